Background: an optimization exercise with open tools, aiming at small area. Do not read the settings as production practice.
Where RTL was checked, it was by simulation tests only, not by an equivalence proof against the original.
Runs are listed by start time; runs that overlapped did not see each other's results, and the first one shown may already differ from the original design.
Some runs may be left out. An edit can pass the tests and still lose a function that they never use.
The RTL of runs 6 and 8 was laid out without a check of its function.
No activity file was given, so power comes from the tool's default toggle rates.

==> flow/design.v <==
module wm_pixel_window #(
  parameter int IMG_W   = 256,
  parameter int IMG_H   = 256,
  parameter int WM_SYMS = 4096
) (
  input  logic       clk,
  input  logic       rst_n,
  input  logic       start,
  input  logic [7:0] pix_in,
  input  logic       pix_valid,
  output logic       pix_ready,
  input  logic [7:0] wm_byte,
  input  logic       wm_valid,
  output logic       wm_ready,
  output logic [7:0] data1,
  output logic [7:0] data2,
  output logic [7:0] data3,
  output logic [7:0] data4,
  output logic [1:0] wm_data,
  output logic       out_valid,
  output logic       busy,
  output logic       frame_done
);
  localparam int CW = $clog2(IMG_W);
  localparam int RW = $clog2(IMG_H);
  localparam int SR_LEN = IMG_W + 1;    
  logic          r_busy;
  logic [RW-1:0] r_row;
  logic [CW-1:0] r_col;
  logic          r_sym_avail;
  logic [7:0]    r_wm_byte;
  logic          r_win;                 
  logic [7:0]    r_sr [1:SR_LEN];
  logic       w_interior, w_needs_sym, w_accept, w_wm_accept, w_last, w_sym_win;
  logic [1:0] w_idx;
  logic [1:0] w_sym;
  assign w_interior  = (r_row != '0) && (r_col != '0);
  assign w_sym_win   = (r_row < RW'(17)) || ((r_row == RW'(17)) && (r_col < CW'(17)));
  assign w_needs_sym = w_interior && w_sym_win;
  assign busy        = r_busy;
  assign pix_ready   = r_busy && (!w_needs_sym || r_sym_avail);
  assign wm_ready    = r_busy && !r_sym_avail;
  assign w_accept    = pix_valid && pix_ready;
  assign w_wm_accept = wm_valid && wm_ready;
  assign w_last      = (r_row == RW'(IMG_H - 1)) && (r_col == CW'(IMG_W - 1));
  assign w_idx       = r_col[1:0] - r_row[1:0];
  assign frame_done  = out_valid && !r_busy;
  always_comb begin
    case (w_idx)
      2'd0: w_sym = r_wm_byte[7:6];
      2'd1: w_sym = r_wm_byte[5:4];
      2'd2: w_sym = r_wm_byte[3:2];
      default: w_sym = r_wm_byte[1:0];
    endcase
  end
  always_ff @(posedge clk or negedge rst_n) begin
    if (!rst_n) begin
      r_busy      <= 1'b0;
      r_row       <= '0;
      r_col       <= '0;
      r_sym_avail <= 1'b0;
      r_win       <= 1'b0;
      data1       <= '0;
      wm_data     <= '0;
      out_valid   <= 1'b0;
    end else begin
      out_valid <= w_accept;
      if (!r_busy) begin
        r_busy      <= start;
        r_sym_avail <= 1'b0;
      end else begin
        if (w_wm_accept) r_sym_avail <= 1'b1;
        if (w_accept) begin
          if (w_last) r_busy <= 1'b0;
          if (r_col == CW'(IMG_W - 1)) r_row <= r_row + RW'(1);
          r_col <= r_col + CW'(1);
          if (w_needs_sym && (w_idx == 2'd3)) r_sym_avail <= 1'b0;
        end
      end
      if (w_accept) begin
        data1   <= pix_in;
        r_win   <= w_interior;
        wm_data <= w_needs_sym ? w_sym : 2'b00;
      end
    end
  end
  always_ff @(posedge clk) begin
    if (w_wm_accept) r_wm_byte <= wm_byte;
    if (w_accept) begin
      r_sr[1] <= data1;
      for (int i = 2; i <= SR_LEN; i++) r_sr[i] <= r_sr[i-1];
    end
  end
  assign data2 = r_win ? r_sr[1]      : data1;
  assign data3 = r_win ? r_sr[IMG_W]  : data1;
  assign data4 = r_win ? r_sr[SR_LEN] : data1;
endmodule
==> flow/run.sh <==
#!/bin/bash
# synth_recipe.tcl (not shown) runs the flow's synth.tcl, then flattens the netlist and writes it again
# the make line also repeats each setting of config.mk as NAME=value (left out here)
make -C /OpenROAD-flow-scripts/flow DESIGN_CONFIG=/design/flow/config.mk WORK_HOME=/design/flow/orfs CLKGATE_MAP_FILE= SYNTH_SCRIPT=/design/flow/synth_recipe.tcl finish
==> flow/config.mk <==
export PLATFORM = sky130hd
export DESIGN_NAME = wm_pixel_window
export DESIGN_NICKNAME = wm_pixel_window
export VERILOG_FILES = /design/flow/design.v
export SDC_FILE = /design/flow/constraint.sdc
export NUM_CORES = 4
export LEC_CHECK = 0
export CAP_MARGIN = 20
export CORE_MARGIN = 2
export CORE_UTILIZATION = 40
export SLEW_MARGIN = 20
==> flow/constraint.sdc <==
create_clock -name core_clock -period 6.0 [get_ports {clk}]
set_input_delay 1.2000 -clock core_clock [delete_from_list [all_inputs] [get_ports {clk}]]
set_output_delay 1.2000 -clock core_clock [all_outputs]
set_load 0.01 [all_outputs]
==> results.cfg, run 1 <==
[floorplan]
die_w_um = 403.5
rows = 146
boundaryPins = 60
initial_utilization_pct = 40.31
core_um2 = 158400
die_area_um2 = 162800
die_h_um = 403.5

[clock_network]
hold_buffers = 0
cts_setup_buffers = 0
cts_root_buffer = clkbuf_16
cts_sinks = 2094
insertion_delay_ns = 0.79
cts.path.max_buffers = 3
cts-htree-levels = 4
path_clk_slew_ns = 0.06
cts_buffers = 194
cts_resized = 0
cts_tree = built

[synth]
ys_seq_elements = 2094
synth_cell_types = 37
syn_avg_cell_area_um2 = 28.27
mappedNetlistArea_um2 = 63840
syn-instance-count = 2258
yosys_warnings = 2
yosysSeqAreaShare_pct = 98.26
syn-num-nets = 2286

[drt]
wl_mm = 78.21
drt_iter0_markers = 2294
vias = 21370
viasPerCell = 4.473
drcViolationCount = 0
firstDrtPassIters = 5
avgRoutedWirePerCell_um = 16.38
postRouteAntennaNets = 0

[sta]
slew_viol_final = 0
rsz0062_at_grt = no
setup_tns_ns = 0
relSlewSlack_pct = 41.54
hold_viol_final = 0
timing.final.ws_setup_ns = 1.671
finClkSkew_ns = 0.03629
period_share_pct = 72.16
min_period_ns = 4.329
tightest_slew_ns = 0.8770
hold_ws_ns = 0.3815
clock.fmax_ghz = 0.2310
setup_viol = 0

[global_routing]
grt_usage_pct = 9.437
grt_pass1_vias = 21150
grt_max_degree = 166
grt.overflow.total = 0
grt_pass1_wl_mm = 121.3
antenna_found_initial = 0

[min_path]
hold_path.class = reg -> reg

[pwr]
ir_worst_vdd_mv = 0.3071
power-per-cell-area_nw_per_um2 = 392.0
p_leak_nw = 19.61

[critical_path]
crit_slowest_cell = clkdlybuf4s50_1
worst_ep_required_time_ns = 4.80
end_kind = output port
startpoint_type = flip-flop
crit_family = simple AND/OR/NAND/NOR gates
r2r_slack_ns = 2.50
path_class = reg -> out
critPathBufInv = 2
arrival_ns = 3.13
slowest_delay_ns = 0.53
crit_path_cell_trace = inv_1, ha_1, or4b_1, and2_4, nand4b_4, and2_1, clkdlybuf4s50_1
cp_max_fo = 14

[final_layout]
fin_util_pct = 46.53
num-fill-cells = 12470
syn_to_final_growth_pct = 15.43
finalInstanceArea_um2 = 73690
layout-drive-gt1-share_pct = 11.84
final_nets = 2565
register_area_um2 = 62730
multi_input_area_um2 = 1049

[job]
cap_violations = 0

[place]
dp_slack_ns = 2.202
dpl.hpwl_mm = 33.24
place_area_um2 = 67400
portBuffers = 59
place_congestion = 0.7443

[run_status]
status = finished clean
==> sequential cells by signal, summed over array words and instances, names as in the netlist <==
register and count:
data1 8, out_valid 1, r_busy 1, r_col 8, r_row 8, r_sr 2056, r_sym_avail 1, r_win 1
r_wm_byte 8, wm_data 2
==> per-layer routing <==
layer	wire, um	vias up	GRT usage (%)
li1	-	9713	-
met1	40810	11110	14.87
met2	31350	382	12.07
met3	3952	164	2.837
met4	2104	0	3.818
met5	0	-	0
==> synth_stat cells, drive strengths merged <==
master | number | area share (%)
nor3b | 1 | 0.012
and3 | 6 | 0.059
mux4 | 2 | 0.071
nand4b | 1 | 0.037
and2 | 4 | 0.043
mux2 | 10 | 0.22
edfxtp | 2064 | 97
xor2 | 1 | 0.014
nand2 | 53 | 0.32
or4b | 1 | 0.016
nor2b | 2 | 0.020
buf | 2 | 0.035
nand3b | 3 | 0.035
o22a | 1 | 0.014
inv | 7 | 0.041
nand4 | 3 | 0.029
or3 | 1 | 0.018
clkbuf | 4 | 0.024
a41oi | 2 | 0.057
ha | 7 | 0.14
xnor2 | 15 | 0.21
nor3 | 4 | 0.031
dfrtp | 30 | 1.2
a21oi | 1 | 0.0078
o21ai | 3 | 0.024
o32a | 1 | 0.016
nor4b | 1 | 0.014
nand3 | 12 | 0.094
a22o | 2 | 0.027
nand2b | 9 | 0.088
nor2 | 5 | 0.029
==> path summary, 6_finish.rpt <==
kind                         startpoint  cells past startpoint      endpoint
max                            r_row[0]                      7     pix_ready
min                        r_sr[182][6]                      0  r_sr[183][6]
max reg2reg                    r_row[0]                      8  r_sr[224][6]
min reg2reg                r_sr[182][6]                      0  r_sr[183][6]
max in group asynchronous         rst_n                      1         r_win
min in group asynchronous         rst_n                      1      data1[2]
==> stage by stage <==
step	power, W	cells
final	0.02889	4776
after global routing	0.02998	4775
after CTS	0.02935	4775
after detailed placement	0.01727	4413
after global placement	0.01724	4413
after floorplan	0.01710	2258
==> final cells by class <==
class | count | area share (%)
well taps | 2072 | 3.518
inverters | 7 | 0.05773
repair buffers | 89 | 1.338
flip-flops and latches | 2094 | 85.13
diodes | 1 | 0.003396
clock buffers | 243 | 6.895
multi-input cells | 151 | 1.423
clock inverters | 119 | 1.637
==> power by group <==
| part | switching (W) | internal (W) | leakage, nW |
|---|---|---|---|
| registers | 0.000107 | 0.0162 | 15.5 |
| clock network | 0.00511 | 0.00682 | 3.06 |
| logic | 0.000419 | 0.000192 | 1.01 |
==> cells in the final DEF (no fill, tap or decap), types with 9 or more instances in the layout <==
cell and n:
dfrtp_1 29, clkbuf_1 47, clkbuf_16 196, bufinv_16 18, xnor2_1 15, nand2b_1 9
nand2_1 52, edfxtp_1 2064, buf_12 14, clkinv_2 31, clkdlybuf4s50_1 58, nand3_1 12
clkinv_1 46, buf_4 16
==> cells by family (layout without fill, tap and decap cells) <==
group | count (synthesis) | in the layout | share of synthesized area, %
XOR/XNOR | 16 | 16 | 0.2195
adder cells (fa/ha/maj) | 7 | 7 | 0.1372
flip-flops | 2094 | 2094 | 98.26
AO/OA/AOI/OAI | 10 | 10 | 0.1450
AND/OR/NAND/NOR | 106 | 106 | 0.8487
other | 0 | 1 | 0
buffers and inverters | 13 | 458 | 0.09994
multiplexers | 12 | 12 | 0.2881
==> run 2, diff against run 1 <==
--- a/flow/config.mk
+++ b/flow/config.mk
@@ -5,7 +5,9 @@
 export SDC_FILE = /design/flow/constraint.sdc
 export NUM_CORES = 4
 export LEC_CHECK = 0
+export ABC_AREA = 1
 export CAP_MARGIN = 20
 export CORE_MARGIN = 2
-export CORE_UTILIZATION = 40
+export CORE_UTILIZATION = 75
+export PLACE_DENSITY = 0.85
 export SLEW_MARGIN = 20
==> run 2 against run 1 <==
  * The run now fails in clock tree synthesis (4_1_cts)
  * Synthesized area up 0.14%
  * Synthesized cell count up 3.8%
==> results.cfg, run 2 <==
[synth]
yosysTopAreaCell = edfxtp_1
synth.most_common_cell = edfxtp_1
yosysSeqAreaShare_pct = 98.13
syn-instance-count = 2344
yosys_warnings = 2
synth_ff_type = edfxtp_1
async_flop_share_pct = 1.433
ys_seq_elements = 2094
ys_top_cells_by_count = edfxtp_1 (2,064), nand2_1 (134), dfrtp_1 (30)
synth_edf_count = 2064
synth_top_area_share_pct = 96.95
syn-num-nets = 2372
synthTopCellsByArea = edfxtp_1 (97%), dfrtp_1 (1.2%), nand2_1 (0.79%)
mappedNetlistArea_um2 = 63930
synth_cell_types = 28
syn_avg_cell_area_um2 = 27.27

[place]
place_congestion = 0.7990
dpl.hpwl_mm = 45.78
portBuffers = 59
place_area_um2 = 66430
place_inst = 3576

[run_status]
tool.error = [ERROR DPL-0033] detailed placement checks failed during check placement.
status = did not finish
lastStage = clock tree synthesis (4_1_cts)

[clock_network]
cts-htree-levels = 4
cts_setup_buffers = 0
cts_buffers = 183
cts_sinks = 2094
cts_resized = 0
cts.path.max_buffers = 3
hold_buffers = 0
cts_root_buffer = clkbuf_16

[floorplan]
die_h_um = 296.0
rows = 107
boundaryPins = 60
initial_utilization_pct = 75.32
die_w_um = 296.0
run 2: power by group through the flow:
| stage | Sequential (W) | Clock, W | Combinational, W |
|---|---|---|---|
| after floorplan | 0.0171 | 0 | 0.000485 |
| after global placement | 0.0169 | 0 | 0.000725 |
| after detailed placement | 0.0169 | 0 | 0.000842 |
run 2: logic make-up after synthesis:
kind of cell               share of synthesized area (%)
AOI/OAI and AO/OA                                 0.1116
xor gates and xnor gates                          0.2055
adders and majority gates                         0.1370
buffers and inverters                             0.2114
DFF                                                98.13
and+or+nand+nor                                    1.208
run 2: metrics by stage:
| step | worst slack [ns] | power (W) |
|---|---|---|
| floorplan | -0.9454 | 0.01756 |
| global placement | 2.243 | 0.01760 |
| detailed placement | 2.050 | 0.01775 |
run 2: worst max path at each step:
stage	startpoint	endpoint	slack, ns	cells past startpoint
after floorplan	pix_valid	out_valid	-0.95	3
after detailed placement	pix_valid	r_sr[47][4]	2.05	4
after global placement	pix_valid	r_sr[45][4]	2.24	4
==> run 3, diff against run 2 <==
==> flow/flow/run.sh (new file) <==
#!/bin/bash
# Standard synthesis and layout, with a leaner clock tree (small buffers, no dummy loads)
# and the smallest buffer on the ports. Each tool's log is under orfs/logs; the whole
# output of the make run goes to standard.log.
set -euo pipefail
export CTS_ARGS="-sink_clustering_enable -repair_clock_nets -dont_use_dummy_load -sink_clustering_size 20 -buf_list sky130_fd_sc_hd__clkbuf_4"
export BUFFER_PORTS_ARGS="-buffer_cell sky130_fd_sc_hd__buf_1"
bash standard.sh > standard.log 2>&1
==> flow/standard.sh (new file) <==
#!/bin/bash
# synth_recipe.tcl (not shown) runs the flow's synth.tcl, then flattens the netlist and writes it again
# the make line also repeats each setting of config.mk as NAME=value (left out here)
make -C /OpenROAD-flow-scripts/flow DESIGN_CONFIG=/design/flow/config.mk WORK_HOME=/design/flow/orfs CLKGATE_MAP_FILE= SYNTH_SCRIPT=/design/flow/synth_recipe.tcl "${@:-finish}"
==> flow/config.mk (replaced) <==
export PLATFORM = sky130hd
export DESIGN_NAME = wm_pixel_window
export DESIGN_NICKNAME = wm_pixel_window
export VERILOG_FILES = /design/flow/design.v
export SDC_FILE = /design/flow/constraint.sdc
export NUM_CORES = 4
export LEC_CHECK = 0
export CAP_MARGIN = 10
export CORE_MARGIN = 2
export CORE_UTILIZATION = 55
export PLACE_DENSITY = 0.7
export SLEW_MARGIN = 10
removed: flow/run.sh
==> run 3 against run 2 <==
  * Synthesized cell count shrank 3.7%
  * Synthesized area shrank 0.14%
  * Now clean on timing, DRC and antenna
==> results.cfg, run 3 <==
[run_status]
status = finished clean

[sta]
period_share_pct = 71.88
setup_tns_ns = 0
min_period_ns = 4.313
rsz0062_at_grt = no
hold_ws_ns = 0.2522
relSlewSlack_pct = 37.87
finClkSkew_ns = 0.1293
tightest_slew_ns = 0.9320
slew_viol_final = 0
clock.fmax_ghz = 0.2319
hold_viol_final = 0
setup_viol = 0

[global_routing]
grt.overflow.total = 0
grt_max_degree = 169
grt_pass1_vias = 22670
grt_pass1_wl_mm = 120.7
antenna_found_initial = 2
grt_usage_pct = 13.02

[synth]
yosysTopAreaCell = edfxtp_1
synth.most_common_cell = edfxtp_1
yosysSeqAreaShare_pct = 98.26
synth_ff_type = edfxtp_1
syn-instance-count = 2258
synthTopCellsByArea = edfxtp_1 (97%), dfrtp_1 (1.2%), nand2_1 (0.31%)
ys_top_cells_by_count = edfxtp_1 (2,064), nand2_1 (52), dfrtp_1 (30)
mappedNetlistArea_um2 = 63840
synth_edf_count = 2064
syn_avg_cell_area_um2 = 28.27
yosys_warnings = 2
synth_cell_types = 37
ys_seq_elements = 2094
async_flop_share_pct = 1.433
syn-num-nets = 2286
synth_top_area_share_pct = 97.09

[final_layout]
multi_input_area_um2 = 1049
final_nets = 2866
fin_util_pct = 61.15
num-fill-cells = 7540
mostFrequentLayoutCells = edfxtp_1 (2,064), clkbuf_4 (485), buf_1 (58)
largest_register_ff_count = 2056
finalInstanceArea_um2 = 70110
instances_no_fill = 4354
register_area_um2 = 62730
layout-drive-gt1-share_pct = 18.90
final_common_cell = edfxtp_1
syn_to_final_growth_pct = 9.829
largest_register = r_sr

[critical_path]
worst_ep_required_time_ns = 4.80
crit_family = flip-flops
startpoint_type = flip-flop
critPathBufInv = 2
end_kind = output port
crit_slowest_cell = dfrtp_1
cp_max_fo = 22
slowest_delay_ns = 0.80
path_class = reg -> out
arrival_ns = 3.11
crit_path_cell_trace = buf_4, nand2b_1, nand2_1, buf_1

[clock_network]
cts_setup_buffers = 0
cts_root_buffer = clkbuf_4
cts_tree = built
cts_sinks = 2094
path_clk_slew_ns = 0.06
insertion_delay_ns = 1.19
cts-htree-levels = 5
cts.path.max_buffers = 4
cts_buffers = 485

[drt]
postRouteAntennaNets = 0
firstDrtPassIters = 5
vias = 22420
wl_mm = 77.13
viasPerCell = 5.150
drcViolationCount = 0
drt_iter0_markers = 1952
avgRoutedWirePerCell_um = 17.71

[job]
cap_violations = 0

[min_path]
hold_path.class = in -> reg

[floorplan]
rows = 124
die_area_um2 = 118800
core_um2 = 114700
die_w_um = 344.7
boundaryPins = 60
initial_utilization_pct = 55.68
die_h_um = 344.7

[place]
place_inst = 3854
portBuffers = 59
place_congestion = 0.7219
place_area_um2 = 66370
dpl.hpwl_mm = 31.67

[pwr]
ir_worst_vdd_mv = 0.1830
power-per-cell-area_nw_per_um2 = 356.3
p_leak_nw = 18.68
-- run 3: per-layer routing --
metal / global-route usage [%] / wire, um / vias to the layer above
met3: 4.167 / 3839 / 175
met2: 15.53 / 31190 / 573
met1: 21.27 / 40200 / 11400
met4: 6.809 / 1902 / 0
li1: - / - / 10270
met5: 0 / 0 / -
-- run 3: kinds of logic after synthesis --
logic type | synth area share (%)
fa+ha+maj | 0.1372
compound gates | 0.1450
flops | 98.26
mux | 0.2881
simple gates | 0.8487
xor+xnor | 0.2195
buf+inv | 0.09994
-- run 3: report_power, final --
part	switching [W]	leakage (nW)	internal, W	total, W
logic	0.000408	0.899	0.000133	0.000541
registers	0.0000966	15.5	0.0162	0.0163
clock network	0.00445	2.23	0.00366	0.00811
-- run 3: repair_timing --
| item | 4_1_cts | 5_1_grt |
|---|---|---|
| hold buffers | 9 | 0 |
| endpoints found under the hold margin | 32 | 0 |
| resized for setup | 0 | 0 |
-- run 3: worst paths after layout --
path / slack [ns] / depth (start not counted) / to / start
setup / recovery: 1.69 / 4 / data2[3] / r_win
hold / removal: 0.25 / 2 / data1[3] / pix_in[3]
setup reg to reg: 2.28 / 8 / r_sr[42][4] / r_row[0]
hold reg to reg: 0.32 / 0 / r_sr[235][2] / r_sr[234][2]
max in group asynchronous: 4.69 / 2 / data1[1] / rst_n
min in group asynchronous: 0.68 / 2 / wm_data[0] / rst_n
-- run 3: through the flow --
| stage | setup slack, ns | power, W |
|---|---|---|
| floorplan | -1.162 | 0.01710 |
| global placement | 2.530 | 0.01715 |
| detailed placement | 2.379 | 0.01719 |
| CTS | 1.392 | 0.02548 |
| global route | 1.315 | 0.02618 |
| finish | 1.687 | 0.02498 |
-- run 3: area by class of cell --
type                       count  share of cell area [%]
timing repair buffer          99                   1.064
sequential                  2094                   89.47
inverter                       7                 0.06067
multi-input combinational    151                   1.495
clock buffer                 485                   5.193
antenna                        6                 0.02141
tap                         1512                   2.698
==> run 4, diff against run 3 <==
==> flow/flow/run.sh (replaced) <==
#!/bin/bash
# Standard synthesis and layout, with a leaner clock tree (small buffers, larger sink
# clusters, no dummy loads) and the smallest buffer on the ports. Each tool's log is
# under orfs/logs; the whole output of the make run goes to standard.log.
set -euo pipefail
export CTS_ARGS="-sink_clustering_enable -repair_clock_nets -dont_use_dummy_load -sink_clustering_size 12 -sink_clustering_max_diameter 50 -buf_list sky130_fd_sc_hd__clkbuf_4"
export BUFFER_PORTS_ARGS="-buffer_cell sky130_fd_sc_hd__buf_1"
bash standard.sh > standard.log 2>&1
--- a/flow/config.mk
+++ b/flow/config.mk
@@ -7,6 +7,6 @@
 export LEC_CHECK = 0
 export CAP_MARGIN = 10
 export CORE_MARGIN = 2
-export CORE_UTILIZATION = 55
-export PLACE_DENSITY = 0.7
+export CORE_UTILIZATION = 65
+export PLACE_DENSITY = 0.75
 export SLEW_MARGIN = 10
==> run 4 against run 3 <==
  * Sequential cell count unchanged
  * Worst hold slack worse by 0.085 ns
  * Register-to-register slack about the same
  * Die area down 15%
  * Critical path type unchanged
  * Critical path depth up 3
  * Critical endpoint is now pix_ready
  * Largest cell class unchanged
  * Largest power group unchanged
  * Final cell count down 13%
  * Count of clock-buffer cells in the layout down 290
  * Fmax up 2.6%
==> results.cfg, run 4 <==
[global_routing]
grt.overflow.total = 0
grt_usage_pct = 14.86
grt_pass1_vias = 20210
antenna_found_initial = 4
grt_pass1_wl_mm = 113.4
grt_max_degree = 190

[final_layout]
largest_register = r_sr
syn_to_final_growth_pct = 5.576
mostFrequentLayoutCells = edfxtp_1 (2,064), clkbuf_4 (195), buf_1 (58)
largest_register_ff_count = 2056
fin_util_pct = 69.49
final_common_cell = edfxtp_1
final_nets = 2558
layout-drive-gt1-share_pct = 9.375

[clock_network]
cts_buffers = 195
insertion_delay_ns = 1.06
path_clk_slew_ns = 0.11
hold_buffers = 0
cts_resized = 0
cts_setup_buffers = 0
cts_root_buffer = clkbuf_4
cts_tree = built
cts-htree-levels = 4
cts_sinks = 2094
cts.path.max_buffers = 3

[critical_path]
cp_max_fo = 14
startpoint_type = flip-flop
arrival_ns = 3.00
crit_slowest_cell = or4b_1
end_kind = output port
path_class = reg -> out
crit_path_cell_trace = inv_1, ha_1, or4b_1, and2_4, nand4b_4, and2_1, buf_1
worst_ep_required_time_ns = 4.80
critPathBufInv = 2
slowest_delay_ns = 0.48
crit_family = simple AND/OR/NAND/NOR gates

[synth]
synth_cell_types = 37
synth_top_area_share_pct = 97.09
synth.most_common_cell = edfxtp_1
async_flop_share_pct = 1.433
yosysTopAreaCell = edfxtp_1
ys_seq_elements = 2094
synthTopCellsByArea = edfxtp_1 (97%), dfrtp_1 (1.2%), nand2_1 (0.31%)
syn-num-nets = 2286
synth_ff_type = edfxtp_1
yosys_warnings = 2
ys_top_cells_by_count = edfxtp_1 (2,064), nand2_1 (52), dfrtp_1 (30)
syn_avg_cell_area_um2 = 28.27
synth_edf_count = 2064
mappedNetlistArea_um2 = 63840
syn-instance-count = 2258
yosysSeqAreaShare_pct = 98.26

[sta]
period_share_pct = 70.02
min_period_ns = 4.201
tightest_slew_ns = 0.9008
hold_ws_ns = 0.1669
slew_viol_final = 0
rsz0062_at_grt = no
setup_tns_ns = 0
hold_viol_final = 0
relSlewSlack_pct = 39.95
finClkSkew_ns = 0.09621
setup_viol = 0
clock.fmax_ghz = 0.2380

[pwr]
ir_worst_vdd_mv = 0.2022
power-per-cell-area_nw_per_um2 = 328.4
p_total_w = 0.02214
p_leak_nw = 17.23

[place]
dpl.hpwl_mm = 33.58
portBuffers = 59
place_congestion = 0.7372

[job]
cap_violations = 0

[run_status]
status = finished clean

[drt]
drcViolationCount = 0
wl_mm = 74.32
drt_iter0_markers = 2210
postRouteAntennaNets = 0
viasPerCell = 5.519
firstDrtPassIters = 5
avgRoutedWirePerCell_um = 19.53
vias = 21000

[floorplan]
core_um2 = 96990
rows = 114
die_w_um = 317.4
die_h_um = 317.4
die_area_um2 = 100700
initial_utilization_pct = 65.82
boundaryPins = 60

[min_path]
hold_path.class = in -> async
==> run 4: cell type report <==
cell class,count,area (um2)
fill,5531,29590
sequential,2094,62730
timing repair buffer,81,513.0
inverter,7,42.54
tap,1276,1597
antenna,2,5.005
multi-input combinational,151,1049
clock buffer,195,1464
==> run 4: final timing paths <==
kind | start | end | slack (ns) | cells past startpoint
worst min-delay path | rst_n | data1[7] | 0.17 | 2
worst min register to register | r_sr[127][1] | r_sr[128][1] | 0.33 | 0
max in group asynchronous | rst_n | r_busy | 5.38 | 2
min in group core_clock | r_sr[127][1] | r_sr[128][1] | 0.33 | 0
worst max register to register | r_row[0] | r_sr[127][1] | 2.29 | 8
worst max-delay path | r_row[0] | pix_ready | 1.80 | 7
==> run 4: power by group <==
group | internal (W) | leakage, nW | switching [W]
Combinational | 0.000120 | 0.791 | 0.000426
Sequential | 0.0162 | 15.5 | 0.000102
Clock | 0.00150 | 0.897 | 0.00378
==> run 4: through the flow <==
step	setup WS, ns	instances	cell area [um2]
floorplan	-1.162	2258	63860
global placement	2.515	3609	65930
detailed placement	2.349	3609	65930
CTS	1.622	3804	67390
global route	1.563	3806	67400
finish	1.799	3806	67400
==> run 4: logic make-up (layout without fill, tap and decap cells) <==
logic type	count (synthesis)	in the layout	synth area share, %
DFF	2094	2094	98.26
other	0	2	0
AOI/OAI and AO/OA	10	10	0.1450
muxes	12	12	0.2881
buffers and inverters	13	283	0.09994
and+or+nand+nor	106	106	0.8487
adders and majority gates	7	7	0.1372
xor gates and xnor gates	16	16	0.2195
==> run 4: metal layers <==
layer | wire (um) | up-vias | track usage [%]
li1 | - | 9561 | -
met3 | 3908 | 142 | 3.419
met2 | 29620 | 498 | 18.30
met1 | 39180 | 10800 | 26.13
met4 | 1615 | 0 | 5.548
met5 | 0 | - | 0
==> run 5, diff against run 4 <==
==> flow/flow/run.sh (replaced) <==
#!/bin/bash
# Standard synthesis and layout, with a leaner clock tree (small buffers, larger sink
# clusters, no dummy loads) and the smallest buffer on the ports. Each tool's log is
# under orfs/logs; the whole output of the make run goes to standard.log.
set -euo pipefail
export CTS_ARGS="-sink_clustering_enable -repair_clock_nets -dont_use_dummy_load -sink_clustering_size 20 -sink_clustering_max_diameter 60 -buf_list sky130_fd_sc_hd__clkbuf_8"
export BUFFER_PORTS_ARGS="-buffer_cell sky130_fd_sc_hd__buf_1"
bash standard.sh > standard.log 2>&1
==> run 5 against run 4 <==
  * Sequential share of layout area decreased by 0.24 points
  * Sequential power barely moved
  * Synthesized area stayed put
  * Register-to-register slack improved by 0.05 ns
  * Critical path depth is the same
  * Critical path type unchanged
  * Largest cell class unchanged
  * Largest power group unchanged
==> results.cfg, run 5 <==
[run_status]
status = finished clean

[final_layout]
final_nets = 2482
multi_input_area_um2 = 1049
syn_to_final_growth_pct = 5.852
instances_no_fill = 3731
finalInstanceArea_um2 = 67580
register_area_um2 = 62730
largest_register_ff_count = 2056
num-fill-cells = 5341
mostFrequentLayoutCells = edfxtp_1 (2,064), clkbuf_8 (119), buf_1 (58)
final_common_cell = edfxtp_1
largest_register = r_sr
layout-drive-gt1-share_pct = 6.566

[synth]
ys_seq_elements = 2094
synth_edf_count = 2064
async_flop_share_pct = 1.433
syn-instance-count = 2258
synthTopCellsByArea = edfxtp_1 (97%), dfrtp_1 (1.2%), nand2_1 (0.31%)
synth_cell_types = 37
yosys.area_share.adder_pct = 0.1372
syn_avg_cell_area_um2 = 28.27
synthMuxAreaShare_pct = 0.2881
synth_comb_area_leader = simple AND/OR/NAND/NOR gates
synth.most_common_cell = edfxtp_1
synth-simple-area-share_pct = 0.8486
syn-num-nets = 2286
synth-compound-area-share_pct = 0.1450
synth_top_area_share_pct = 97.09
yosysTopAreaCell = edfxtp_1
yosys_warnings = 2
ys_top_cells_by_count = edfxtp_1 (2,064), nand2_1 (52), dfrtp_1 (30)
synth_ff_type = edfxtp_1
synth_xor_area_share_pct = 0.2195
yosysSeqAreaShare_pct = 98.26
mappedNetlistArea_um2 = 63840

[sta]
tightest_slew_ns = 0.9185
setup_viol = 0
rsz0062_at_grt = no
period_share_pct = 64.99
finClkSkew_ns = 0.07351
hold_viol_final = 0
min_period_ns = 3.900
slew_viol_final = 0
hold_ws_ns = 0.3407
clock.fmax_ghz = 0.2564
relSlewSlack_pct = 38.76

[clock_network]
insertion_delay_ns = 0.79
cts_root_buffer = clkbuf_8
path_clk_slew_ns = 0.11
cts_tree = built
cts_sinks = 2094
cts_resized = 0
cts.path.max_buffers = 3
cts_buffers = 119
hold_buffers = 0
cts_setup_buffers = 0
cts-htree-levels = 3

[critical_path]
worst_ep_required_time_ns = 4.80
r2r_end = r_sr[119][0]
startpoint_type = flip-flop
reg2reg_from = r_row[0]
rr_worst_depth = 8
end_kind = output port
r2r_slack_ns = 2.34
path_class = reg -> out
arrival_ns = 2.70
cp_max_fo = 14

[pwr]
power-per-cell-area_nw_per_um2 = 330.0
p_leak_nw = 17.19
ir_worst_vdd_mv = 0.2321

[floorplan]
initial_utilization_pct = 65.82
die_area_um2 = 100700
boundaryPins = 60
rows = 114
die_w_um = 317.4
die_h_um = 317.4
core_um2 = 96990

[drt]
drcViolationCount = 0
postRouteAntennaNets = 0
viasPerCell = 5.510
avgRoutedWirePerCell_um = 19.50
wl_mm = 72.74
vias = 20560
drt_iter0_markers = 2004
firstDrtPassIters = 6

[global_routing]
grt_pass1_wl_mm = 109.8
grt_max_degree = 190
grt.overflow.total = 0
grt_usage_pct = 14.28
antenna_found_initial = 4
grt_pass1_vias = 19400

[place]
dpl.hpwl_mm = 33.58
place_inst = 3609
place_area_um2 = 65930
portBuffers = 59
place_congestion = 0.7372

[min_path]
min_path_cells = 0
hold_path.class = reg -> reg
worst_hold_path.endpoint = r_sr[117][6]
hold_path_startpoint = r_sr[116][6]

[job]
cap_violations = 0
run 5: cell families after synthesis:
logic type / Yosys count
xor+xnor: 16
simple gates: 106
buf+inv: 13
flops: 2094
compound gates: 10
fa+ha+maj: 7
mux: 12
run 5: area by class of cell:
| cell class | instances | share of cell area [%] |
|---|---|---|
| antenna | 3 | 0.01111 |
| inverter | 7 | 0.06295 |
| tap | 1276 | 2.363 |
| sequential | 2094 | 92.83 |
| timing repair buffer | 81 | 0.7591 |
| multi-input combinational | 151 | 1.552 |
| clock buffer | 119 | 2.424 |
run 5: critical path, stage by stage (launching register included):
cell	delay, ns
dfrtp_1	0.47
inv_1	0.12
ha_1	0.20
or4b_1	0.47
and2_4	0.17
nand4b_4	0.20
and2_1	0.16
buf_1	0.15
run 5: how the worst max path moves through the flow:
stage          startpoint            to  depth (start not counted)
6_report         r_row[0]     pix_ready                          7
4_1_cts          r_row[0]     pix_ready                          7
3_5_place_dp     r_row[0]  r_sr[129][1]                          8
5_1_grt          r_row[0]     pix_ready                          7
3_3_place_gp    pix_valid  r_sr[127][1]                          5
2_1_floorplan    r_row[0]      data1[0]                          9
run 5: metal layers:
layer | global-route usage [%] | wire [um] | vias to the layer above
met3 | 2.566 | 3542 | 124
li1 | - | - | 9325
met5 | 0 | 0 | -
met2 | 18.33 | 29230 | 417
met4 | 4.439 | 1564 | 0
met1 | 25.34 | 38400 | 10690
run 5: metrics by stage:
stage	worst slack [ns]	total power [W]	TNS (ns)	util [%]
5_1_grt	1.942	0.02313	0	69.67
4_1_cts	2.005	0.02261	0	69.66
3_3_place_gp	2.515	0.01717	0	67.97
2_1_floorplan	-1.162	0.01710	-1988.48	-
3_5_place_dp	2.349	0.01720	0	67.97
6_report	2.100	0.02230	0	69.67
run 5: report_power, final:
part | switching (W) | internal, W | total, W
registers | 0.000102 | 0.0162 | 0.0163
clock network | 0.00366 | 0.00178 | 0.00544
logic | 0.000425 | 0.000121 | 0.000546
==> run 6, diff against run 5 <==
--- a/flow/design.v
+++ b/flow/design.v
@@ -56,31 +56,32 @@
   always_ff @(posedge clk or negedge rst_n) begin
     if (!rst_n) begin
       r_busy      <= 1'b0;
-      r_row       <= '0;
-      r_col       <= '0;
-      r_sym_avail <= 1'b0;
       r_win       <= 1'b0;
       data1       <= '0;
       wm_data     <= '0;
       out_valid   <= 1'b0;
     end else begin
       out_valid <= w_accept;
-      if (!r_busy) begin
-        r_busy      <= start;
-        r_sym_avail <= 1'b0;
-      end else begin
-        if (w_wm_accept) r_sym_avail <= 1'b1;
-        if (w_accept) begin
-          if (w_last) r_busy <= 1'b0;
-          if (r_col == CW'(IMG_W - 1)) r_row <= r_row + RW'(1);
-          r_col <= r_col + CW'(1);
-          if (w_needs_sym && (w_idx == 2'd3)) r_sym_avail <= 1'b0;
-        end
-      end
+      if (!r_busy) r_busy <= start;
+      else if (w_accept && w_last) r_busy <= 1'b0;
       if (w_accept) begin
         data1   <= pix_in;
         r_win   <= w_interior;
         wm_data <= w_needs_sym ? w_sym : 2'b00;
+      end
+    end
+  end
+  always_ff @(posedge clk) begin
+    if (!r_busy) begin
+      r_row       <= '0;
+      r_col       <= '0;
+      r_sym_avail <= 1'b0;
+    end else begin
+      if (w_wm_accept) r_sym_avail <= 1'b1;
+      if (w_accept) begin
+        if (r_col == CW'(IMG_W - 1)) r_row <= r_row + RW'(1);
+        r_col <= r_col + CW'(1);
+        if (w_needs_sym && (w_idx == 2'd3)) r_sym_avail <= 1'b0;
       end
     end
   end
==> run 6 against run 5 <==
  * Power is 10% higher
  * Still clean on timing, DRC and antenna
  * Global-route usage down 0.053 points
  * Clock power about the same
  * Sequential power increased by 7%
  * First-iteration DRC count down 3.3%
  * Count of clock-buffer cells in the layout increased by 2
  * Synthesized cell count grew 1.2%
==> results.cfg, run 6 <==
[floorplan]
rows = 114
boundaryPins = 60
core_um2 = 96990
die_area_um2 = 100700
die_h_um = 317.3
die_w_um = 317.3
initial_utilization_pct = 65.77

[synth]
ys_seq_elements = 2094
synth_top_area_share_pct = 97.16
synthMuxAreaShare_pct = 0.3060
async_flop_share_pct = 0.6208
synth_cell_types = 43
yosys_warnings = 2
mappedNetlistArea_um2 = 63790
ys_top_cells_by_count = edfxtp_1 (2,064), nand2_1 (61), dfxtp_1 (17)
syn-instance-count = 2284
syn_avg_cell_area_um2 = 27.93
synth-simple-area-share_pct = 0.8630
yosysTopAreaCell = edfxtp_1
synth_ff_type = edfxtp_1
synth_edf_count = 2064
synthTopCellsByArea = edfxtp_1 (97%), dfxtp_1 (0.53%), dfrtp_1 (0.51%)
synth_comb_area_leader = simple AND/OR/NAND/NOR gates
yosysSeqAreaShare_pct = 98.21
yosys.area_share.adder_pct = 0.1373
synth-compound-area-share_pct = 0.3060
syn-num-nets = 2312
synth.most_common_cell = edfxtp_1
synth_xor_area_share_pct = 0.02746

[critical_path]
r2r_slack_ns = 2.13
slowest_delay_ns = 0.94
end_kind = flip-flop
crit_slowest_cell = nor2_4
startpoint_type = flip-flop
crit_family = simple AND/OR/NAND/NOR gates
worst_ep_required_time_ns = 6.37
cp_max_fo = 90
crit_path_cell_trace = inv_1, ha_1, nor4b_1, o32ai_1, nor4bb_4, nor2_4, buf_12, buf_4
reg2reg_from = r_row[1]
path_class = reg -> reg
arrival_ns = 4.24
rr_worst_depth = 8
critPathBufInv = 3
r2r_end = r_sr[126][6]

[final_layout]
instances_no_fill = 3772
final_common_cell = edfxtp_1
layout-drive-gt1-share_pct = 6.659
fin_util_pct = 69.85
final_nets = 2523
syn_to_final_growth_pct = 6.206
mostFrequentLayoutCells = edfxtp_1 (2,064), clkbuf_8 (121), nand2_1 (60)
largest_register = r_sr
largest_register_ff_count = 2056
num-fill-cells = 5288

[place]
place_inst = 3648
portBuffers = 59
dp_slack_ns = 1.935
place_congestion = 0.7894
dpl.hpwl_mm = 34.55

[clock_network]
hold_buffers = 0
cts_sinks = 2094
cts.path.max_buffers = 3
cts_setup_buffers = 0
cts_resized = 0
path_clk_slew_ns = 0.11
insertion_delay_ns = 0.81
cts_tree = built
cts_buffers = 121
cts_root_buffer = clkbuf_8
cts-htree-levels = 3

[global_routing]
grt_pass1_wl_mm = 109.4
grt.overflow.total = 0
grt_pass1_vias = 19730
grt_max_degree = 178
antenna_found_initial = 6
grt_usage_pct = 14.23

[pwr]
ir_worst_vdd_mv = 0.2613
p_leak_nw = 17.02
p_total_w = 0.02453
power-per-cell-area_nw_per_um2 = 362.1

[sta]
setup_viol = 0
clock.fmax_ghz = 0.2582
min_period_ns = 3.872
relSlewSlack_pct = 18.61
rsz0062_at_grt = no
finClkSkew_ns = 0.09920
hold_viol_final = 0
tightest_slew_ns = 1.218
timing.final.ws_setup_ns = 2.128
slew_viol_final = 0
period_share_pct = 64.54

[drt]
avgRoutedWirePerCell_um = 19.46
postRouteAntennaNets = 0
vias = 20690
viasPerCell = 5.486
drt_iter0_markers = 1938
firstDrtPassIters = 7
wl_mm = 73.41
drcViolationCount = 0

[job]
cap_violations = 0

[run_status]
status = finished clean

[min_path]
worst_hold_path.endpoint = r_sr[97][2]
hold_path_startpoint = r_sr[96][2]
min_path_cells = 0
hold_path.class = reg -> reg
## run 6: cell count changes after synthesis, moves of 6 or more
cell,previous run,this run
mux2_4,7,0
xnor2_1,15,2
dfrtp_1,30,13
mux2_1,0,8
or4_1,0,7
mux2i_1,0,6
inv_1,6,12
a21oi_1,1,9
o31ai_1,0,9
dfxtp_1,0,17
nand2_1,52,61
## run 6: worst register-to-register path, delay by kind of cell (launching register included)
family,cells,cell delay [ns]
simple gates,3,1.22
buf+inv,3,1.14
compound gates,1,0.48
flops,1,0.45
fa+ha+maj,1,0.18
## run 6: final cells by class
cell class	instances	area (um2)	share of cell area, %
Sequential cell	2094	62650	92.47
Clock buffer	121	1665	2.458
Tap cell	1276	1597	2.357
Multi-Input combinational cell	169	1086	1.603
Timing Repair Buffer	96	699.4	1.032
Inverter	13	48.80	0.07203
Antenna cell	3	7.507	0.01108
## run 6: power breakdown
group	switching, W	total [W]	internal, W
sequential	0.000270	0.0175	0.0173
clock	0.00365	0.00546	0.00181
combinational	0.00126	0.00155	0.000287
total	0.00518	0.0245	0.0193
## run 6: per-stage QoR
| step | hold slack (ns) | instance area, um2 | TNS [ns] |
|---|---|---|---|
| after floorplan | 0.4003 | 63840 | -1863.91 |
| after global placement | 0.4002 | 66080 | 0 |
| after detailed placement | 0.4045 | 66080 | 0 |
| after CTS | 0.3086 | 67740 | 0 |
| after global routing | 0.3290 | 67750 | 0 |
| final | 0.3126 | 67750 | 0 |
## run 6: worst max path at each step
stage / startpoint / endpoint / slack, ns / cells after the start
6_report: r_row[1] / r_sr[126][6] / 2.13 / 8
2_1_floorplan: pix_valid / out_valid / -0.96 / 3
4_1_cts: r_row[1] / r_sr[186][6] / 2.10 / 8
5_1_grt: r_row[1] / r_sr[126][6] / 1.88 / 8
3_3_place_gp: pix_valid / r_sr[242][4] / 2.07 / 5
3_5_place_dp: pix_valid / r_sr[178][4] / 1.93 / 5
## run 6: logic make-up (layout without fill, tap and decap cells)
family                   count (synthesis)  after routing
XOR/XNOR                                 2              2
adder cells (fa/ha/maj)                  7              7
buffers and inverters                   21            230
flip-flops                            2094           2094
AO/OA/AOI/OAI                           30             30
multiplexers                            16             16
other                                    0              3
AND/OR/NAND/NOR                        114            114
## run 6: per-layer routing
metal	global-route usage [%]	routed length, um	vias up
met5	0	0	-
met4	3.927	1526	0
met3	3.143	3896	118
met2	18.98	30070	443
met1	24.25	37920	10660
li1	-	-	9478
==> run 7, diff against run 6 <==
--- a/flow/design.v
+++ b/flow/design.v
@@ -56,32 +56,31 @@
   always_ff @(posedge clk or negedge rst_n) begin
     if (!rst_n) begin
       r_busy      <= 1'b0;
+      r_row       <= '0;
+      r_col       <= '0;
+      r_sym_avail <= 1'b0;
       r_win       <= 1'b0;
       data1       <= '0;
       wm_data     <= '0;
       out_valid   <= 1'b0;
     end else begin
       out_valid <= w_accept;
-      if (!r_busy) r_busy <= start;
-      else if (w_accept && w_last) r_busy <= 1'b0;
+      if (!r_busy) begin
+        r_busy      <= start;
+        r_sym_avail <= 1'b0;
+      end else begin
+        if (w_wm_accept) r_sym_avail <= 1'b1;
+        if (w_accept) begin
+          if (w_last) r_busy <= 1'b0;
+          if (r_col == CW'(IMG_W - 1)) r_row <= r_row + RW'(1);
+          r_col <= r_col + CW'(1);
+          if (w_needs_sym && (w_idx == 2'd3)) r_sym_avail <= 1'b0;
+        end
+      end
       if (w_accept) begin
         data1   <= pix_in;
         r_win   <= w_interior;
         wm_data <= w_needs_sym ? w_sym : 2'b00;
-      end
-    end
-  end
-  always_ff @(posedge clk) begin
-    if (!r_busy) begin
-      r_row       <= '0;
-      r_col       <= '0;
-      r_sym_avail <= 1'b0;
-    end else begin
-      if (w_wm_accept) r_sym_avail <= 1'b1;
-      if (w_accept) begin
-        if (r_col == CW'(IMG_W - 1)) r_row <= r_row + RW'(1);
-        r_col <= r_col + CW'(1);
-        if (w_needs_sym && (w_idx == 2'd3)) r_sym_avail <= 1'b0;
       end
     end
   end
--- a/flow/config.mk
+++ b/flow/config.mk
@@ -5,8 +5,8 @@
 export SDC_FILE = /design/flow/constraint.sdc
 export NUM_CORES = 4
 export LEC_CHECK = 0
-export CAP_MARGIN = 10
+export CAP_MARGIN = 0
 export CORE_MARGIN = 2
 export CORE_UTILIZATION = 65
 export PLACE_DENSITY = 0.75
-export SLEW_MARGIN = 10
+export SLEW_MARGIN = 0
==> run 7 against run 6 <==
  * Still clean
  * Worst setup slack got worse by 0.027 ns
  * Fmax is 0.70% lower
  * Global-route usage increased by 0.053 points
  * Synthesized area is essentially flat
  * Highest routed layer unchanged
==> results.cfg, run 7 <==
[run_status]
status = finished clean

[global_routing]
grt_usage_pct = 14.28
grt_max_degree = 190
grt_pass1_wl_mm = 109.8
grt_pass1_vias = 19400
antenna_found_initial = 4
grt.overflow.total = 0

[final_layout]
fin_util_pct = 69.67
syn_to_final_growth_pct = 5.852
mostFrequentLayoutCells = edfxtp_1 (2,064), clkbuf_8 (119), buf_1 (58)
layout-drive-gt1-share_pct = 6.566
final_common_cell = edfxtp_1
num-fill-cells = 5341
finalInstanceArea_um2 = 67580
final_nets = 2482
largest_register = r_sr
instances_no_fill = 3731
largest_register_ff_count = 2056

[synth]
ys_top_cells_by_count = edfxtp_1 (2,064), nand2_1 (52), dfrtp_1 (30)
synth_cell_types = 37
synthTopCellsByArea = edfxtp_1 (97%), dfrtp_1 (1.2%), nand2_1 (0.31%)
yosysSeqAreaShare_pct = 98.26
yosysTopAreaCell = edfxtp_1
synth.most_common_cell = edfxtp_1
ys_seq_elements = 2094
syn-instance-count = 2258
synth_ff_type = edfxtp_1
synth_edf_count = 2064
yosys_warnings = 2
syn_avg_cell_area_um2 = 28.27
syn-num-nets = 2286
mappedNetlistArea_um2 = 63840
synth_top_area_share_pct = 97.09
async_flop_share_pct = 1.433

[floorplan]
die_w_um = 317.4
rows = 114
boundaryPins = 60
core_um2 = 96990
die_area_um2 = 100700
initial_utilization_pct = 65.82
die_h_um = 317.4

[critical_path]
crit_slowest_cell = dfrtp_1
arrival_ns = 2.70
worst_ep_required_time_ns = 4.80
startpoint_type = flip-flop
crit_family = simple AND/OR/NAND/NOR gates
cp_max_fo = 14
crit_path_cell_trace = inv_1, ha_1, or4b_1, and2_4, nand4b_4, and2_1, buf_1
path_class = reg -> out
end_kind = output port
r2r_slack_ns = 2.34
critPathBufInv = 2
slowest_delay_ns = 0.47

[place]
place_congestion = 0.7372
portBuffers = 59
dpl.hpwl_mm = 33.58
place_area_um2 = 65930
place_inst = 3609

[pwr]
pwr-share-seq_pct = 73.1
power-per-cell-area_nw_per_um2 = 330.0
power_switching_w = 0.004192
power_frac_comb_pct = 2.4
p_int_w = 0.01811
ir_worst_vdd_mv = 0.2321
p_leak_nw = 17.19
p_clk_share_pct = 24.4
power.share.switching_pct = 18.80

[drt]
vias = 20560
wl_mm = 72.74
drt_iter0_markers = 2004
viasPerCell = 5.510
drcViolationCount = 0
firstDrtPassIters = 6
avgRoutedWirePerCell_um = 19.50
postRouteAntennaNets = 0

[clock_network]
hold_buffers = 0
cts.path.max_buffers = 3
cts_setup_buffers = 0
cts_root_buffer = clkbuf_8
path_clk_slew_ns = 0.11
cts-htree-levels = 3
cts_resized = 0
cts_sinks = 2094
cts_buffers = 119
insertion_delay_ns = 0.79
cts_tree = built

[min_path]
hold_path.class = reg -> reg

[sta]
relSlewSlack_pct = 38.76
period_share_pct = 64.99
min_period_ns = 3.900
rsz0062_at_grt = no
finClkSkew_ns = 0.07351
slew_viol_final = 0
setup_viol = 0
hold_viol_final = 0
clock.fmax_ghz = 0.2564
tightest_slew_ns = 0.9185

[job]
cap_violations = 0
run 7: changes by cell type after synthesis, sizes merged, moves of 4 or more:
| cell | before | now |
|---|---|---|
| dfrtp | 13 | 30 |
| dfxtp | 17 | 0 |
| xnor2 | 2 | 15 |
| o31ai | 9 | 0 |
| a21oi | 9 | 1 |
| nand2 | 61 | 53 |
| or4 | 7 | 0 |
| inv | 13 | 7 |
| mux2i | 6 | 0 |
| and3 | 1 | 6 |
| nand3 | 7 | 12 |
| nor2 | 9 | 5 |
run 7: power by group through the flow:
| stage | clock network (W) | registers, W | logic, W |
|---|---|---|---|
| finish | 0.00544 | 0.0163 | 0.000546 |
| global route | 0.00619 | 0.0163 | 0.000610 |
| CTS | 0.00574 | 0.0163 | 0.000554 |
| detailed placement | 0 | 0.0166 | 0.000560 |
| global placement | 0 | 0.0166 | 0.000531 |
| floorplan | 0 | 0.0167 | 0.000369 |
run 7: cells by family (layout without fill, tap and decap cells):
group,count (synthesis),in the layout,share of synthesized area [%]
muxes,12,12,0.2881
adders and majority gates,7,7,0.1372
and+or+nand+nor,106,106,0.8487
other,0,3,0
xor gates and xnor gates,16,16,0.2195
DFF,2094,2094,98.26
buffers and inverters,13,207,0.09994
AOI/OAI and AO/OA,10,10,0.1450
run 7: worst reg2reg max path, delay by kind of cell (launching register included):
family	cells	cell delay [ns]
AND/OR/NAND/NOR	4	1.00
flip-flops	1	0.47
buffers and inverters	3	1.51
adder cells (fa/ha/maj)	1	0.20
run 7: through the flow:
stage	total power, W	TNS [ns]	setup slack, ns	hold slack (ns)
after global placement	0.01717	0	2.515	0.4002
after CTS	0.02261	0	2.005	0.3353
after floorplan	0.01710	-1988.48	-1.162	0.4003
after detailed placement	0.01720	0	2.349	0.4045
after global routing	0.02313	0	1.942	0.3561
final	0.02230	0	2.100	0.3407
run 7: final timing paths:
| check | depth (start not counted) | endpoint | start |
|---|---|---|---|
| setup / recovery | 7 | pix_ready | r_row[0] |
| hold / removal | 0 | r_sr[117][6] | r_sr[116][6] |
| min in group asynchronous | 2 | data1[7] | rst_n |
| max in group asynchronous | 2 | out_valid | rst_n |
| setup reg to reg | 8 | r_sr[119][0] | r_row[0] |
| hold reg to reg | 0 | r_sr[117][6] | r_sr[116][6] |
run 7: cell type report:
class	count	area [um2]	area share, %
Sequential cell	2094	62730	92.83
Antenna cell	3	7.507	0.01111
Timing Repair Buffer	81	513.0	0.7591
Multi-Input combinational cell	151	1049	1.552
Clock buffer	119	1638	2.424
Inverter	7	42.54	0.06295
Tap cell	1276	1597	2.363
run 7: per-layer routing:
layer	up-vias	GRT usage (%)	wire length [um]
met5	-	0	0
met4	0	4.439	1564
met3	124	2.566	3542
met2	417	18.33	29230
met1	10690	25.34	38400
li1	9325	-	-
==> run 8, diff against run 7 <==
--- a/flow/design.v
+++ b/flow/design.v
@@ -56,31 +56,32 @@
   always_ff @(posedge clk or negedge rst_n) begin
     if (!rst_n) begin
       r_busy      <= 1'b0;
-      r_row       <= '0;
-      r_col       <= '0;
-      r_sym_avail <= 1'b0;
       r_win       <= 1'b0;
       data1       <= '0;
       wm_data     <= '0;
       out_valid   <= 1'b0;
     end else begin
       out_valid <= w_accept;
-      if (!r_busy) begin
-        r_busy      <= start;
-        r_sym_avail <= 1'b0;
-      end else begin
-        if (w_wm_accept) r_sym_avail <= 1'b1;
-        if (w_accept) begin
-          if (w_last) r_busy <= 1'b0;
-          if (r_col == CW'(IMG_W - 1)) r_row <= r_row + RW'(1);
-          r_col <= r_col + CW'(1);
-          if (w_needs_sym && (w_idx == 2'd3)) r_sym_avail <= 1'b0;
-        end
-      end
+      if (!r_busy) r_busy <= start;
+      else if (w_accept && w_last) r_busy <= 1'b0;
       if (w_accept) begin
         data1   <= pix_in;
         r_win   <= w_interior;
         wm_data <= w_needs_sym ? w_sym : 2'b00;
+      end
+    end
+  end
+  always_ff @(posedge clk) begin
+    if (!r_busy) begin
+      r_row       <= '0;
+      r_col       <= '0;
+      r_sym_avail <= 1'b0;
+    end else begin
+      if (w_wm_accept) r_sym_avail <= 1'b1;
+      if (w_accept) begin
+        if (r_col == CW'(IMG_W - 1)) r_row <= r_row + RW'(1);
+        r_col <= r_col + CW'(1);
+        if (w_needs_sym && (w_idx == 2'd3)) r_sym_avail <= 1'b0;
       end
     end
   end
==> flow/flow/run.sh (replaced) <==
#!/bin/bash
# Standard synthesis and layout, with a leaner clock tree (small buffers, larger sink
# clusters, no dummy loads) and the smallest buffer on the ports. Each tool's log is
# under orfs/logs; the whole output of the make run goes to standard.log.
set -euo pipefail
export CTS_ARGS="-sink_clustering_enable -repair_clock_nets -dont_use_dummy_load -sink_clustering_size 18 -sink_clustering_max_diameter 60 -buf_list sky130_fd_sc_hd__clkbuf_8"
export BUFFER_PORTS_ARGS="-buffer_cell sky130_fd_sc_hd__buf_1"
bash standard.sh > standard.log 2>&1
--- a/flow/config.mk
+++ b/flow/config.mk
@@ -5,8 +5,8 @@
 export SDC_FILE = /design/flow/constraint.sdc
 export NUM_CORES = 4
 export LEC_CHECK = 0
-export CAP_MARGIN = 0
+export CAP_MARGIN = 10
 export CORE_MARGIN = 2
 export CORE_UTILIZATION = 65
 export PLACE_DENSITY = 0.75
-export SLEW_MARGIN = 0
+export SLEW_MARGIN = 10
==> run 8 against run 7 <==
  * Routed wire length grew 0.57%
  * Sequential power grew 7%
  * Power grew 11%
  * Die area is essentially flat
  * Global-route usage grew 0.18 points
  * Register-to-register slack lost 0.21 ns
  * Count of clock-buffer cells in the layout grew 20
  * Still clean
  * Combinational power grew to 2.8 times the previous value
  * Sequential share of layout area shrank 0.69 points
  * Critical path type is now reg -> reg
  * Synthesized cell count grew 1.2%
  * Critical endpoint is now r_sr[128][6]
  * Critical path depth grew 1
==> results.cfg, run 8 <==
[synth]
synthMuxAreaShare_pct = 0.3060
synth-compound-area-share_pct = 0.3060
synth_top_area_share_pct = 97.16
synth_cell_types = 43
yosysSeqAreaShare_pct = 98.21
async_flop_share_pct = 0.6208
yosys.area_share.adder_pct = 0.1373
yosys_warnings = 2
synth.most_common_cell = edfxtp_1
syn-num-nets = 2312
synthTopCellsByArea = edfxtp_1 (97%), dfxtp_1 (0.53%), dfrtp_1 (0.51%)
syn_avg_cell_area_um2 = 27.93
synth-simple-area-share_pct = 0.8630
ys_top_cells_by_count = edfxtp_1 (2,064), nand2_1 (61), dfxtp_1 (17)
synth_ff_type = edfxtp_1
ys_seq_elements = 2094
synth_edf_count = 2064
syn-instance-count = 2284
synth_xor_area_share_pct = 0.02746
mappedNetlistArea_um2 = 63790
yosysTopAreaCell = edfxtp_1
synth_comb_area_leader = simple AND/OR/NAND/NOR gates

[sta]
hold_viol_final = 0
setup_tns_ns = 0
hold_ws_ns = 0.3241
clock.fmax_ghz = 0.2582
tightest_slew_ns = 1.215
min_period_ns = 3.874
slew_viol_final = 0
relSlewSlack_pct = 18.83
period_share_pct = 64.56
rsz0062_at_grt = no
setup_viol = 0
finClkSkew_ns = 0.08702

[drt]
postRouteAntennaNets = 0
wl_mm = 73.15
met2_length_mm = 29.77
met3_length_mm = 4.103
firstDrtPassIters = 6
dr.max_layer_used = met4
viasPerCell = 5.499
drcViolationCount = 0
drt_iter0_markers = 2010
wl_met1_mm = 37.80
avgRoutedWirePerCell_um = 19.31
vias = 20830

[place]
place_congestion = 0.7894
place_inst = 3648
portBuffers = 59
dpl.hpwl_mm = 34.55
place_area_um2 = 66080

[floorplan]
die_h_um = 317.3
initial_utilization_pct = 65.77
rows = 114
die_w_um = 317.3
core_um2 = 96990
die_area_um2 = 100700
boundaryPins = 60

[final_layout]
finalInstanceArea_um2 = 67990
num-fill-cells = 5236
instances_no_fill = 3788
syn_to_final_growth_pct = 6.587
register_area_um2 = 62650
multi_input_area_um2 = 1086
layout-drive-gt1-share_pct = 7.328
largest_register = r_sr
final_common_cell = edfxtp_1
largest_register_ff_count = 2056
final_nets = 2541
mostFrequentLayoutCells = edfxtp_1 (2,064), clkbuf_8 (139), nand2_1 (60)

[clock_network]
path_clk_slew_ns = 0.10
cts_sinks = 2094
cts_root_buffer = clkbuf_8
cts_setup_buffers = 0
insertion_delay_ns = 0.83
cts_tree = built
cts_buffers = 139
hold_buffers = 0
cts-htree-levels = 4
cts_resized = 0
cts.path.max_buffers = 3

[pwr]
p_leak_nw = 17.15
power.share.switching_pct = 21.05
p_int_w = 0.01963
p_clk_share_pct = 23.3
pwr-share-seq_pct = 70.5
power_switching_w = 0.005233
power_frac_comb_pct = 6.2
power-per-cell-area_nw_per_um2 = 365.7
ir_worst_vdd_mv = 0.2333
p_total_w = 0.02486

[global_routing]
antenna_found_initial = 6
grt_pass1_wl_mm = 110.0
grt_max_degree = 178
grt.overflow.total = 0
grt_pass1_vias = 19810
grt_usage_pct = 14.46

[critical_path]
reg2reg_from = r_row[1]
end_kind = flip-flop
arrival_ns = 4.29
cp_max_fo = 90
worst_ep_required_time_ns = 6.41
startpoint = r_row[1]
path_class = reg -> reg
startpoint_type = flip-flop

[job]
cap_violations = 0

[min_path]
hold_path_startpoint = r_sr[96][2]
hold_path.class = reg -> reg

[run_status]
status = finished clean
## run 8: final cells by class
type                    count  share of cell area, %
diodes                      1               0.003680
clock buffers             139                  2.814
inverters                  13                0.07177
multi-input cells         169                  1.597
flip-flops and latches   2094                  92.14
well taps                1276                  2.348
repair buffers             96                  1.029
## run 8: routing by layer
| layer | up-vias | GRT usage, % |
|---|---|---|
| met3 | 120 | 3.554 |
| met2 | 468 | 18.81 |
| met5 | - | 0 |
| met1 | 10750 | 24.53 |
| li1 | 9498 | - |
| met4 | 0 | 4.673 |
## run 8: cells by family after synthesis
group | after synthesis
DFF | 2094
AOI/OAI and AO/OA | 30
and+or+nand+nor | 114
buffers and inverters | 21
adders and majority gates | 7
xor gates and xnor gates | 2
muxes | 16
## run 8: critical path, stage by stage, from the launching register on
cell and delay (ns):
dfxtp_1 0.45, inv_1 0.11, ha_1 0.18, nor4b_1 0.14
o32ai_1 0.48, nor4bb_4 0.14, nor2_4 0.93, buf_12 0.46
buf_4 0.51
## run 8: stage by stage
step                worst slack (ns)  utilization [%]
floorplan                    -0.9590                -
global placement               2.067            68.12
detailed placement             1.935            68.12
CTS                            2.084            70.10
global route                   1.863            70.10
finish                         2.126            70.10
## run 8: power groups by stage
| stage | Combinational (W) | Clock, W | Sequential (W) |
|---|---|---|---|
| finish | 0.00155 | 0.00579 | 0.0175 |
| global route | 0.00175 | 0.00656 | 0.0176 |
| CTS | 0.00157 | 0.00612 | 0.0175 |
| detailed placement | 0.00160 | 0 | 0.0178 |
| global placement | 0.00149 | 0 | 0.0178 |
| floorplan | 0.00105 | 0 | 0.0182 |
## run 8: worst paths after layout
kind	end	slack, ns	cells past startpoint
max in group asynchronous	data1[6]	5.38	2
max reg2reg	r_sr[128][6]	2.13	8
min in group asynchronous	wm_data[0]	0.34	2
min	r_sr[97][2]	0.32	0
max	r_sr[128][6]	2.13	8
min reg2reg	r_sr[97][2]	0.32	0
==> run 9, diff against run 8 <==
--- a/flow/design.v
+++ b/flow/design.v
@@ -56,32 +56,31 @@
   always_ff @(posedge clk or negedge rst_n) begin
     if (!rst_n) begin
       r_busy      <= 1'b0;
+      r_row       <= '0;
+      r_col       <= '0;
+      r_sym_avail <= 1'b0;
       r_win       <= 1'b0;
       data1       <= '0;
       wm_data     <= '0;
       out_valid   <= 1'b0;
     end else begin
       out_valid <= w_accept;
-      if (!r_busy) r_busy <= start;
-      else if (w_accept && w_last) r_busy <= 1'b0;
+      if (!r_busy) begin
+        r_busy      <= start;
+        r_sym_avail <= 1'b0;
+      end else begin
+        if (w_wm_accept) r_sym_avail <= 1'b1;
+        if (w_accept) begin
+          if (w_last) r_busy <= 1'b0;
+          if (r_col == CW'(IMG_W - 1)) r_row <= r_row + RW'(1);
+          r_col <= r_col + CW'(1);
+          if (w_needs_sym && (w_idx == 2'd3)) r_sym_avail <= 1'b0;
+        end
+      end
       if (w_accept) begin
         data1   <= pix_in;
         r_win   <= w_interior;
         wm_data <= w_needs_sym ? w_sym : 2'b00;
-      end
-    end
-  end
-  always_ff @(posedge clk) begin
-    if (!r_busy) begin
-      r_row       <= '0;
-      r_col       <= '0;
-      r_sym_avail <= 1'b0;
-    end else begin
-      if (w_wm_accept) r_sym_avail <= 1'b1;
-      if (w_accept) begin
-        if (r_col == CW'(IMG_W - 1)) r_row <= r_row + RW'(1);
-        r_col <= r_col + CW'(1);
-        if (w_needs_sym && (w_idx == 2'd3)) r_sym_avail <= 1'b0;
       end
     end
   end
==> flow/flow/run.sh (replaced) <==
#!/bin/bash
# Standard synthesis and layout, with a leaner clock tree (small buffers, larger sink
# clusters, no dummy loads) and the smallest buffer on the ports. Each tool's log is
# under orfs/logs; the whole output of the make run goes to standard.log.
set -euo pipefail
export CTS_ARGS="-sink_clustering_enable -repair_clock_nets -dont_use_dummy_load -sink_clustering_size 20 -sink_clustering_max_diameter 60 -buf_list sky130_fd_sc_hd__clkbuf_8"
export BUFFER_PORTS_ARGS="-buffer_cell sky130_fd_sc_hd__buf_1"
bash standard.sh > standard.log 2>&1
--- a/flow/config.mk
+++ b/flow/config.mk
@@ -8,5 +8,7 @@
 export CAP_MARGIN = 10
 export CORE_MARGIN = 2
 export CORE_UTILIZATION = 65
+export GPL_ROUTABILITY_DRIVEN = 0
+export GPL_TIMING_DRIVEN = 0
 export PLACE_DENSITY = 0.75
 export SLEW_MARGIN = 10
==> run 9 against run 8 <==
  * Die area barely moved
  * Synthesized area barely moved
  * Combinational power fell by 62%
  * Sequential share of layout area rose by 0.61 points
  * Clock skew fell by 0.020 ns
  * Sequential cell count did not move
  * Register-to-register slack got worse by 0.94 ns
  * Global-route usage fell by 0.090 points
  * Critical path type unchanged
  * Highest routed layer unchanged
==> results.cfg, run 9 <==
[run_status]
status = finished clean

[synth]
synth_ff_type = edfxtp_1
yosysSeqAreaShare_pct = 98.26
ys_top_cells_by_count = edfxtp_1 (2,064), nand2_1 (52), dfrtp_1 (30)
synth_top_area_share_pct = 97.09
synthTopCellsByArea = edfxtp_1 (97%), dfrtp_1 (1.2%), nand2_1 (0.31%)
syn-instance-count = 2258
synth_cell_types = 37
ys_seq_elements = 2094
syn-num-nets = 2286
mappedNetlistArea_um2 = 63840
synth.most_common_cell = edfxtp_1
yosysTopAreaCell = edfxtp_1
synth_edf_count = 2064
async_flop_share_pct = 1.433
yosys_warnings = 2
syn_avg_cell_area_um2 = 28.27

[clock_network]
hold_buffers = 0
cts-htree-levels = 3
cts.path.max_buffers = 3
cts_root_buffer = clkbuf_8
insertion_delay_ns = 0.78
cts_tree = built
cts_sinks = 2094
cts_resized = 0
path_clk_slew_ns = 0.11
cts_buffers = 118
cts_setup_buffers = 0

[place]
place_area_um2 = 66000
dpl.hpwl_mm = 34.26
portBuffers = 59

[sta]
slew_viol_final = 0
relSlewSlack_pct = 31.25
min_period_ns = 4.815
tightest_slew_ns = 1.031
setup_viol = 0
hold_viol_final = 0
rsz0062_at_grt = no
finClkSkew_ns = 0.06668
period_share_pct = 80.25
setup_tns_ns = 0
clock.fmax_ghz = 0.2077

[global_routing]
grt_max_degree = 204
grt_usage_pct = 14.37
grt_pass1_wl_mm = 111.3
grt_pass1_vias = 19650
antenna_found_initial = 5
grt.overflow.total = 0

[critical_path]
end_kind = flip-flop
crit_top_cell = buf_16
slowest_delay_ns = 0.61
worst_ep_required_time_ns = 6.65
path_class = reg -> reg
cp_max_fo = 194
startpoint_type = flip-flop
crit_slowest_cell = buf_16
arrival_ns = 5.47
crit_path_cell_trace = inv_1, ha_1, or4b_1, and2_4, nand4b_4, nand2_4, inv_4, buf_16, buf_16, buf_16, buf_16, mux2_4

[drt]
viasPerCell = 5.552
postRouteAntennaNets = 0
vias = 20690
firstDrtPassIters = 5
drt_iter0_markers = 2315
drcViolationCount = 0
wl_mm = 73.86
avgRoutedWirePerCell_um = 19.82

[floorplan]
initial_utilization_pct = 65.82
rows = 114
die_w_um = 317.4
die_h_um = 317.4
core_um2 = 96990
boundaryPins = 60
die_area_um2 = 100700

[final_layout]
final_common_cell = edfxtp_1
mostFrequentLayoutCells = edfxtp_1 (2,064), clkbuf_8 (118), buf_1 (58)
layout-drive-gt1-share_pct = 6.212
largest_register_ff_count = 2056
syn_to_final_growth_pct = 5.942
finalInstanceArea_um2 = 67630
num-fill-cells = 5428
largest_register = r_sr
final_nets = 2477

[job]
cap_violations = 0

[pwr]
power-per-cell-area_nw_per_um2 = 330.1
ir_worst_vdd_mv = 0.2323
p_leak_nw = 17.20

[min_path]
hold_path.class = in -> async
[run 9: changes by cell type after synthesis, moves of 8 or more]
cell / change
a21oi_1: -8
dfrtp_1: +17
dfxtp_1: -17
mux2_1: -8
nand2_1: -9
o31ai_1: -9
xnor2_1: +13
[run 9: path summary, 6_finish.rpt]
| check | startpoint | end | slack [ns] | cells after the start |
|---|---|---|---|---|
| min in group core_clock | r_sr[98][1] | r_sr[99][1] | 0.37 | 0 |
| max in group asynchronous | rst_n | data1[5] | 5.31 | 2 |
| worst max-delay path | r_row[0] | data1[6] | 1.18 | 12 |
| worst max register to register | r_row[0] | data1[6] | 1.18 | 12 |
| worst min-delay path | rst_n | data1[2] | 0.25 | 1 |
| worst min register to register | r_sr[98][1] | r_sr[99][1] | 0.37 | 0 |
[run 9: metal layers]
metal,global-route usage (%),part of all wire (%),vias up
met2,18.36,40,449
met5,0,0,-
li1,-,-,9321
met3,2.891,5.1,120
met4,4.087,2.3,0
met1,25.51,53,10800
[run 9: power by group]
group | total (W) | internal (W) | leakage, nW | switching, W
sequential | 0.0163 | 0.0162 | 15.5 | 0.0000944
clock | 0.00543 | 0.00177 | 0.848 | 0.00366
combinational | 0.000590 | 0.000127 | 0.804 | 0.000463
total | 0.0223 | 0.0181 | 17.2 | 0.00422
[run 9: cell type report]
type,count,area [um2],area share [%]
flip-flops and latches,2094,62730,92.75
clock buffers,118,1624,2.401
well taps,1276,1597,2.361
multi-input cells,151,1049,1.550
repair buffers,71,545.5,0.8066
plain buffers,6,50.05,0.07400
inverters,7,28.78,0.04255
diodes,4,10.01,0.01480
[run 9: logic make-up (layout without fill, tap and decap cells)]
| family | count (synthesis) | count (layout) | share of synthesized area, % |
|---|---|---|---|
| compound gates | 10 | 10 | 0.1450 |
| xor+xnor | 16 | 16 | 0.2195 |
| fa+ha+maj | 7 | 7 | 0.1372 |
| buf+inv | 13 | 202 | 0.09994 |
| flops | 2094 | 2094 | 98.26 |
| mux | 12 | 12 | 0.2881 |
| other cells | 0 | 4 | 0 |
| simple gates | 106 | 106 | 0.8487 |
[run 9: critical path: cells and delay by family, from the launching register on]
kind,cells,cell delay (ns)
muxes,1,0.35
adders and majority gates,1,0.18
DFF,1,0.47
buffers and inverters,6,2.43
and+or+nand+nor,4,0.85
[run 9: stage by stage]
step / hold WS (ns) / worst slack (ns) / utilization, % / instances / power [W]
2_1_floorplan: 0.4003 / -1.162 / - / 2258 / 0.01710
3_3_place_gp: 0.4040 / -2.565 / 67.71 / 3593 / 0.01733
3_5_place_dp: 0.4045 / 1.093 / 68.05 / 3605 / 0.01724
4_1_cts: 0.1602 / 1.099 / 69.72 / 3723 / 0.02263
5_1_grt: 0.1706 / 0.7697 / 69.73 / 3725 / 0.02315
6_report: 0.2507 / 1.185 / 69.73 / 3727 / 0.02233
==> run 10, diff against run 9 <==
--- a/flow/config.mk
+++ b/flow/config.mk
@@ -7,8 +7,6 @@
 export LEC_CHECK = 0
 export CAP_MARGIN = 10
 export CORE_MARGIN = 2
-export CORE_UTILIZATION = 65
-export GPL_ROUTABILITY_DRIVEN = 0
-export GPL_TIMING_DRIVEN = 0
-export PLACE_DENSITY = 0.75
+export CORE_UTILIZATION = 60
+export PLACE_DENSITY = 0.65
 export SLEW_MARGIN = 10
==> run 10 against run 9 <==
  * Combinational power fell by 8.3%
  * Utilization shrank 5.2 points
  * Critical endpoint is now pix_ready
  * Clock power increased by 6.4%
  * Still clean
  * Critical path depth shrank 5
  * Count of clock-buffer cells in the layout increased by 15
  * Sequential cell count unchanged
  * Cell area up 0.52%
  * Non-clock buffer count grew 16
==> results.cfg, run 10 <==
[sta]
rsz0062_at_grt = no
hold_viol_final = 0
finClkSkew_ns = 0.07662
tightest_slew_ns = 1.105
slew_viol_final = 0
timing.final.ws_setup_ns = 2.083
period_share_pct = 65.28
setup_viol = 0
min_period_ns = 3.917
relSlewSlack_pct = 26.33
clock.fmax_ghz = 0.2553

[critical_path]
arrival_ns = 2.72
end_kind = output port
crit_path_cell_trace = inv_1, ha_1, or4b_1, and2_4, nand4b_4, and2_1, buf_1
cp_max_fo = 14
reg2reg_from = r_row[0]
worst_ep_required_time_ns = 4.80
rr_worst_depth = 8
r2r_end = r_sr[122][5]
r2r_slack_ns = 2.19
path_class = reg -> out
crit_family = simple AND/OR/NAND/NOR gates
startpoint_type = flip-flop
crit_slowest_cell = dfrtp_1
critPathBufInv = 2
path_depth = 7
slowest_delay_ns = 0.48

[final_layout]
mostFrequentLayoutCells = edfxtp_1 (2,064), clkbuf_8 (133), buf_1 (58)
final_common_cell = edfxtp_1
largest_register = r_sr
multi_input_area_um2 = 1049
largest_register_ff_count = 2056
register_area_um2 = 62730
syn_to_final_growth_pct = 6.495
num-fill-cells = 6690
layout-drive-gt1-share_pct = 7.587
final_nets = 2508
finalInstanceArea_um2 = 67990

[synth]
yosysSeqAreaShare_pct = 98.26
synth_edf_count = 2064
synth_top_area_share_pct = 97.09
syn-instance-count = 2258
ys_seq_elements = 2094
syn-num-nets = 2286
mappedNetlistArea_um2 = 63840
ys_top_cells_by_count = edfxtp_1 (2,064), nand2_1 (52), dfrtp_1 (30)
synthTopCellsByArea = edfxtp_1 (97%), dfrtp_1 (1.2%), nand2_1 (0.31%)
syn_avg_cell_area_um2 = 28.27
yosysTopAreaCell = edfxtp_1
synth_cell_types = 37
async_flop_share_pct = 1.433
synth_ff_type = edfxtp_1
synth.most_common_cell = edfxtp_1
yosys_warnings = 2

[place]
dpl.hpwl_mm = 31.58
portBuffers = 59
dp_slack_ns = 2.381
place_congestion = 0.7231
place_area_um2 = 66150

[clock_network]
cts_buffers = 133
cts_root_buffer = clkbuf_8
cts_tree = built
hold_buffers = 0
cts_resized = 0
insertion_delay_ns = 0.82
path_clk_slew_ns = 0.11
cts_sinks = 2094
cts-htree-levels = 4
cts_setup_buffers = 0
cts.path.max_buffers = 3

[min_path]
worst_hold_path.endpoint = r_sr[123][5]
hold_path.class = reg -> reg
min_path_cells = 0
hold_path_startpoint = r_sr[122][5]

[job]
cap_violations = 0

[pwr]
p_leak_nw = 17.35
p_clk_share_pct = 25.6
power-per-cell-area_nw_per_um2 = 332.8
power_switching_w = 0.004284
p_int_w = 0.01834
power.share.switching_pct = 18.93
power_frac_comb_pct = 2.4
ir_worst_vdd_mv = 0.1897
pwr-share-seq_pct = 72.0

[global_routing]
antenna_found_initial = 1
grt_pass1_vias = 19760
top_usage_layer = met1
met3_usage_pct = 2.907
grt_use_met1_pct = 23.08
grt.met2_usage_pct = 16.54
grt_usage_pct = 13.23
grt_max_degree = 207
grt_pass1_wl_mm = 112.0
grt.overflow.total = 0

[floorplan]
core_um2 = 105400
die_area_um2 = 109000
die_w_um = 330.2
boundaryPins = 60
rows = 119
die_h_um = 330.2
initial_utilization_pct = 60.56

[drt]
avgRoutedWirePerCell_um = 18.66
wl_mm = 72.21
postRouteAntennaNets = 0
firstDrtPassIters = 15
vias = 20590
viasPerCell = 5.320
drt_iter0_markers = 2226
drcViolationCount = 0

[run_status]
status = finished clean
[run 10: cell counts after synthesis]
Identical to the previous run, type by type.
[run 10: cell families (layout without fill, tap and decap cells)]
logic type | Yosys count | count (layout) | share of synthesized area [%]
xor gates and xnor gates | 16 | 16 | 0.2195
buffers and inverters | 13 | 233 | 0.09994
other | 0 | 1 | 0
and+or+nand+nor | 106 | 106 | 0.8487
AOI/OAI and AO/OA | 10 | 10 | 0.1450
muxes | 12 | 12 | 0.2881
adders and majority gates | 7 | 7 | 0.1372
DFF | 2094 | 2094 | 98.26
[run 10: layout make-up]
type	instances	area share (%)
Sequential cell	2094	92.27
Clock buffer	133	2.692
Tap cell	1391	2.560
Multi-Input combinational cell	151	1.542
Timing Repair Buffer	93	0.8687
Inverter	7	0.06257
Antenna cell	1	0.003681
[run 10: how the worst max path moves through the flow]
| stage | endpoint | start | slack [ns] |
|---|---|---|---|
| finish | pix_ready | r_row[0] | 2.08 |
| global route | pix_ready | r_row[0] | 1.90 |
| CTS | pix_ready | r_row[0] | 1.94 |
| detailed placement | r_sr[152][0] | r_row[0] | 2.38 |
| global placement | r_sr[126][5] | pix_valid | 2.51 |
| floorplan | data1[0] | r_row[0] | -1.16 |
[run 10: per-stage QoR]
stage | setup TNS (ns) | hold slack [ns] | instances | utilization (%) | power (W)
2_1_floorplan | -1988.48 | 0.4003 | 2258 | - | 0.01710
3_3_place_gp | 0 | 0.4004 | 3736 | 62.75 | 0.01715
3_5_place_dp | 0 | 0.4045 | 3736 | 62.75 | 0.01718
4_1_cts | 0 | 0.3674 | 3869 | 64.49 | 0.02299
5_1_grt | 0 | 0.3771 | 3870 | 64.49 | 0.02351
6_report | 0 | 0.3607 | 3870 | 64.49 | 0.02262
[run 10: routing by layer]
layer,vias to the layer above,routed length [um]
met5,-,0
met4,0,1618
met3,120,2657
met2,303,28870
met1,10800,39070
li1,9368,-
[run 10: power by group through the flow]
stage / sequential (W) / combinational (W) / clock [W]
5_1_grt: 0.0163 / 0.000608 / 0.00658
4_1_cts: 0.0163 / 0.000554 / 0.00614
6_report: 0.0163 / 0.000541 / 0.00578
3_3_place_gp: 0.0166 / 0.000530 / 0
3_5_place_dp: 0.0166 / 0.000558 / 0
2_1_floorplan: 0.0167 / 0.000369 / 0
==> run 11, diff against run 10 <==
--- a/flow/config.mk
+++ b/flow/config.mk
@@ -7,6 +7,6 @@
 export LEC_CHECK = 0
 export CAP_MARGIN = 10
 export CORE_MARGIN = 2
-export CORE_UTILIZATION = 60
-export PLACE_DENSITY = 0.65
+export CORE_UTILIZATION = 70
+export PLACE_DENSITY = 0.8
 export SLEW_MARGIN = 10
==> run 11 against run 10 <==
  * Synthesized area stayed put
  * Count of clock-buffer cells in the layout decreased by 13
  * Sequential share of layout area increased by 0.58 points
==> results.cfg, run 11 <==
[final_layout]
largest_register = r_sr
mostFrequentLayoutCells = edfxtp_1 (2,064), clkbuf_8 (120), buf_1 (58)
final_common_cell = edfxtp_1
largest_register_ff_count = 2056
instances_no_fill = 3636
final_nets = 2488
layout-drive-gt1-share_pct = 6.794
fin_util_pct = 74.95
syn_to_final_growth_pct = 5.831
finalInstanceArea_um2 = 67560

[synth]
syn_avg_cell_area_um2 = 28.27
synth_top_area_share_pct = 97.09
ys_top_cells_by_count = edfxtp_1 (2,064), nand2_1 (52), dfrtp_1 (30)
syn-instance-count = 2258
syn-num-nets = 2286
synthTopCellsByArea = edfxtp_1 (97%), dfrtp_1 (1.2%), nand2_1 (0.31%)
async_flop_share_pct = 1.433
mappedNetlistArea_um2 = 63840
yosysTopAreaCell = edfxtp_1
ys_seq_elements = 2094
yosys_warnings = 2
synth_ff_type = edfxtp_1
synth_cell_types = 37
yosysSeqAreaShare_pct = 98.26
synth.most_common_cell = edfxtp_1
synth_edf_count = 2064

[critical_path]
worst_ep_required_time_ns = 4.80
cp_max_fo = 14
r2r_slack_ns = 2.36
arrival_ns = 2.71
end_kind = output port
startpoint_type = flip-flop
path_class = reg -> out

[global_routing]
grt.overflow.total = 0
grt_pass1_vias = 19880
grt_pass1_wl_mm = 114.5
grt_usage_pct = 16.12
grt_max_degree = 212
antenna_found_initial = 1

[floorplan]
initial_utilization_pct = 70.82
core_um2 = 90150
die_area_um2 = 93630
die_h_um = 306.0
die_w_um = 306.0
boundaryPins = 60
rows = 110

[clock_network]
cts_tree = built
cts_sinks = 2094
path_clk_slew_ns = 0.12
cts.path.max_buffers = 3
cts_root_buffer = clkbuf_8
insertion_delay_ns = 0.79
hold_buffers = 0
cts_setup_buffers = 0
cts_buffers = 120
cts_resized = 0
cts-htree-levels = 3

[drt]
postRouteAntennaNets = 0
viasPerCell = 5.658
firstDrtPassIters = 5
vias = 20570
drt_iter0_markers = 2331
drcViolationCount = 0
avgRoutedWirePerCell_um = 20.89
wl_mm = 75.94

[sta]
rsz0062_at_grt = no
setup_tns_ns = 0
tightest_slew_ns = 1.100
hold_viol_final = 0
clock.fmax_ghz = 0.2558
min_period_ns = 3.910
slew_viol_final = 0
setup_viol = 0
period_share_pct = 65.16
finClkSkew_ns = 0.07024
relSlewSlack_pct = 26.64

[pwr]
p_leak_nw = 17.25
ir_worst_vdd_mv = 0.2394
p_total_w = 0.02230
power-per-cell-area_nw_per_um2 = 330.0

[place]
place_inst = 3514
portBuffers = 59
place_area_um2 = 65910
dpl.hpwl_mm = 36.83
place_congestion = 0.7613

[min_path]
hold_path.class = reg -> reg

[run_status]
status = finished clean

[job]
cap_violations = 0
## run 11: critical path, stage by stage, from the launching register on
cell and delay [ns]:
dfrtp_1 0.49, inv_1 0.13, ha_1 0.18, or4b_1 0.47
and2_4 0.18, nand4b_4 0.19, and2_1 0.16, buf_1 0.14
## run 11: cell families (layout without fill, tap and decap cells)
| group | after synthesis | count (layout) | share of synthesized area [%] |
|---|---|---|---|
| muxes | 12 | 12 | 0.2881 |
| adders and majority gates | 7 | 7 | 0.1372 |
| other | 0 | 2 | 0 |
| buffers and inverters | 13 | 213 | 0.09994 |
| xor gates and xnor gates | 16 | 16 | 0.2195 |
| and+or+nand+nor | 106 | 106 | 0.8487 |
| AOI/OAI and AO/OA | 10 | 10 | 0.1450 |
| DFF | 2094 | 2094 | 98.26 |
## run 11: per-stage QoR
step                hold WS, ns  worst slack (ns)
floorplan                0.4003            -1.162
global placement         0.4004             2.554
detailed placement       0.4045             2.411
CTS                      0.3753             2.008
global route             0.3811             1.919
finish                   0.3742             2.090
## run 11: cell type report
cell class                      count  area [um2]
Antenna cell                        2       5.005
Clock buffer                      120        1652
Fill cell                        4275       22590
Inverter                            7       42.54
Multi-Input combinational cell    151        1049
Sequential cell                  2094       62730
Tap cell                         1176        1471
Timing Repair Buffer               86       613.1
## run 11: worst paths after layout
check	from	to	depth (start not counted)
setup / recovery	r_row[0]	pix_ready	7
hold / removal	r_sr[118][6]	r_sr[119][6]	0
setup reg to reg	r_row[0]	r_sr[226][1]	8
hold reg to reg	r_sr[118][6]	r_sr[119][6]	0
max in group asynchronous	rst_n	data1[0]	1
min in group asynchronous	rst_n	r_col[5]	1
## run 11: metal layers
| layer | GRT usage [%] | part of all wire [%] |
|---|---|---|
| met4 | 4.376 | 2.3 |
| met3 | 3.090 | 4.9 |
| met5 | 0 | 0 |
| met2 | 22.38 | 43 |
| met1 | 27.21 | 50 |
## run 11: where the power goes
group          switching [W]  internal [W]
Sequential          0.000108        0.0162
Combinational       0.000414      0.000128
Clock                0.00365       0.00179

## port drivers added, routing unchanged
How much do the figures lean on ideal ports? The routed layouts below were timed once more, with nothing changed but the port constraints. Step 1 (the two cells are an assumption about what drives the block):
set clk [get_ports {clk}]
set_driving_cell -lib_cell sky130_fd_sc_hd__clkbuf_16 $clk
set_driving_cell -lib_cell sky130_fd_sc_hd__buf_2 [delete_from_list [all_inputs] $clk]
Step 2, shift: input delay + t, output delay - t, t = (earliest + latest rising clock arrival at the registers) / 2. This alone moves slack from input paths to output paths. a / b / c = no drivers / after step 1 / after step 2; a / b = the first two.
run | t, ns | slack for setup (ns) | hold slack, ns | worst setup path after step 2 | slew at the worst register clock pin (ns)
run 1 | 0.843 | 1.671 / 1.602 / 2.229 | 0.382 / 0.382 / 0.382 | input to register | 0.07 / 0.07
run 3 | 1.199 | 1.687 / 1.624 / 2.275 | 0.252 / 0.228 / 0.321 | register to register | 0.07 / 0.07
run 4 | 1.089 | 1.799 / 1.735 / 2.286 | 0.167 / 0.126 / 0.327 | register to register | 0.13 / 0.13
run 5 | 0.819 | 2.100 / 2.034 / 2.344 | 0.341 / 0.341 / 0.341 | register to register | 0.12 / 0.12
run 6 | 0.820 | 2.128 / 2.128 / 2.023 | 0.313 / 0.313 / 0.313 | input to register | 0.13 / 0.13
run 7 | 0.819 | 2.100 / 2.034 / 2.344 | 0.341 / 0.341 / 0.341 | register to register | 0.12 / 0.12
run 8 | 0.852 | 2.126 / 2.099 / 2.055 | 0.324 / 0.301 / 0.324 | input to register | 0.10 / 0.10
run 9 | 0.817 | 1.185 / 1.133 / 1.185 | 0.251 / 0.206 / 0.375 | register to register | 0.12 / 0.12
run 10 | 0.838 | 2.083 / 2.017 / 2.191 | 0.361 / 0.361 / 0.361 | register to register | 0.11 / 0.11
run 11 | 0.819 | 2.090 / 2.027 / 2.357 | 0.374 / 0.374 / 0.374 | register to register | 0.12 / 0.12
After both steps every run listed still meets setup and hold. The setup slack of run 6, which loses most, moves by 0.000 ns with the drivers and by -0.105 ns with both steps.
